Context: an optimization exercise on an open-source flow, tuned for small area and a short achievable clock period. The choices shown serve that exercise and are no tape-out recipe.
Where RTL was checked, it was by simulation tests only, not by an equivalence proof against the original.
Order is by start time. A run may have started before the one above it ended, and the first run may already hold edits.
The series may have gaps, and a smaller design here may also do less where the tests do not look.
Function not checked in runs 2 and 3: the RTL went through the layout flow alone.
Power and IR drop assume default switching activity.

<file path="config.mk">
export PLATFORM = sky130hd
export DESIGN_NAME = decodeStage
export DESIGN_NICKNAME = decodeStage
export VERILOG_FILES = /design/flow/design.v
export SDC_FILE = /design/flow/constraint.sdc
export NUM_CORES = 4
export LEC_CHECK = 0
export CAP_MARGIN = 20
export CORE_MARGIN = 2
export CORE_UTILIZATION = 40
export SETUP_SLACK_MARGIN = 0.3
export SLEW_MARGIN = 20
</file>
<file path="constraint.sdc">
create_clock -name core_clock -period 8.5 [get_ports {CLK}]
set_input_delay 1.7000 -clock core_clock [delete_from_list [all_inputs] [get_ports {CLK}]]
set_output_delay 1.7000 -clock core_clock [all_outputs]
set_load 0.01 [all_outputs]
</file>
<file path="design.v">
package decodePkg;
	localparam int DataWidth = 32;
	localparam int RegAddrWidth = 5;
	localparam int RegCount = 2 ** RegAddrWidth;
	localparam int SyscallBubbles = 3;
	localparam int BubbleCntWidth = $clog2(SyscallBubbles + 1);
	typedef logic [DataWidth-1:0] word_t;
	typedef logic [RegAddrWidth-1:0] regAddr_t;
	typedef logic [5:0] aluCtrl_t;
	localparam regAddr_t LinkReg = 5'd31;      
	localparam regAddr_t SysArgReg = 5'd2;     
	localparam word_t LinkOffset = 32'd4;
	localparam logic [5:0] OpSpecial = 6'h00, OpRegimm = 6'h01, OpJ = 6'h02, OpJal = 6'h03;
	localparam logic [5:0] OpBeq = 6'h04, OpBne = 6'h05, OpBlez = 6'h06, OpBgtz = 6'h07;
	localparam logic [5:0] OpAddi = 6'h08, OpAddiu = 6'h09, OpSlti = 6'h0a, OpSltiu = 6'h0b;
	localparam logic [5:0] OpAndi = 6'h0c, OpOri = 6'h0d, OpXori = 6'h0e, OpLui = 6'h0f;
	localparam logic [5:0] OpLb = 6'h20, OpLh = 6'h21, OpLw = 6'h23, OpLbu = 6'h24;
	localparam logic [5:0] OpLhu = 6'h25, OpSb = 6'h28, OpSh = 6'h29, OpSw = 6'h2b;
	localparam logic [5:0] FnSll = 6'h00, FnSrl = 6'h02, FnSra = 6'h03, FnSllv = 6'h04;
	localparam logic [5:0] FnSrlv = 6'h06, FnSrav = 6'h07, FnJr = 6'h08, FnJalr = 6'h09;
	localparam logic [5:0] FnSyscall = 6'h0c, FnAdd = 6'h20, FnAddu = 6'h21, FnSub = 6'h22;
	localparam logic [5:0] FnSubu = 6'h23, FnAnd = 6'h24, FnOr = 6'h25, FnXor = 6'h26;
	localparam logic [5:0] FnNor = 6'h27, FnSlt = 6'h2a, FnSltu = 6'h2b;
	localparam regAddr_t RtBltz = 5'h00, RtBgez = 5'h01, RtBltzal = 5'h10, RtBgezal = 5'h11;
	localparam aluCtrl_t AluAdd = 6'b000001, AluAddu = 6'b110111, AluSub = 6'b011101;
	localparam aluCtrl_t AluSubu = 6'b011110, AluAnd = 6'b000100, AluOr = 6'b010000;
	localparam aluCtrl_t AluXor = 6'b011111, AluNor = 6'b001111, AluSlt = 6'b010101;
	localparam aluCtrl_t AluSltu = 6'b111111, AluSll = 6'b010011, AluSrl = 6'b011011;
	localparam aluCtrl_t AluSra = 6'b011001, AluSllv = 6'b010100, AluSrlv = 6'b011100;
	localparam aluCtrl_t AluSrav = 6'b011010, AluLui = 6'b001000;
	localparam aluCtrl_t AluBeq = 6'b100010, AluBne = 6'b101001, AluBlez = 6'b100110;
	localparam aluCtrl_t AluBgtz = 6'b100101, AluBltz = 6'b100111, AluBgez = 6'b100011;
	localparam aluCtrl_t AluJump = 6'b001110, AluJr = 6'b111110;
	localparam aluCtrl_t AluLb = 6'b100001, AluLh = 6'b101011, AluLw = 6'b111101;
	localparam aluCtrl_t AluLbu = 6'b101010, AluLhu = 6'b101100, AluSb = 6'b101111;
	localparam aluCtrl_t AluSh = 6'b110000, AluSw = 6'b110001;
	typedef struct packed {
		logic [5:0] opcode;
		regAddr_t rs;
		regAddr_t rt;
		regAddr_t rd;
		logic [4:0] shamt;
		logic [5:0] funct;
	} rFmt_t;
	typedef struct packed {
		logic [5:0] opcode;
		regAddr_t rs;
		regAddr_t rt;
		logic [15:0] imm16;
	} iFmt_t;
	typedef struct packed {
		logic [5:0] opcode;
		logic [25:0] index26;
	} jFmt_t;
	typedef union packed {
		rFmt_t r;
		iFmt_t i;
		jFmt_t j;
	} instr_t;
	typedef struct packed {
		logic link;
		logic regDst;
		logic jump;
		logic branch;
		logic memRead;
		logic memToReg;
		logic memWrite;
		logic aluSrc;
		logic regWrite;
		logic jumpIndex;     
		logic signExt;
		logic syscall;
		aluCtrl_t aluCtrl;
	} ctrl_t;
	typedef struct packed {
		logic writeback;
		regAddr_t dest;
		word_t data;
	} fwdSrc_t;
	typedef struct packed {
		word_t opA;
		word_t opB;
		regAddr_t dest;
		logic writeback;
		logic takenBranch;
		logic memRead;
		logic memToReg;
		logic memWrite;
		logic aluSrc;
		aluCtrl_t aluCtrl;
		regAddr_t srcA;      
		regAddr_t srcB;
		logic [4:0] shamt;
	} idEx_t;
endpackage
import decodePkg::*;
module instrDecoder (
	input decodePkg::instr_t instr,
	output decodePkg::ctrl_t ctrl
);
	always_comb begin
		ctrl = '0;
		case (instr.r.opcode)
			OpSpecial: begin
				case (instr.r.funct)
					FnSll, FnSrl, FnSra, FnSllv, FnSrlv, FnSrav, FnAdd, FnAddu,
					FnSub, FnSubu, FnAnd, FnOr, FnXor, FnNor, FnSlt, FnSltu: begin
						ctrl.regDst = 1'b1;
						ctrl.regWrite = 1'b1;
						case (instr.r.funct)
							FnSll:   ctrl.aluCtrl = AluSll;
							FnSrl:   ctrl.aluCtrl = AluSrl;
							FnSra:   ctrl.aluCtrl = AluSra;
							FnSllv:  ctrl.aluCtrl = AluSllv;
							FnSrlv:  ctrl.aluCtrl = AluSrlv;
							FnSrav:  ctrl.aluCtrl = AluSrav;
							FnAdd:   ctrl.aluCtrl = AluAdd;
							FnAddu:  ctrl.aluCtrl = AluAddu;
							FnSub:   ctrl.aluCtrl = AluSub;
							FnSubu:  ctrl.aluCtrl = AluSubu;
							FnAnd:   ctrl.aluCtrl = AluAnd;
							FnOr:    ctrl.aluCtrl = AluOr;
							FnXor:   ctrl.aluCtrl = AluXor;
							FnNor:   ctrl.aluCtrl = AluNor;
							FnSlt:   ctrl.aluCtrl = AluSlt;
							default: ctrl.aluCtrl = AluSltu;
						endcase
					end
					FnJr: begin
						ctrl.jump = 1'b1;
						ctrl.aluCtrl = AluJr;
					end
					FnJalr: begin
						ctrl.regDst = 1'b1;          
						ctrl.regWrite = 1'b1;
						ctrl.aluCtrl = AluAdd;
						ctrl.link = 1'b1;
						ctrl.jump = 1'b1;
					end
					FnSyscall: begin
						ctrl.aluSrc = 1'b1;
						ctrl.regWrite = 1'b1;
						ctrl.signExt = 1'b1;
						ctrl.aluCtrl = AluAdd;
						ctrl.syscall = 1'b1;
					end
					default: ctrl = '0;
				endcase
			end
			OpRegimm: begin
				case (instr.i.rt)
					RtBltz: begin
						ctrl.branch = 1'b1;
						ctrl.signExt = 1'b1;
						ctrl.aluCtrl = AluBltz;
					end
					RtBgez: begin
						ctrl.branch = 1'b1;
						ctrl.signExt = 1'b1;
						ctrl.aluCtrl = AluBgez;
					end
					RtBltzal, RtBgezal: begin
						ctrl.branch = 1'b1;
						ctrl.signExt = 1'b1;
						ctrl.aluCtrl = AluAdd;       
						ctrl.link = 1'b1;
						ctrl.regWrite = 1'b1;
					end
					default: ctrl = '0;
				endcase
			end
			OpJ: begin
				ctrl.jump = 1'b1;
				ctrl.jumpIndex = 1'b1;
				ctrl.aluCtrl = AluJump;
			end
			OpJal: begin
				ctrl.link = 1'b1;
				ctrl.jump = 1'b1;
				ctrl.jumpIndex = 1'b1;
				ctrl.regWrite = 1'b1;
				ctrl.aluCtrl = AluAdd;
			end
			OpBeq, OpBne, OpBlez, OpBgtz: begin
				ctrl.branch = 1'b1;
				ctrl.signExt = 1'b1;    
				case (instr.r.opcode)
					OpBeq:   ctrl.aluCtrl = AluBeq;
					OpBne:   ctrl.aluCtrl = AluBne;
					OpBlez:  ctrl.aluCtrl = AluBlez;
					default: ctrl.aluCtrl = AluBgtz;
				endcase
			end
			OpAddi, OpAddiu, OpSlti, OpSltiu, OpAndi, OpOri, OpXori, OpLui: begin
				ctrl.aluSrc = 1'b1;
				ctrl.regWrite = 1'b1;
				case (instr.r.opcode)
					OpAddi:  begin ctrl.aluCtrl = AluAdd;  ctrl.signExt = 1'b1; end
					OpAddiu: begin ctrl.aluCtrl = AluAddu; ctrl.signExt = 1'b1; end
					OpSlti:  begin ctrl.aluCtrl = AluSlt;  ctrl.signExt = 1'b1; end
					OpSltiu: begin ctrl.aluCtrl = AluSltu; ctrl.signExt = 1'b1; end   
					OpAndi:  ctrl.aluCtrl = AluAnd;
					OpOri:   ctrl.aluCtrl = AluOr;
					OpXori:  ctrl.aluCtrl = AluXor;
					default: ctrl.aluCtrl = AluLui;
				endcase
			end
			OpLb, OpLh, OpLw, OpLbu, OpLhu: begin
				ctrl.aluSrc = 1'b1;
				ctrl.regWrite = 1'b1;
				ctrl.signExt = 1'b1;
				ctrl.memRead = 1'b1;
				ctrl.memToReg = 1'b1;
				case (instr.r.opcode)
					OpLb:    ctrl.aluCtrl = AluLb;
					OpLh:    ctrl.aluCtrl = AluLh;
					OpLw:    ctrl.aluCtrl = AluLw;
					OpLbu:   ctrl.aluCtrl = AluLbu;
					default: ctrl.aluCtrl = AluLhu;
				endcase
			end
			OpSb, OpSh, OpSw: begin
				ctrl.aluSrc = 1'b1;
				ctrl.signExt = 1'b1;
				ctrl.memWrite = 1'b1;
				case (instr.r.opcode)
					OpSb:    ctrl.aluCtrl = AluSb;
					OpSh:    ctrl.aluCtrl = AluSh;
					default: ctrl.aluCtrl = AluSw;
				endcase
			end
			default: ctrl = '0;
		endcase
	end
endmodule
import decodePkg::*;
module regFile (
	input logic CLK,
	input decodePkg::regAddr_t srcA,
	input decodePkg::regAddr_t srcB,
	input decodePkg::fwdSrc_t wb,
	input decodePkg::word_t wbData,
	output decodePkg::word_t rdA,
	output decodePkg::word_t rdB,
	output decodePkg::word_t sysArg
);
	logic [DataWidth-1:0] regs [0:RegCount-1];
	always_ff @(posedge CLK) begin
		if (wb.writeback) begin
			regs[wb.dest] <= wbData;
		end
	end
	assign rdA = regs[srcA];
	assign rdB = regs[srcB];
	assign sysArg = regs[SysArgReg];   
endmodule
import decodePkg::*;
module operandForward (
	input decodePkg::regAddr_t srcA,
	input decodePkg::regAddr_t srcB,
	input decodePkg::word_t rdA,
	input decodePkg::word_t rdB,
	input decodePkg::fwdSrc_t exFwd,
	input decodePkg::fwdSrc_t memFwd,
	input decodePkg::fwdSrc_t wbFwd,
	output decodePkg::word_t fwdA,
	output decodePkg::word_t fwdB
);
	always_comb begin
		if (exFwd.writeback && (exFwd.dest == srcA)) begin
			fwdA = exFwd.data;       
		end else if (memFwd.writeback && (memFwd.dest == srcA)) begin
			fwdA = memFwd.data;
		end else if (wbFwd.writeback && (wbFwd.dest == srcA)) begin
			fwdA = wbFwd.data;
		end else begin
			fwdA = rdA;
		end
	end
	always_comb begin
		if (exFwd.writeback && (exFwd.dest == srcB)) begin
			fwdB = exFwd.data;
		end else if (memFwd.writeback && (memFwd.dest == srcB)) begin
			fwdB = memFwd.data;
		end else if (wbFwd.writeback && (wbFwd.dest == srcB)) begin
			fwdB = wbFwd.data;
		end else begin
			fwdB = rdB;
		end
	end
endmodule
import decodePkg::*;
module branchResolve (
	input decodePkg::instr_t instr,
	input decodePkg::ctrl_t ctrl,
	input decodePkg::word_t fwdA,
	input decodePkg::word_t fwdB,
	input decodePkg::word_t pca,
	input decodePkg::word_t cia,
	output logic taken,
	output decodePkg::word_t nextPc
);
	logic cond;
	decodePkg::word_t offset;
	decodePkg::word_t branchTarget;
	decodePkg::word_t jumpTarget;
	always_comb begin
		case (instr.i.opcode)
			OpBeq:  cond = (fwdA == fwdB);
			OpBne:  cond = (fwdA != fwdB);
			OpBlez: cond = ($signed(fwdA) <= 0);
			OpBgtz: cond = ($signed(fwdA) > 0);
			OpRegimm: begin
				case (instr.i.rt)
					RtBltz, RtBltzal: cond = ($signed(fwdA) < 0);
					RtBgez, RtBgezal: cond = ($signed(fwdA) >= 0);
					default:          cond = 1'b0;
				endcase
			end
			default: cond = 1'b0;
		endcase
	end
	assign taken = ctrl.jump | (ctrl.branch & cond);
	assign offset = {{(DataWidth-18){instr.i.imm16[15]}}, instr.i.imm16, 2'b00};
	assign branchTarget = pca + offset;
	assign jumpTarget = {cia[31:28], instr.j.index26, 2'b00};   
	always_comb begin
		if (ctrl.jump && ctrl.jumpIndex) begin
			nextPc = jumpTarget;
		end else if (ctrl.jump) begin
			nextPc = fwdA;                   
		end else if (taken) begin
			nextPc = branchTarget;
		end else begin
			nextPc = pca;
		end
	end
endmodule
import decodePkg::*;
module decodeStage (
	input logic CLK,
	input logic RESET,
	input logic FREEZE,
	input decodePkg::instr_t instr,
	input decodePkg::word_t pca,
	input decodePkg::word_t cia,
	input decodePkg::fwdSrc_t exFwd,
	input decodePkg::fwdSrc_t memFwd,
	input decodePkg::fwdSrc_t wbFwd,
	input decodePkg::word_t wbData,
	output decodePkg::idEx_t idEx,
	output decodePkg::word_t nextPc,
	output logic fetchNull,
	output logic insertBubble,
	output logic sysPulse
);
	decodePkg::ctrl_t ctrl;
	decodePkg::word_t rdA;
	decodePkg::word_t rdB;
	decodePkg::word_t sysArg;
	decodePkg::word_t fwdA;
	decodePkg::word_t fwdB;
	decodePkg::word_t imm;
	logic taken;
	decodePkg::regAddr_t dest;
	decodePkg::idEx_t idExNext;
	logic [BubbleCntWidth-1:0] bubbleCnt;
	instrDecoder u_decoder (
		.instr (instr),
		.ctrl  (ctrl)
	);
	regFile u_regFile (
		.CLK    (CLK),
		.srcA   (instr.r.rs),
		.srcB   (instr.r.rt),
		.wb     (wbFwd),
		.wbData (wbData),
		.rdA    (rdA),
		.rdB    (rdB),
		.sysArg (sysArg)
	);
	operandForward u_forward (
		.srcA   (instr.r.rs),
		.srcB   (instr.r.rt),
		.rdA    (rdA),
		.rdB    (rdB),
		.exFwd  (exFwd),
		.memFwd (memFwd),
		.wbFwd  (wbFwd),
		.fwdA   (fwdA),
		.fwdB   (fwdB)
	);
	branchResolve u_branch (
		.instr  (instr),
		.ctrl   (ctrl),
		.fwdA   (fwdA),
		.fwdB   (fwdB),
		.pca    (pca),
		.cia    (cia),
		.taken  (taken),
		.nextPc (nextPc)
	);
	assign fetchNull = taken;
	assign imm = ctrl.signExt ? {{(DataWidth-16){instr.i.imm16[15]}}, instr.i.imm16}
	                          : {{(DataWidth-16){1'b0}}, instr.i.imm16};
	always_comb begin
		if (ctrl.regDst)       dest = instr.r.rd;
		else if (ctrl.link)    dest = LinkReg;
		else if (ctrl.syscall) dest = '0;
		else                   dest = instr.i.rt;
	end
	always_comb begin
		idExNext = '0;
		idExNext.opA = ctrl.link ? pca : (ctrl.syscall ? sysArg : rdA);
		if (ctrl.link)         idExNext.opB = LinkOffset;
		else if (ctrl.syscall) idExNext.opB = '0;
		else if (ctrl.aluSrc)  idExNext.opB = imm;
		else                   idExNext.opB = rdB;
		idExNext.dest = dest;
		idExNext.writeback = (ctrl.regWrite && (dest != '0)) || ctrl.memToReg;
		idExNext.takenBranch = taken;
		idExNext.memRead = ctrl.memRead;
		idExNext.memToReg = ctrl.memToReg;
		idExNext.memWrite = ctrl.memWrite;
		idExNext.aluSrc = ctrl.aluSrc;
		idExNext.aluCtrl = ctrl.aluCtrl;
		idExNext.srcA = (ctrl.link || ctrl.syscall) ? '0 : instr.r.rs;
		idExNext.srcB = (ctrl.aluSrc || ctrl.link || ctrl.syscall) ? '0 : instr.r.rt;
		idExNext.shamt = instr.r.shamt;
	end
	assign insertBubble = ctrl.syscall && (bubbleCnt != '0);
	assign sysPulse = ctrl.syscall && (bubbleCnt == '0);
	always_ff @(posedge CLK or negedge RESET) begin
		if (!RESET) begin
			bubbleCnt <= BubbleCntWidth'(SyscallBubbles);
		end else if (!FREEZE) begin
			if (insertBubble) begin
				bubbleCnt <= bubbleCnt - 1'b1;
			end else begin
				bubbleCnt <= BubbleCntWidth'(SyscallBubbles);   
			end
		end
	end
	always_ff @(posedge CLK or negedge RESET) begin
		if (!RESET) begin
			idEx <= '0;
		end else if (!FREEZE) begin
			idEx <= insertBubble ? '0 : idExNext;    
		end
	end
endmodule
</file>
<file path="run.sh">
#!/bin/bash
# synth_recipe.tcl (not shown) runs the flow's synth.tcl, then flattens the netlist and writes it again
# the make line also repeats each setting of config.mk as NAME=value (left out here)
make -C /OpenROAD-flow-scripts/flow DESIGN_CONFIG=/design/flow/config.mk WORK_HOME=/design/flow/orfs CLKGATE_MAP_FILE= SYNTH_SCRIPT=/design/flow/synth_recipe.tcl finish
</file>
==> results_dict.tcl, run 1 <==
set metrics [dict create \
    die_height_microns 387 \
    critical_path_peak_fanout 19 \
    cts.sinks 1121 \
    grt_max_degree 96 \
    timing.hold.worst.start "idEx[69]" \
    grt_antenna_before_repair 18 \
    buffer_ports.inserted 347 \
    floorplan.core_area_sq_um 146000 \
    detailroute.via_count 45000 \
    worst-endpoint-arrival_ns 6.56 \
    setup_viol 0 \
    wire_per_inst_microns 36.7 \
    worst_ir_drop_vdd_v 0.000162 \
    timing_hold_violations_final 0 \
    setup_ws_ns 0.239 \
    tritoncts "built" \
    yosys_register_bits 1121 \
    min_period_ns 8.26 \
    yosys_warning_total 5 \
    synth.yosys.seq_area_share 0.564 \
    global_route_wire_length_before_repair_mm 345 \
    number_of_global_route_vias_before_repair 43400 \
    timing.slew.headroom 0.197 \
    detailed_router_iteration_count_before_antenna_repair 8 \
    run_status "timing/DRC/antenna clean" \
    final_layout_size_suffix_gt1_frac 0.233 \
    synth.distinct_cells 97 \
    p_total_mw 13.7 \
    worstReg2RegStart "u_regFile.regs[8][15]" \
    gr_overflow_total 0 \
    start_util 0.404 \
    max_cap_violations 0 \
    cts_buffer_depth 3 \
    placed_cells_incl_taps 6677 \
    hold_path.class "reg -> reg" \
    post_synthesis_to_final_layout_area_growth_pct 23.0 \
    die_area_sq_um 150000 \
    synth_fp_nets 4503 \
    cts.reportedPaths.clkPinSlew_ns 0.06 \
    worst_setup_path_end_kind "output pin" \
    drcViolationCount 0 \
    htreeDepth 3 \
    tightest_slew_ns 1.19 \
    path_class "in -> out" \
    rows 140 \
    final.period_utilization 0.972 \
    cts-buffers-inserted 113 \
    ioPinCount 376 \
    wl_mm 254 \
    groute.usage.overall 0.328 \
    layout_commonest_cell "sky130_fd_sc_hd__edfxtp_1" \
    cts_root_buf "sky130_fd_sc_hd__clkbuf_16" \
    ant_nets 0 \
    synthCells 4222 \
    layout.cells.most_common_list "sky130_fd_sc_hd__edfxtp_1 (1024), sky130_fd_sc_hd__mux2i_1 (600), sky130_fd_sc_hd__buf_4 (448), sky130_fd_sc_hd__clkdlybuf4s50_1 (281), sky130_fd_sc_hd__nand2_1 (260)" \
    syn_area_sq_um 58800 \
    finish.cell_count_without_fillers 6914 \
    highest_achievable_clock_rate_mhz 121 \
    ys_async_sr_fraction 0.0865 \
    clock_latency_on_the_worst_skew_pair_ns 0.78 \
    syn_avg_cell_area_sq_um 13.9 \
    fin_nets 5178 \
    rsz0062_at_grt "yes" \
    worstPathRequired_ns 6.80 \
    setup_tns_ns 0 \
    gp_congestion 1.05 \
    power_density_over_cell_area_nw_per_um2 190 \
    chipWidth_microns 387 \
    dp.final_hpwl_mm 185 \
    p_leak_nw 26.4 \
    maxSlewViolCount 0 \
    synth_enable_flop_cells 1024 \
    dp_slack_ns -0.503 \
    synthFlopType "sky130_fd_sc_hd__edfxtp_1" \
    setup.worst_path.start "instr[23]" \
    skew_ns 0.0315 \
    cp-start-kind "input pin" \
    detail_route.vias_per_cell 6.51 \
    drt-initial-drc-count 6070 \
]
[timing repair]
action,4_1_cts,5_1_grt
setup buffers,3,14
endpoints found under the hold margin,0,0
hold buffers,0,0
setup endpoints to repair,31,31
pin swaps,13,8
gates cloned,1,4
resized for setup,78,62
[metrics by stage]
step                hold slack [ns]  area [sq um]   util
global placement              0.459         67800  0.465
finish                        0.475         72300  0.496
floorplan                     0.453         58800      -
CTS                           0.481         71900  0.493
global route                  0.494         72300  0.496
detailed placement            0.468         67800  0.465
[state kept, by name (all words and copies together) (netlist names)]
register	cells
bubbleCnt	2
idEx	95
u_regFile.regs	1024
[final cells by class]
type	count	area, sq um
inverters	47	176
well taps	1917	2400
repair buffers	889	8590
multi-input cells	2725	24100
diodes	5	12.5
flip-flops and latches	1121	33200
fillers	12600	73400
clock buffers	134	2930
clock inverters	76	892
[routing by layer]
layer  global-route usage  vias to the layer above  wire length (microns)
met2                0.510                     3114                 114000
met4                0.218                       18                  20000
met3               0.0673                      716                  25900
met5                    0                        -                    106
li1                     -                    18400                      -
met1                0.416                    22800                  94100
[worst max-delay path: stages]
cell and delay (ns):
sky130_fd_sc_hd__buf_16 0.20, sky130_fd_sc_hd__buf_8 0.22, sky130_fd_sc_hd__buf_12 0.19, sky130_fd_sc_hd__buf_16 0.18, sky130_fd_sc_hd__mux2i_1 0.39, sky130_fd_sc_hd__o22ai_1 0.13, sky130_fd_sc_hd__nor4_1 0.21, sky130_fd_sc_hd__buf_4 0.19
sky130_fd_sc_hd__nand4_1 0.27, sky130_fd_sc_hd__o211ai_1 0.22, sky130_fd_sc_hd__nand3_1 0.16, sky130_fd_sc_hd__buf_4 0.20, sky130_fd_sc_hd__nor4_4 0.30, sky130_fd_sc_hd__nand3_2 0.13, sky130_fd_sc_hd__nor4_4 0.34, sky130_fd_sc_hd__a211oi_2 0.09
sky130_fd_sc_hd__a211oi_4 0.23, sky130_fd_sc_hd__buf_4 0.22, sky130_fd_sc_hd__a21oi_1 0.08, sky130_fd_sc_hd__xnor2_1 0.13, sky130_fd_sc_hd__o21ai_1 0.15, sky130_fd_sc_hd__clkdlybuf4s50_1 0.56
[report_power, final]
group          internal, mW  switching, mW
clock network          2.96           2.26
logic                 0.962           1.32
registers              6.14         0.0772
[Yosys cell counts, types with 11 or more instances]
library cell | n | area share
sky130_fd_sc_hd__nand2b_1 | 16 | 0.0017
sky130_fd_sc_hd__mux4_2 | 258 | 0.099
sky130_fd_sc_hd__o21a_1 | 12 | 0.0015
sky130_fd_sc_hd__clkbuf_1 | 113 | 0.0072
sky130_fd_sc_hd__nor4_1 | 27 | 0.0029
sky130_fd_sc_hd__nor2b_1 | 19 | 0.0020
sky130_fd_sc_hd__buf_6 | 64 | 0.012
sky130_fd_sc_hd__buf_1 | 19 | 0.0012
sky130_fd_sc_hd__or3_1 | 20 | 0.0021
sky130_fd_sc_hd__nor3_1 | 71 | 0.0060
sky130_fd_sc_hd__inv_1 | 47 | 0.0030
sky130_fd_sc_hd__a32oi_1 | 12 | 0.0018
sky130_fd_sc_hd__and2_1 | 28 | 0.0030
sky130_fd_sc_hd__mux2i_1 | 605 | 0.10
sky130_fd_sc_hd__a41oi_1 | 20 | 0.0030
sky130_fd_sc_hd__edfxtp_1 | 1024 | 0.52
sky130_fd_sc_hd__nand4_1 | 25 | 0.0027
sky130_fd_sc_hd__a22o_1 | 26 | 0.0039
sky130_fd_sc_hd__nand2_1 | 261 | 0.017
sky130_fd_sc_hd__buf_2 | 83 | 0.0071
sky130_fd_sc_hd__o21ai_0 | 124 | 0.011
sky130_fd_sc_hd__a31oi_1 | 18 | 0.0019
sky130_fd_sc_hd__dfrtp_1 | 95 | 0.040
sky130_fd_sc_hd__xnor2_1 | 43 | 0.0064
sky130_fd_sc_hd__nand3_1 | 130 | 0.011
sky130_fd_sc_hd__xor2_1 | 37 | 0.0055
sky130_fd_sc_hd__a21oi_1 | 144 | 0.012
sky130_fd_sc_hd__buf_4 | 49 | 0.0063
sky130_fd_sc_hd__o21ai_1 | 16 | 0.0014
sky130_fd_sc_hd__a21o_1 | 43 | 0.0055
sky130_fd_sc_hd__a22oi_1 | 122 | 0.016
sky130_fd_sc_hd__a211oi_1 | 56 | 0.0071
sky130_fd_sc_hd__o31ai_1 | 11 | 0.0014
sky130_fd_sc_hd__ha_1 | 35 | 0.0074
sky130_fd_sc_hd__o22ai_1 | 190 | 0.020
sky130_fd_sc_hd__nor2_1 | 137 | 0.0087
sky130_fd_sc_hd__a221oi_1 | 17 | 0.0025
sky130_fd_sc_hd__and3_1 | 22 | 0.0023
[worst paths after layout]
kind	to	slack, ns	cells past startpoint
max	nextPc[31]	0.24	22
min	idEx[69]	0.47	1
max reg2reg	idEx[25]	4.37	15
min reg2reg	idEx[69]	0.47	1
max in group asynchronous	idEx[41]	6.29	2
min in group asynchronous	idEx[18]	0.91	1
[logic make-up (layout without fill, tap and decap cells)]
logic type                 count (synthesis)  after routing  synth area share
AOI/OAI and AO/OA                        912            912             0.105
xor gates and xnor gates                  80             80            0.0119
adders and majority gates                 36             36           0.00779
buffers and inverters                    376           1146            0.0373
DFF                                     1121           1121             0.564
muxes                                    871            871             0.203
other                                      0              5                 0
and+or+nand+nor                          826            826            0.0709
==> inputs of run 2 (changes only) <==
--- a/design.v
+++ b/design.v
@@ -247,11 +247,62 @@
 	logic [DataWidth-1:0] regs [0:RegCount-1];
-	always_ff @(posedge CLK) begin
-		if (wb.writeback) begin
-			regs[wb.dest] <= wbData;
+	logic [RegCount*DataWidth-1:0] regsFlat;
+	logic [RegCount-1:0] we;
+	logic [RegCount-1:0] selA;
+	logic [RegCount-1:0] selB;
+	always_comb begin
+		for (int i = 0; i < RegCount; i++) begin
+			we[i] = wb.writeback && (wb.dest == RegAddrWidth'(i));
+			selA[i] = (srcA == RegAddrWidth'(i));
+			selB[i] = (srcB == RegAddrWidth'(i));
 		end
 	end
-	assign rdA = regs[srcA];
-	assign rdB = regs[srcB];
+	for (genvar i = 0; i < RegCount; i++) begin : g_reg
+		always_ff @(posedge CLK) begin
+			if (we[i]) begin
+				regs[i] <= wbData;
+			end
+		end
+	end
+	for (genvar i = 0; i < RegCount; i++) begin : g_flat
+		assign regsFlat[i*DataWidth +: DataWidth] = regs[i];
+	end
+	readPort u_portA (.sel(selA), .regs(regsFlat), .rd(rdA));
+	readPort u_portB (.sel(selB), .regs(regsFlat), .rd(rdB));
 	assign sysArg = regs[SysArgReg];   
 endmodule
+module readPort (
+	input logic [RegCount-1:0] sel,
+	input logic [RegCount*DataWidth-1:0] regs,
+	output decodePkg::word_t rd
+);
+	for (genvar b = 0; b < DataWidth; b++) begin : g_bit
+		logic [10:0] n;
+		for (genvar k = 0; k < 10; k++) begin : g_aoi
+			aoi222 u_aoi (
+				.a0(sel[3*k]),   .b0(regs[(3*k)*DataWidth+b]),
+				.a1(sel[3*k+1]), .b1(regs[(3*k+1)*DataWidth+b]),
+				.a2(sel[3*k+2]), .b2(regs[(3*k+2)*DataWidth+b]),
+				.y(n[k])
+			);
+		end
+		aoi22 u_aoi_last (
+			.a0(sel[30]), .b0(regs[(30)*DataWidth+b]),
+			.a1(sel[31]), .b1(regs[(31)*DataWidth+b]),
+			.y(n[10])
+		);
+		assign rd[b] = ~&n;
+	end
+endmodule
+module aoi222 (
+	input logic a0, b0, a1, b1, a2, b2,
+	output logic y
+);
+	assign y = ~((a0 & b0) | (a1 & b1) | (a2 & b2));
+endmodule
+module aoi22 (
+	input logic a0, b0, a1, b1,
+	output logic y
+);
+	assign y = ~((a0 & b0) | (a1 & b1));
+endmodule
 import decodePkg::*;
--- a/config.mk
+++ b/config.mk
@@ -12 +12,2 @@
 export SLEW_MARGIN = 20
+export SYNTH_HIERARCHICAL = 1
==> results_dict.tcl, run 2 <==
set metrics [dict create \
    cts-buffers-inserted 116 \
    chipWidth_microns 363 \
    critical_path.top_delay_family "buffers and inverters" \
    worst_setup_path_end_kind "output pin" \
    buffer_ports.inserted 347 \
    detail_route.vias_per_cell 6.84 \
    fin_nets 5046 \
    synth.yosys.seq_area_share 0.646 \
    cts.sinks 1122 \
    worst-endpoint-arrival_ns 7.14 \
    tritoncts "built" \
    yosys.cell_count.top_type "sky130_fd_sc_hd__edfxtp_1" \
    p_leak_nw 23.7 \
    synthFlopType "sky130_fd_sc_hd__edfxtp_1" \
    layout.cells.most_common_list "sky130_fd_sc_hd__edfxtp_1 (1024), sky130_fd_sc_hd__buf_4 (714), sky130_fd_sc_hd__a222oi_1 (640), sky130_fd_sc_hd__clkdlybuf4s50_1 (282), sky130_fd_sc_hd__nand2_1 (256)" \
    power_density_over_cell_area_nw_per_um2 193 \
    max_cap_violations 0 \
    floorplan.core_area_sq_um 128000 \
    gp_congestion 1.06 \
    synth_top_cell_by_area "sky130_fd_sc_hd__edfxtp_1" \
    cp.depth 29 \
    worst_ir_drop_vdd_v 0.000167 \
    most_used_standard_cells_in_the_synthesized_netlist "sky130_fd_sc_hd__edfxtp_1 (1024), sky130_fd_sc_hd__a222oi_1 (640), sky130_fd_sc_hd__nand2_1 (259)" \
    post_dp_cell_area_sq_um 63500 \
    maxSlewViolCount 0 \
    syn_area_sq_um 51400 \
    critPathBufInv 13 \
    skew_ns 0.0604 \
    detailed_router_iteration_count_before_antenna_repair 11 \
    htreeDepth 3 \
    synth_fp_nets 3884 \
    drt-initial-drc-count 9451 \
    rsz0062_at_grt "yes" \
    final_layout_size_suffix_gt1_frac 0.298 \
    grt_antenna_before_repair 19 \
    setup_ws_ns -0.338 \
    regMostFlops "u_regFile.regs" \
    dp_slack_ns -1.32 \
    design_area_sq_um 68900 \
    crit_slowest_cell "sky130_fd_sc_hd__or3_4" \
    rows 131 \
    gr_overflow_total 0 \
    synth.top_cell.area_share 0.598 \
    cell_internal_power_mw 9.83 \
    min_period_ns 8.84 \
    worstPathRequired_ns 6.80 \
    ant_nets 0 \
    dp.final_hpwl_mm 170 \
    timing_hold_violations_final 0 \
    p_total_mw 13.3 \
    clock_latency_on_the_worst_skew_pair_ns 0.76 \
    die_height_microns 363 \
    post_cts_hold_buffer_count 0 \
    so_faults "setup timing" \
    tightest_slew_ns 1.15 \
    critical_path_peak_fanout 8 \
    timing.slew.headroom 0.230 \
    cp-start-kind "input pin" \
    grt_use_met2 0.557 \
    highest_achievable_clock_rate_mhz 113 \
    start_util 0.403 \
    setup_viol 31 \
    sequentialPowerShare 0.467 \
    wl_mm 232 \
    yosys_warning_total 12 \
    die_area_sq_um 131000 \
    worstReg2RegStart "u_regFile.regs[2][28]" \
    largest_registers "u_regFile.regs: 1024 flops, idEx: 96 flops, bubbleCnt: 2 flops" \
    number_of_global_route_vias_before_repair 43500 \
    worst-r2r-cell-count 21 \
    layout_commonest_cell "sky130_fd_sc_hd__edfxtp_1" \
    hold-path-cell-count 2 \
    clock_power_share 0.376 \
    cpPeakStageDelay_ns 0.51 \
    groute.usage.overall 0.342 \
    global_route.peak_usage_layer "met2" \
    whs_ns 0.485 \
    cts.reportedPaths.clkPinSlew_ns 0.06 \
    path_class "in -> out" \
    global_route_wire_length_before_repair_mm 319 \
    cts_root_buf "sky130_fd_sc_hd__clkbuf_16" \
    run_status "complete, but fails checks" \
    filler_cell_count 10700 \
    regToRegSetupSlack_ns 3.62 \
    grtUsageMet1 0.410 \
    synth_enable_flop_cells 1024 \
    yosys_register_bits 1122 \
    grt_max_degree 108 \
    reg2reg_to "idEx[25]" \
    drcViolationCount 0 \
    ioPinCount 376 \
    setup.worst_path.start "instr[19]" \
    largest_register_ff_count 1024 \
    ys_async_sr_fraction 0.0873 \
    critical_path.endpoint "nextPc[9]" \
    synth.distinct_cells 89 \
    post_synthesis_to_final_layout_area_growth_pct 34.0 \
    final.period_utilization 1.04 \
    detailroute.via_count 44700 \
    hold_path.class "reg -> reg" \
    total_switching_power_mw 3.50 \
    cts_buffer_depth 3 \
    synthCells 3603 \
    wire_per_inst_microns 35.5 \
    power.share.switching 0.263 \
    yosys-top-cells-area "sky130_fd_sc_hd__edfxtp_1 (60%), sky130_fd_sc_hd__a222oi_1 (12%), sky130_fd_sc_hd__dfrtp_1 (4.7%), sky130_fd_sc_hd__o21ai_0 (2.0%), sky130_fd_sc_hd__nand2_1 (1.9%)" \
    syn_avg_cell_area_sq_um 14.3 \
    comb_power_share 0.157 \
    globalRouteMet3Util 0.0840 \
]
run 2: through the flow:
stage / instances / setup TNS (ns) / util
final: 6538 / -6.76 / 0.541
after global routing: 6533 / -9.13 / 0.540
after CTS: 6508 / -1.32 / 0.538
after detailed placement: 6227 / -35.89 / 0.498
after global placement: 6226 / -34.01 / 0.498
after floorplan: 3603 / 0 / -
run 2: cells by family after synthesis:
family	after synthesis	share of synthesized area
fa+ha+maj	36	0.00890
mux	57	0.0111
compound gates	1254	0.216
xor+xnor	81	0.0138
buf+inv	184	0.0194
simple gates	869	0.0854
flops	1122	0.646
run 2: tightest hold or removal path, cell delays in order, from the launching register on:
cell,delay (ns)
sky130_fd_sc_hd__dfrtp_1,0.34
sky130_fd_sc_hd__nand2_1,0.05
sky130_fd_sc_hd__o21ai_0,0.06
run 2: area by class of cell:
| cell class | count | area, sq um | area share |
|---|---|---|---|
| antenna | 11 | 27.5 | 0.000399 |
| clock buffer | 139 | 3040 | 0.0441 |
| clock inverter | 79 | 677 | 0.00982 |
| inverter | 25 | 93.8 | 0.00136 |
| multi-input combinational | 2301 | 18700 | 0.271 |
| sequential | 1122 | 33200 | 0.482 |
| tap | 1662 | 2080 | 0.0302 |
| timing repair buffer | 1199 | 11200 | 0.162 |
run 2: power by group through the flow:
stage	logic (mW)	registers (mW)	clock network, mW
floorplan	0.671	6.35	0
finish	2.09	6.22	5.02
CTS	2.01	6.23	5.06
detailed placement	1.92	6.34	0
global placement	1.91	6.33	0
global route	2.15	6.23	5.27
run 2: worst min-delay path by stage:
| stage | from | slack [ns] | endpoint |
|---|---|---|---|
| finish | idEx[21] | 0.48 | idEx[21] |
| global route | idEx[15] | 0.50 | idEx[15] |
| CTS | idEx[39] | 0.49 | idEx[39] |
| detailed placement | idEx[55] | 0.47 | idEx[55] |
| global placement | idEx[0] | 0.46 | idEx[0] |
| floorplan | bubbleCnt[1] | 0.45 | bubbleCnt[1] |
run 2: repair_timing:
action,in CTS,in global routing
pin swaps,109,62
setup endpoints to repair,31,31
setup buffers,56,16
resized for setup,340,39
gates cloned,7,0
run 2: per-layer routing:
layer	part of all wire	vias to the layer above	wire length (microns)
met5	0.000056	-	13
met4	0.072	2	16600
met3	0.11	656	26300
met2	0.46	3382	108000
met1	0.35	22300	81500
li1	-	18400	-
run 2: Yosys stat by module (local to each module, per instance):
module / area, sq um / flops+latches / cells / copies in the design
aoi222: 10.0 / 0 / 1 / 640
regFile: 31600 / 1024 / 1197 / 1
operandForward: 2690 / 0 / 384 / 1
aoi22: 12.5 / 0 / 1 / 64
branchResolve: 2810 / 0 / 391 / 1
instrDecoder: 928 / 0 / 147 / 1
readPort: 761 / 0 / 128 / 2
decodeStage: 4630 / 98 / 524 / 1
==> inputs of run 3 (changes only) <==
--- a/design.v
+++ b/design.v
@@ -242,4 +242,4 @@
 	input decodePkg::word_t wbData,
-	output decodePkg::word_t rdA,
-	output decodePkg::word_t rdB,
+	output logic [3*DataWidth-1:0] rdA_m,    
+	output logic [3*DataWidth-1:0] rdB_m,
 	output decodePkg::word_t sysArg
@@ -264,8 +264,6 @@
 		end
-	end
-	for (genvar i = 0; i < RegCount; i++) begin : g_flat
 		assign regsFlat[i*DataWidth +: DataWidth] = regs[i];
 	end
-	readPort u_portA (.sel(selA), .regs(regsFlat), .rd(rdA));
-	readPort u_portB (.sel(selB), .regs(regsFlat), .rd(rdB));
+	readPort u_portA (.sel(selA), .regs(regsFlat), .m(rdA_m));
+	readPort u_portB (.sel(selB), .regs(regsFlat), .m(rdB_m));
 	assign sysArg = regs[SysArgReg];   
@@ -275,3 +273,3 @@
 	input logic [RegCount*DataWidth-1:0] regs,
-	output decodePkg::word_t rd
+	output logic [3*DataWidth-1:0] m
 );
@@ -288,7 +286,9 @@
 		aoi22 u_aoi_last (
-			.a0(sel[30]), .b0(regs[(30)*DataWidth+b]),
-			.a1(sel[31]), .b1(regs[(31)*DataWidth+b]),
+			.a0(sel[30]), .b0(regs[30*DataWidth+b]),
+			.a1(sel[31]), .b1(regs[31*DataWidth+b]),
 			.y(n[10])
 		);
-		assign rd[b] = ~&n;
+		nand4g u_m0 (.a(n[0]), .b(n[1]), .c(n[2]), .d(n[3]), .y(m[3*b]));
+		nand4g u_m1 (.a(n[4]), .b(n[5]), .c(n[6]), .d(n[7]), .y(m[3*b+1]));
+		nand3g u_m2 (.a(n[8]), .b(n[9]), .c(n[10]), .y(m[3*b+2]));
 	end
@@ -307,2 +307,26 @@
 endmodule
+module nand4g (
+	input logic a, b, c, d,
+	output logic y
+);
+	assign y = ~(a & b & c & d);
+endmodule
+module nand3g (
+	input logic a, b, c,
+	output logic y
+);
+	assign y = ~(a & b & c);
+endmodule
+module o31aig (
+	input logic a1, a2, a3, b1,
+	output logic y
+);
+	assign y = ~((a1 | a2 | a3) & b1);
+endmodule
+module o21aig (
+	input logic a1, a2, b1,
+	output logic y
+);
+	assign y = ~((a1 | a2) & b1);
+endmodule
 import decodePkg::*;
@@ -311,4 +335,4 @@
 	input decodePkg::regAddr_t srcB,
-	input decodePkg::word_t rdA,
-	input decodePkg::word_t rdB,
+	input logic [3*DataWidth-1:0] rdA_m,
+	input logic [3*DataWidth-1:0] rdB_m,
 	input decodePkg::fwdSrc_t exFwd,
@@ -319,23 +343,29 @@
 );
-	always_comb begin
-		if (exFwd.writeback && (exFwd.dest == srcA)) begin
-			fwdA = exFwd.data;       
-		end else if (memFwd.writeback && (memFwd.dest == srcA)) begin
-			fwdA = memFwd.data;
-		end else if (wbFwd.writeback && (wbFwd.dest == srcA)) begin
-			fwdA = wbFwd.data;
-		end else begin
-			fwdA = rdA;
-		end
-	end
-	always_comb begin
-		if (exFwd.writeback && (exFwd.dest == srcB)) begin
-			fwdB = exFwd.data;
-		end else if (memFwd.writeback && (memFwd.dest == srcB)) begin
-			fwdB = memFwd.data;
-		end else if (wbFwd.writeback && (wbFwd.dest == srcB)) begin
-			fwdB = wbFwd.data;
-		end else begin
-			fwdB = rdB;
-		end
+	fwdPort u_fwdA (.src(srcA), .rd_m(rdA_m), .exFwd(exFwd), .memFwd(memFwd), .wbFwd(wbFwd), .fwd(fwdA));
+	fwdPort u_fwdB (.src(srcB), .rd_m(rdB_m), .exFwd(exFwd), .memFwd(memFwd), .wbFwd(wbFwd), .fwd(fwdB));
+endmodule
+module fwdPort (
+	input decodePkg::regAddr_t src,
+	input logic [3*DataWidth-1:0] rd_m,
+	input decodePkg::fwdSrc_t exFwd,
+	input decodePkg::fwdSrc_t memFwd,
+	input decodePkg::fwdSrc_t wbFwd,
+	output decodePkg::word_t fwd
+);
+	logic hitEx, hitMem, hitWb;
+	logic selEx, selMem, selWb, selRd;
+	assign hitEx = exFwd.writeback && (exFwd.dest == src);
+	assign hitMem = memFwd.writeback && (memFwd.dest == src);
+	assign hitWb = wbFwd.writeback && (wbFwd.dest == src);
+	assign selEx = hitEx;
+	assign selMem = !hitEx && hitMem;
+	assign selWb = !hitEx && !hitMem && hitWb;
+	assign selRd = !hitEx && !hitMem && !hitWb;
+	for (genvar b = 0; b < DataWidth; b++) begin : g_bit
+		logic [3:0] t;
+		nand2g u_ex (.a(selEx), .b(exFwd.data[b]), .y(t[0]));
+		nand2g u_mem (.a(selMem), .b(memFwd.data[b]), .y(t[1]));
+		nand2g u_wb (.a(selWb), .b(wbFwd.data[b]), .y(t[2]));
+		o31aig u_rd (.a1(rd_m[3*b]), .a2(rd_m[3*b+1]), .a3(rd_m[3*b+2]), .b1(selRd), .y(t[3]));
+		nand4g u_out (.a(t[0]), .b(t[1]), .c(t[2]), .d(t[3]), .y(fwd[b]));
 	end
@@ -353,2 +383,9 @@
 );
+	logic [1:0] eqR;
+	logic eq, neg, neg_n, leZ, le_n;
+	logic isBeq, isBne, isBlez, isBgtz, isBltz, isBgez;
+	logic isRegimmBr;
+	logic [5:0] term_n;
+	logic [1:0] any;
+	logic cond_n;
 	logic cond;
@@ -357,19 +394,25 @@
 	decodePkg::word_t jumpTarget;
-	always_comb begin
-		case (instr.i.opcode)
-			OpBeq:  cond = (fwdA == fwdB);
-			OpBne:  cond = (fwdA != fwdB);
-			OpBlez: cond = ($signed(fwdA) <= 0);
-			OpBgtz: cond = ($signed(fwdA) > 0);
-			OpRegimm: begin
-				case (instr.i.rt)
-					RtBltz, RtBltzal: cond = ($signed(fwdA) < 0);
-					RtBgez, RtBgezal: cond = ($signed(fwdA) >= 0);
-					default:          cond = 1'b0;
-				endcase
-			end
-			default: cond = 1'b0;
-		endcase
-	end
-	assign taken = ctrl.jump | (ctrl.branch & cond);
+	decodePkg::word_t seqPc;
+	assign isBeq = (instr.i.opcode == OpBeq);
+	assign isBne = (instr.i.opcode == OpBne);
+	assign isBlez = (instr.i.opcode == OpBlez);
+	assign isBgtz = (instr.i.opcode == OpBgtz);
+	assign isRegimmBr = (instr.i.opcode == OpRegimm) && (instr.i.rt[3:1] == 3'b000);
+	assign isBltz = isRegimmBr && !instr.i.rt[0];     
+	assign isBgez = isRegimmBr && instr.i.rt[0];      
+	eqTree u_eq (.a(fwdA), .b(fwdB), .r(eqR), .eq(eq));
+	leTree u_le (.a(fwdA), .z(leZ), .le_n(le_n));
+	assign neg = fwdA[DataWidth-1];
+	assign neg_n = ~neg;
+	nand2g u_beq (.a(eq), .b(isBeq), .y(term_n[0]));
+	o21aig u_bne (.a1(eqR[0]), .a2(eqR[1]), .b1(isBne), .y(term_n[1]));      
+	o21aig u_blez (.a1(neg), .a2(leZ), .b1(isBlez), .y(term_n[2]));         
+	nand2g u_bgtz (.a(le_n), .b(isBgtz), .y(term_n[3]));
+	nand2g u_bltz (.a(neg), .b(isBltz), .y(term_n[4]));
+	nand2g u_bgez (.a(neg_n), .b(isBgez), .y(term_n[5]));
+	nand3g u_any0 (.a(term_n[0]), .b(term_n[1]), .c(term_n[2]), .y(any[0]));
+	nand3g u_any1 (.a(term_n[3]), .b(term_n[4]), .c(term_n[5]), .y(any[1]));
+	nor2g u_cond (.a(any[0]), .b(any[1]), .y(cond_n));
+	assign cond = ~cond_n;
+	assign taken = ctrl.jump | cond;
 	assign offset = {{(DataWidth-18){instr.i.imm16[15]}}, instr.i.imm16, 2'b00};
@@ -379,11 +422,90 @@
 		if (ctrl.jump && ctrl.jumpIndex) begin
-			nextPc = jumpTarget;
+			seqPc = jumpTarget;
 		end else if (ctrl.jump) begin
-			nextPc = fwdA;                   
-		end else if (taken) begin
-			nextPc = branchTarget;
+			seqPc = fwdA;                    
 		end else begin
-			nextPc = pca;
+			seqPc = pca;
 		end
 	end
+	for (genvar b = 0; b < DataWidth; b++) begin : g_pc
+		mux2g u_mux (.s(cond_n), .a1(seqPc[b]), .a0(branchTarget[b]), .y(nextPc[b]));
+	end
+endmodule
+module eqTree (
+	input decodePkg::word_t a,
+	input decodePkg::word_t b,
+	output logic [1:0] r,
+	output logic eq
+);
+	logic [31:0] x;
+	logic [7:0] p;
+	logic [3:0] q;
+	for (genvar i = 0; i < 32; i++) begin : g_x
+		xnor2g u_x (.a(a[i]), .b(b[i]), .y(x[i]));
+	end
+	for (genvar i = 0; i < 8; i++) begin : g_p
+		nand4g u_p (.a(x[4*i]), .b(x[4*i+1]), .c(x[4*i+2]), .d(x[4*i+3]), .y(p[i]));
+	end
+	for (genvar i = 0; i < 4; i++) begin : g_q
+		nor2g u_q (.a(p[2*i]), .b(p[2*i+1]), .y(q[i]));
+	end
+	for (genvar i = 0; i < 2; i++) begin : g_r
+		nand2g u_r (.a(q[2*i]), .b(q[2*i+1]), .y(r[i]));
+	end
+	nor2g u_eq (.a(r[0]), .b(r[1]), .y(eq));
+endmodule
+module leTree (
+	input decodePkg::word_t a,
+	output logic z,
+	output logic le_n
+);
+	logic [15:0] p;
+	logic [7:0] q;
+	logic [3:0] r;
+	logic [1:0] t;
+	for (genvar i = 0; i < 15; i++) begin : g_p
+		nor2g u_p (.a(a[2*i]), .b(a[2*i+1]), .y(p[i]));
+	end
+	assign p[15] = ~a[30];
+	for (genvar i = 0; i < 8; i++) begin : g_q
+		nand2g u_q (.a(p[2*i]), .b(p[2*i+1]), .y(q[i]));
+	end
+	for (genvar i = 0; i < 4; i++) begin : g_r
+		nor2g u_r (.a(q[2*i]), .b(q[2*i+1]), .y(r[i]));
+	end
+	for (genvar i = 0; i < 2; i++) begin : g_t
+		nand2g u_t (.a(r[2*i]), .b(r[2*i+1]), .y(t[i]));
+	end
+	nor2g u_z (.a(t[0]), .b(t[1]), .y(z));
+	nor2g u_le (.a(a[31]), .b(z), .y(le_n));
+endmodule
+module xnor2g (
+	input logic a, b,
+	output logic y
+);
+	assign y = ~(a ^ b);
+endmodule
+module nand2g (
+	input logic a, b,
+	output logic y
+);
+	assign y = ~(a & b);
+endmodule
+module nor2g (
+	input logic a, b,
+	output logic y
+);
+	assign y = ~(a | b);
+endmodule
+module nor4g (
+	input logic a, b, c, d,
+	output logic y
+);
+	assign y = ~(a | b | c | d);
+endmodule
+module mux2g (
+	input logic s, a1, a0,
+	output logic y
+);
+	assign y = s ? a1 : a0;
 endmodule
@@ -408,2 +530,4 @@
 	decodePkg::ctrl_t ctrl;
+	logic [3*DataWidth-1:0] rdA_m;
+	logic [3*DataWidth-1:0] rdB_m;
 	decodePkg::word_t rdA;
@@ -428,4 +552,4 @@
 		.wbData (wbData),
-		.rdA    (rdA),
-		.rdB    (rdB),
+		.rdA_m  (rdA_m),
+		.rdB_m  (rdB_m),
 		.sysArg (sysArg)
@@ -435,4 +559,4 @@
 		.srcB   (instr.r.rt),
-		.rdA    (rdA),
-		.rdB    (rdB),
+		.rdA_m  (rdA_m),
+		.rdB_m  (rdB_m),
 		.exFwd  (exFwd),
@@ -454,2 +578,6 @@
 	assign fetchNull = taken;
+	for (genvar b = 0; b < DataWidth; b++) begin : g_rd
+		assign rdA[b] = |rdA_m[3*b +: 3];
+		assign rdB[b] = |rdB_m[3*b +: 3];
+	end
 	assign imm = ctrl.signExt ? {{(DataWidth-16){instr.i.imm16[15]}}, instr.i.imm16}
==> flow/run.sh (new file) <==
#!/bin/bash
# The standard layout (standard.sh: ORFS synthesis to final layout), with two changes:
# the I/O ports get plain buf_4 buffers instead of the delay cells buffer_ports picks by
# default, and the resizer may swap cells across footprints. The full make output goes to
# standard.log here; ORFS's per-step logs are under orfs/logs/.
set -euo pipefail
bash standard.sh \
	"BUFFER_PORTS_ARGS=-buffer_cell sky130_fd_sc_hd__buf_4" \
	MATCH_CELL_FOOTPRINT=0 \
	finish > standard.log 2>&1
==> standard.sh (new file) <==
#!/bin/bash
# synth_recipe.tcl (not shown) runs the flow's synth.tcl, then flattens the netlist and writes it again
# the make line also repeats each setting of config.mk as NAME=value (left out here)
make -C /OpenROAD-flow-scripts/flow DESIGN_CONFIG=/design/flow/config.mk WORK_HOME=/design/flow/orfs CLKGATE_MAP_FILE= SYNTH_SCRIPT=/design/flow/synth_recipe.tcl "${@:-finish}"
--- a/config.mk
+++ b/config.mk
@@ -7,2 +7,3 @@
 export LEC_CHECK = 0
+export ABC_CLOCK_PERIOD_IN_PS = 100000
 export CAP_MARGIN = 20
@@ -10,3 +11,4 @@
 export CORE_UTILIZATION = 40
-export SETUP_SLACK_MARGIN = 0.3
+export CTS_BUF_LIST = sky130_fd_sc_hd__clkbuf_4 sky130_fd_sc_hd__clkbuf_8
+export SETUP_SLACK_MARGIN = 3.0
 export SLEW_MARGIN = 20
removed: run.sh
==> results_dict.tcl, run 3 <==
set metrics [dict create \
    cpPeakStageDelay_ns 0.45 \
    worst-endpoint-arrival_ns 5.95 \
    layout.cells.most_common_list "sky130_fd_sc_hd__edfxtp_1 (1024), sky130_fd_sc_hd__a222oi_1 (640), sky130_fd_sc_hd__buf_4 (627), sky130_fd_sc_hd__nand2_1 (361), sky130_fd_sc_hd__nand4_1 (210)" \
    post_synthesis_to_final_layout_area_growth_pct 25.9 \
    worst_ir_drop_vdd_v 0.000164 \
    highest_achievable_clock_rate_mhz 131 \
    critical_path.top_delay_family "simple AND/OR/NAND/NOR gates" \
    grt_antenna_before_repair 21 \
    largest_register_ff_count 1024 \
    synthCells 3666 \
    worstPathRequired_ns 6.80 \
    setup_viol 0 \
    tritoncts "built" \
    clock_latency_on_the_worst_skew_pair_ns 0.92 \
    min_period_ns 7.65 \
    filler_cell_count 11000 \
    setup_tns_ns 0 \
    fin_nets 4781 \
    wire_per_inst_microns 39.4 \
    layout_commonest_cell "sky130_fd_sc_hd__edfxtp_1" \
    tightest_slew_ns 1.31 \
    ant_nets 0 \
    yosys_warning_total 11 \
    postLayoutCoreUtil 0.507 \
    timing_hold_violations_final 0 \
    gp_congestion 1.00 \
    buffer_ports.inserted 347 \
    rows 131 \
    critPathBufInv 7 \
    detailed_router_iteration_count_before_antenna_repair 14 \
    rsz0062_at_grt "yes" \
    skew_ns 0.0455 \
    gr_overflow_total 0 \
    groute.usage.overall 0.365 \
    power_density_over_cell_area_nw_per_um2 202 \
    cp-start-kind "input pin" \
    max_cap_violations 0 \
    synth_fp_nets 3948 \
    htreeDepth 4 \
    grt_max_degree 91 \
    crit_slowest_cell "sky130_fd_sc_hd__nand4_1" \
    wl_mm 249 \
    regMostFlops "u_regFile.regs" \
    cts-buffers-inserted 186 \
    number_of_global_route_vias_before_repair 42100 \
    largest_registers "u_regFile.regs: 1024 flops, idEx: 96 flops, bubbleCnt: 2 flops" \
    cts_root_buf "sky130_fd_sc_hd__clkbuf_8" \
    cts.sinks 1122 \
    drt-initial-drc-count 10900 \
    syn_area_sq_um 51500 \
    die_area_sq_um 132000 \
    area.sequential_sq_um 33200 \
    cts.reportedPaths.clkPinSlew_ns 0.06 \
    floorplan.core_area_sq_um 128000 \
    dp.final_hpwl_mm 158 \
    detailroute.via_count 45700 \
    detail_route.vias_per_cell 7.23 \
    maxSlewViolCount 0 \
    chipWidth_microns 363 \
    post_cts_hold_buffer_count 0 \
    cts_buffer_depth 3 \
    run_status "timing/DRC/antenna clean" \
    worst_setup_path_end_kind "output pin" \
    drcViolationCount 0 \
    syn_avg_cell_area_sq_um 14.0 \
    ioPinCount 376 \
    final_layout_size_suffix_gt1_frac 0.300 \
    path_class "in -> out" \
    p_leak_nw 22.2 \
    start_util 0.403 \
    hold_path.class "reg -> reg" \
    timing.slew.headroom 0.114 \
    multiInputGateArea_sq_um 18800 \
    global_route_wire_length_before_repair_mm 333 \
    die_height_microns 363 \
    final.period_utilization 0.900 \
    critical_path_peak_fanout 13 \
    ordered_cell_list_for_the_critical_path "buf_12, nand3b_1, buf_6, nor2_4, buf_4, a222oi_1, nand4_1, o31ai_2, nand4_1, buf_4, nor2_1, nand2_1, nor2_1, nand2_2, nor2_4, nor2_1, nand2_1, nand3_2, nor2_4, buf_12, clkbuf_16, mux2_4, buf_6" \
]
[run 3: per-layer routing]
metal  global-route usage  up-vias  part of all wire
li1                     -    17900                 -
met1                0.445    22500              0.34
met2                0.534     4407              0.42
met3                0.164      879              0.17
met4                0.204       24             0.069
met5               0.0192        -            0.0020
[run 3: report_power, final]
group	internal, mW	switching [mW]
logic	0.710	1.23
clock network	2.62	2.27
registers	6.15	0.0816
[run 3: area by class of cell]
cell class              count  area share
diodes                     13    0.000502
well taps                1662      0.0321
clock buffers             271      0.0504
clock inverters            67     0.00730
inverters                  30     0.00180
repair buffers            749       0.104
multi-input cells        2410       0.291
flip-flops and latches   1122       0.513
[run 3: timing repair]
| action | 4_1_cts | 5_1_grt |
|---|---|---|
| setup buffers | 129 | 17 |
| gates resized for setup | 141 | 31 |
| cloned | 24 | 1 |
| pin swaps | 147 | 39 |
| setup endpoints to repair | 34 | 34 |
[run 3: worst register-to-register path: stages, from the launching register on]
cell and delay, ns:
sky130_fd_sc_hd__edfxtp_1 0.40, sky130_fd_sc_hd__a222oi_1 0.41, sky130_fd_sc_hd__nand4_1 0.42, sky130_fd_sc_hd__o31ai_2 0.43, sky130_fd_sc_hd__nand4_1 0.19, sky130_fd_sc_hd__buf_4 0.22
sky130_fd_sc_hd__nor2_1 0.10, sky130_fd_sc_hd__nand2_1 0.06, sky130_fd_sc_hd__nor2_1 0.11, sky130_fd_sc_hd__nand2_2 0.10, sky130_fd_sc_hd__nor2_4 0.17, sky130_fd_sc_hd__nor2_1 0.07
sky130_fd_sc_hd__nand2_1 0.07, sky130_fd_sc_hd__nand3_2 0.08, sky130_fd_sc_hd__nor2_4 0.13, sky130_fd_sc_hd__buf_12 0.17, sky130_fd_sc_hd__buf_12 0.17, sky130_fd_sc_hd__buf_8 0.13
sky130_fd_sc_hd__nand2b_4 0.06, sky130_fd_sc_hd__buf_4 0.15, sky130_fd_sc_hd__nand2_1 0.05, sky130_fd_sc_hd__o21ai_0 0.07
[run 3: path summary, 6_finish.rpt]
check | start | depth (start not counted) | to | slack [ns]
setup / recovery | instr[25] | 23 | nextPc[1] | 0.85
hold / removal | idEx[23] | 1 | idEx[23] | 0.48
setup reg to reg | u_regFile.regs[15][24] | 21 | idEx[25] | 4.60
hold reg to reg | idEx[23] | 1 | idEx[23] | 0.48
max in group asynchronous | RESET | 2 | idEx[88] | 6.37
min in group asynchronous | RESET | 1 | idEx[25] | 0.93
[run 3: through the flow]
stage	setup WS [ns]	hold slack, ns	instance area (sq um)	total power [mW]	cells
2_1_floorplan	1.33	0.453	51700	7.07	3666
3_5_place_dp	0.451	0.472	58600	8.02	5802
3_3_place_gp	0.395	0.466	58600	8.01	5802
5_1_grt	0.870	0.507	64800	13.4	6316
6_report	0.850	0.479	64800	13.1	6324
4_1_cts	1.13	0.485	64500	13.0	6293
==> inputs of run 4 (changes only) <==
--- a/design.v
+++ b/design.v
@@ -430,3 +430,6 @@
 	for (genvar b = 0; b < DataWidth; b++) begin : g_pc
-		mux2g u_mux (.s(cond_n), .a1(seqPc[b]), .a0(branchTarget[b]), .y(nextPc[b]));
+		logic u_n, v_n;
+		o21aig u_br (.a1(any[0]), .a2(any[1]), .b1(branchTarget[b]), .y(u_n));
+		nand2g u_seq (.a(cond_n), .b(seqPc[b]), .y(v_n));
+		nand2g u_pc (.a(u_n), .b(v_n), .y(nextPc[b]));
 	end
@@ -499,14 +502,2 @@
 endmodule
-module nor4g (
-	input logic a, b, c, d,
-	output logic y
-);
-	assign y = ~(a | b | c | d);
-endmodule
-module mux2g (
-	input logic s, a1, a0,
-	output logic y
-);
-	assign y = s ? a1 : a0;
-endmodule
 import decodePkg::*;
==> flow/run.sh (replaced) <==
#!/bin/bash
# The standard layout (standard.sh: ORFS synthesis to final layout), with these changes:
# - the I/O ports get plain buf_2 buffers instead of the delay cells buffer_ports picks by
#   default (the resizer still sizes them),
# - the resizer may swap cells across footprints,
# - CTS uses no dummy load cells (same options as ORFS's default otherwise).
# The full make output goes to standard.log here; ORFS's per-step logs are under orfs/logs/.
set -euo pipefail
bash standard.sh \
	"BUFFER_PORTS_ARGS=-buffer_cell sky130_fd_sc_hd__buf_2" \
	MATCH_CELL_FOOTPRINT=0 \
	"CTS_ARGS=-sink_clustering_enable -repair_clock_nets -dont_use_dummy_load -buf_list {sky130_fd_sc_hd__clkbuf_4 sky130_fd_sc_hd__clkbuf_8}" \
	finish > standard.log 2>&1
--- a/config.mk
+++ b/config.mk
@@ -12,2 +12,3 @@
 export CTS_BUF_LIST = sky130_fd_sc_hd__clkbuf_4 sky130_fd_sc_hd__clkbuf_8
+export PLACE_DENSITY = 0.5
 export SETUP_SLACK_MARGIN = 3.0
==> results_dict.tcl, run 4 <==
set metrics [dict create \
    skew_ns 0.101 \
    filler_cell_count 11300 \
    clock_latency_on_the_worst_skew_pair_ns 0.97 \
    dp.final_hpwl_mm 167 \
    start_util 0.403 \
    drcViolationCount 0 \
    run_status "timing/DRC/antenna clean" \
    drt-initial-drc-count 10500 \
    maxSlewViolCount 0 \
    regMostFlops "u_regFile.regs" \
    buffer_ports.inserted 347 \
    number_of_global_route_vias_before_repair 42100 \
    tightest_slew_ns 1.31 \
    layout.cells.most_common_list "sky130_fd_sc_hd__edfxtp_1 (1024), sky130_fd_sc_hd__a222oi_1 (640), sky130_fd_sc_hd__nand2_1 (367), sky130_fd_sc_hd__buf_4 (360), sky130_fd_sc_hd__buf_2 (302)" \
    tritoncts "built" \
    final.period_utilization 0.883 \
    gr_overflow_total 0 \
    groute.usage.overall 0.390 \
    min_period_ns 7.50 \
    wl_met3_mm 39.0 \
    syn_area_sq_um 51400 \
    dp_slack_ns 0.215 \
    setup_ws_ns 0.996 \
    cp-start-kind "input pin" \
    dr_wl_met2_mm 114 \
    hold_path.class "reg -> reg" \
    worst_ir_drop_vdd_v 0.000197 \
    rows 131 \
    syn_avg_cell_area_sq_um 13.8 \
    timing_hold_violations_final 0 \
    cts_buffer_depth 3 \
    cts.sinks 1122 \
    chipWidth_microns 362 \
    largest_register_ff_count 1024 \
    cts.reportedPaths.clkPinSlew_ns 0.06 \
    ant_nets 0 \
    power_density_over_cell_area_nw_per_um2 192 \
    critical_path_peak_fanout 20 \
    top_layer_used "met5" \
    post_synthesis_to_final_layout_area_growth_pct 24.1 \
    wl_mm 265 \
    worst-endpoint-arrival_ns 5.80 \
    path_class "in -> out" \
    final_layout_size_suffix_gt1_frac 0.297 \
    ioPinCount 376 \
    worstPathRequired_ns 6.80 \
    cts_root_buf "sky130_fd_sc_hd__clkbuf_8" \
    grt_antenna_before_repair 23 \
    fin_nets 4916 \
    die_area_sq_um 131000 \
    synthCells 3730 \
    gp_congestion 0.963 \
    cts-buffers-inserted 192 \
    floorplan.core_area_sq_um 128000 \
    setup_tns_ns 0 \
    setup_viol 0 \
    regToRegSetupSlack_ns 4.54 \
    timing.slew.headroom 0.121 \
    p_leak_nw 21.7 \
    detailroute.via_count 45800 \
    htreeDepth 4 \
    wl_met1_mm 95.1 \
    max_cap_violations 0 \
    synth_fp_nets 4012 \
    global_route_wire_length_before_repair_mm 351 \
    worst_setup_path_end_kind "output pin" \
    highest_achievable_clock_rate_mhz 133 \
    yosys_warning_total 11 \
    detail_route.vias_per_cell 7.25 \
    grt_max_degree 93 \
    detailed_router_iteration_count_before_antenna_repair 14 \
    post_cts_hold_buffer_count 0 \
    die_height_microns 362 \
    largest_registers "u_regFile.regs: 1024 flops, idEx: 96 flops, bubbleCnt: 2 flops" \
    wire_per_inst_microns 42.0 \
    rsz0062_at_grt "yes" \
    layout_commonest_cell "sky130_fd_sc_hd__edfxtp_1" \
]
## run 4: cell types whose count changed in the layout (fill, tap and decap cells not counted), moves of 8 or more
cell                       change
sky130_fd_sc_hd__buf_2       +302
sky130_fd_sc_hd__buf_4       -267
sky130_fd_sc_hd__clkbuf_4     -74
sky130_fd_sc_hd__clkinv_1     -44
sky130_fd_sc_hd__mux2_4       -32
sky130_fd_sc_hd__nand2_2      +45
sky130_fd_sc_hd__nand2_4      +13
sky130_fd_sc_hd__nor2_4        +8
sky130_fd_sc_hd__o21ai_1      +33
## run 4: routing by layer
layer  up-vias  global-route usage
li1      18100                   -
met1     23100               0.492
met2      3823               0.584
met3       695               0.140
met4        18               0.212
met5         -                   0
## run 4: worst max-delay path: stages
cell and delay, ns:
sky130_fd_sc_hd__buf_12 0.13, sky130_fd_sc_hd__buf_4 0.18, sky130_fd_sc_hd__nand3_4 0.11, sky130_fd_sc_hd__buf_4 0.16, sky130_fd_sc_hd__nor2_4 0.15, sky130_fd_sc_hd__a222oi_1 0.75, sky130_fd_sc_hd__nand3_1 0.32, sky130_fd_sc_hd__o31ai_2 0.38
sky130_fd_sc_hd__nand4_1 0.25, sky130_fd_sc_hd__xnor2_1 0.27, sky130_fd_sc_hd__nand4_1 0.11, sky130_fd_sc_hd__nor2_1 0.14, sky130_fd_sc_hd__nand2_1 0.09, sky130_fd_sc_hd__o21ai_2 0.18, sky130_fd_sc_hd__nand3_4 0.12, sky130_fd_sc_hd__nor2_4 0.14
sky130_fd_sc_hd__buf_12 0.15, sky130_fd_sc_hd__clkbuf_16 0.19, sky130_fd_sc_hd__nand2_2 0.06, sky130_fd_sc_hd__nand2_2 0.07, sky130_fd_sc_hd__buf_6 0.10
## run 4: repair_timing
item                       in CTS  in global routing
setup buffers                 223                 36
pin swaps                     179                 52
gates resized for setup       197                 75
gates cloned                   35                  2
setup endpoints to repair      35                 34
## run 4: stage by stage
step	instances	util	hold slack [ns]	total power, mW	cell area, sq um
after floorplan	3730	-	0.453	7.07	51700
after global placement	5805	0.447	0.462	7.96	56900
after detailed placement	5805	0.447	0.466	7.96	56900
after CTS	6255	0.494	0.478	12.1	63000
after global routing	6298	0.500	0.498	12.5	63700
final	6309	0.500	0.474	12.2	63700
## run 4: final timing paths
check                                      start            to  depth (start not counted)
max                                    instr[18]    nextPc[26]                         21
min                                 bubbleCnt[1]  bubbleCnt[1]                          2
max reg2reg                u_regFile.regs[0][21]      idEx[25]                         18
min reg2reg                         bubbleCnt[1]  bubbleCnt[1]                          2
max in group asynchronous                  RESET      idEx[94]                          2
min in group asynchronous                  RESET      idEx[66]                          1
## run 4: power by group
part,internal [mW],switching (mW),total [mW]
Combinational,0.656,1.29,1.94
Clock,1.97,2.07,4.04
Sequential,6.16,0.0832,6.24
## run 4: final cells by class
class,instances,area (sq um),share of cell area
timing repair buffer,802,6540,0.103
multi-input combinational,2486,19100,0.300
clock buffer,192,2640,0.0415
sequential,1122,33200,0.521
antenna,15,37.5,0.000589
inverter,30,116,0.00183
tap,1662,2080,0.0326
==> inputs of run 5 (changes only) <==
--- a/design.v
+++ b/design.v
@@ -391,2 +391,3 @@
 	logic cond;
+	logic [3:0] anyLo, anyHi, condQ_n;     
 	decodePkg::word_t offset;
@@ -416,2 +417,7 @@
 	assign cond = ~cond_n;
+	for (genvar k = 0; k < 4; k++) begin : g_condQ
+		nand3g u_any0 (.a(term_n[0]), .b(term_n[1]), .c(term_n[2]), .y(anyLo[k]));
+		nand3g u_any1 (.a(term_n[3]), .b(term_n[4]), .c(term_n[5]), .y(anyHi[k]));
+		nor2g u_cond (.a(anyLo[k]), .b(anyHi[k]), .y(condQ_n[k]));
+	end
 	assign taken = ctrl.jump | cond;
@@ -431,4 +437,4 @@
 		logic u_n, v_n;
-		o21aig u_br (.a1(any[0]), .a2(any[1]), .b1(branchTarget[b]), .y(u_n));
-		nand2g u_seq (.a(cond_n), .b(seqPc[b]), .y(v_n));
+		o21aig u_br (.a1(anyLo[b/8]), .a2(anyHi[b/8]), .b1(branchTarget[b]), .y(u_n));
+		nand2g u_seq (.a(condQ_n[b/8]), .b(seqPc[b]), .y(v_n));
 		nand2g u_pc (.a(u_n), .b(v_n), .y(nextPc[b]));
--- a/flow/run.sh
+++ b/flow/run.sh
@@ -5,3 +5,4 @@
 # - the resizer may swap cells across footprints,
-# - CTS uses no dummy load cells (same options as ORFS's default otherwise).
+# - CTS uses no dummy load cells and clusters up to 14 sinks within 50 um per leaf buffer
+#   (ORFS's other CTS options unchanged).
 # The full make output goes to standard.log here; ORFS's per-step logs are under orfs/logs/.
@@ -11,3 +12,3 @@
 	MATCH_CELL_FOOTPRINT=0 \
-	"CTS_ARGS=-sink_clustering_enable -repair_clock_nets -dont_use_dummy_load -buf_list {sky130_fd_sc_hd__clkbuf_4 sky130_fd_sc_hd__clkbuf_8}" \
+	"CTS_ARGS=-sink_clustering_enable -repair_clock_nets -dont_use_dummy_load -sink_clustering_size 14 -sink_clustering_max_diameter 50 -buf_list {sky130_fd_sc_hd__clkbuf_4 sky130_fd_sc_hd__clkbuf_8}" \
 	finish > standard.log 2>&1
==> results_dict.tcl, run 5 <==
set metrics [dict create \
    gr_overflow_total 0 \
    skew_ns 0.0688 \
    tightest_slew_ns 1.20 \
    cts.reportedPaths.clkPinSlew_ns 0.03 \
    worstPathRequired_ns 6.80 \
    global_route_wire_length_before_repair_mm 336 \
    critical_path.top_delay_family "simple AND/OR/NAND/NOR gates" \
    rows 131 \
    cts_buffer_depth 3 \
    ordered_cell_list_for_the_critical_path "buf_6, buf_4, xnor2_1, and3_1, nor3_4, buf_4, nand2_1, nand4_1, xnor2_1, nand4_1, nor2_4, nand2_2, o21ai_4, buf_12, nand3_4, buf_6, o21ai_1, nand2_2, buf_2" \
    cts_root_buf "sky130_fd_sc_hd__clkbuf_8" \
    ioPinCount 376 \
    max_cap_violations 0 \
    ant_nets 0 \
    largest_register_ff_count 1024 \
    worst-r2r-cell-count 19 \
    hold_path.class "reg -> reg" \
    detailed_router_iteration_count_before_antenna_repair 13 \
    timing.hold.worst.start "idEx[19]" \
    path_class "in -> out" \
    maxSlewViolCount 0 \
    detailroute.via_count 45000 \
    cp-start-kind "input pin" \
    timing_hold_violations_final 0 \
    post_dp_cell_area_sq_um 57800 \
    start_util 0.403 \
    timing.slew.headroom 0.196 \
    detail_route.vias_per_cell 7.17 \
    syn_area_sq_um 51400 \
    worst-endpoint-arrival_ns 5.74 \
    min_period_ns 7.44 \
    final.period_utilization 0.875 \
    floorplan.core_area_sq_um 128000 \
    worst_ir_drop_vdd_v 0.000136 \
    grt_antenna_before_repair 37 \
    p_leak_nw 21.5 \
    power_density_over_cell_area_nw_per_um2 181 \
    layout.cells.most_common_list "sky130_fd_sc_hd__edfxtp_1 (1024), sky130_fd_sc_hd__a222oi_1 (640), sky130_fd_sc_hd__nand2_1 (382), sky130_fd_sc_hd__buf_4 (364), sky130_fd_sc_hd__buf_2 (318)" \
    worstReg2RegStart "u_regFile.regs[18][24]" \
    dp.final_hpwl_mm 164 \
    synth_fp_nets 4024 \
    p_total_mw 11.4 \
    post_cts_hold_buffer_count 0 \
    chipWidth_microns 363 \
    post_synthesis_to_final_layout_area_growth_pct 22.7 \
    wire_per_inst_microns 40.1 \
    setup_viol 0 \
    syn_avg_cell_area_sq_um 13.7 \
    fin_nets 4875 \
    groute.usage.overall 0.370 \
    reg2reg_to "idEx[25]" \
    crit_slowest_cell "sky130_fd_sc_hd__nor3_4" \
    drt-initial-drc-count 9922 \
    regToRegSetupSlack_ns 4.66 \
    largest_registers "u_regFile.regs: 1024 flops, idEx: 96 flops, bubbleCnt: 2 flops" \
    hold-path-cell-count 2 \
    rsz0062_at_grt "yes" \
    wl_mm 252 \
    synthCells 3742 \
    cts.sinks 1122 \
    drcViolationCount 0 \
    final_layout_size_suffix_gt1_frac 0.294 \
    highest_achievable_clock_rate_mhz 134 \
    worst_setup_path_end_kind "output pin" \
    design_area_sq_um 63100 \
    htreeDepth 4 \
    setup_tns_ns 0 \
    run_status "timing/DRC/antenna clean" \
    cpPeakStageDelay_ns 0.68 \
    regMostFlops "u_regFile.regs" \
    clock_latency_on_the_worst_skew_pair_ns 0.92 \
    gp_congestion 0.946 \
    buffer_ports.inserted 347 \
    cts-buffers-inserted 134 \
    hold_end "idEx[19]" \
    number_of_global_route_vias_before_repair 41800 \
    grt_max_degree 73 \
    tritoncts "built" \
    die_area_sq_um 131000 \
    layout_commonest_cell "sky130_fd_sc_hd__edfxtp_1" \
    critical_path_peak_fanout 10 \
    critPathBufInv 6 \
    die_height_microns 363 \
    yosys_warning_total 11 \
]
## run 5: cell type report
cell class                      instances  area [sq um]
Fill cell                           11500         64400
Sequential cell                      1122         33200
Multi-Input combinational cell       2483         19200
Timing Repair Buffer                  822          6580
Tap cell                             1662          2080
Clock buffer                          134          1840
Inverter                               30           113
Antenna cell                           25          62.6
## run 5: layer usage
metal	GRT usage	vias to the layer above	share of wire
met4	0.161	16	0.050
met2	0.555	3719	0.43
met3	0.134	597	0.15
met5	0	-	0.00038
li1	-	18100	-
met1	0.481	22600	0.37
## run 5: worst register-to-register path: cells and delay by family (launching register included)
kind / cells / cell delay (ns)
simple gates: 11 / 1.47
compound gates: 3 / 0.91
buf+inv: 4 / 0.73
flops: 1 / 0.39
xor+xnor: 1 / 0.21
## run 5: timing repair
item	4_1_cts	5_1_grt
cloned	19	2
endpoints found under the setup margin	35	34
gates resized for setup	235	42
setup buffers	197	17
pin swaps	230	44
## run 5: how the worst max path moves through the flow
stage               startpoint         end  slack [ns]  depth (start not counted)
floorplan            instr[24]   nextPc[0]        1.90                         15
global placement     instr[22]  nextPc[26]        0.32                         20
detailed placement   instr[22]  nextPc[26]        0.20                         20
CTS                  instr[24]  nextPc[10]        1.33                         25
global route         instr[24]  nextPc[10]        1.08                         24
finish               instr[16]   nextPc[3]        1.06                         19
## run 5: stage by stage
| stage | util | cells | worst slack (ns) | hold WS, ns |
|---|---|---|---|---|
| floorplan | - | 3742 | 1.90 | 0.453 |
| global placement | 0.453 | 5884 | 0.315 | 0.460 |
| detailed placement | 0.453 | 5884 | 0.199 | 0.468 |
| CTS | 0.491 | 6234 | 1.33 | 0.480 |
| global route | 0.494 | 6263 | 1.08 | 0.501 |
| finish | 0.495 | 6278 | 1.06 | 0.476 |
## run 5: power breakdown
part | switching (mW) | internal [mW]
combinational | 1.24 | 0.669
sequential | 0.0696 | 6.15
clock | 1.90 | 1.39
==> inputs of run 6 (changes only) <==
--- a/config.mk
+++ b/config.mk
@@ -10,5 +10,4 @@
 export CORE_MARGIN = 2
-export CORE_UTILIZATION = 40
-export CTS_BUF_LIST = sky130_fd_sc_hd__clkbuf_4 sky130_fd_sc_hd__clkbuf_8
-export PLACE_DENSITY = 0.5
+export CORE_UTILIZATION = 65
+export PLACE_DENSITY = 0.78
 export SETUP_SLACK_MARGIN = 3.0
==> results_dict.tcl, run 6 <==
set metrics [dict create \
    die_area_sq_um 81400 \
    number_of_global_route_vias_before_repair 42900 \
    filler_cell_count 4698 \
    clock_latency_on_the_worst_skew_pair_ns 0.80 \
    grt_antenna_before_repair 26 \
    critical_path_peak_fanout 13 \
    detail_route.vias_per_cell 8.40 \
    cts_buffer_depth 3 \
    syn_avg_cell_area_sq_um 13.7 \
    ioPinCount 376 \
    fin_nets 4789 \
    drcViolationCount 0 \
    path_class "in -> out" \
    whs_ns 0.473 \
    top_layer_used "met5" \
    final.period_utilization 0.882 \
    chipWidth_microns 285 \
    largest_register_ff_count 1024 \
    synth_fp_nets 4024 \
    groute.usage.overall 0.502 \
    start_util 0.654 \
    dr_wl_met2_mm 91.3 \
    p_leak_nw 21.2 \
    tightest_slew_ns 1.07 \
    cts.sinks 1122 \
    synthCells 3742 \
    wl_met1_mm 64.1 \
    worst_setup_path_end_kind "output pin" \
    rsz0062_at_grt "yes" \
    detailed_router_iteration_count_before_antenna_repair 22 \
    global_route_wire_length_before_repair_mm 294 \
    dp.final_hpwl_mm 133 \
    maxSlewViolCount 0 \
    ant_nets 0 \
    post_cts_hold_buffer_count 0 \
    cp-start-kind "input pin" \
    power_density_over_cell_area_nw_per_um2 177 \
    worst-endpoint-arrival_ns 5.80 \
    min_period_ns 7.50 \
    setup_viol 0 \
    largest_registers "u_regFile.regs: 1024 flops, idEx: 96 flops, bubbleCnt: 2 flops" \
    max_cap_violations 0 \
    cts_root_buf "sky130_fd_sc_hd__clkbuf_8" \
    wire_per_inst_microns 39.0 \
    cts-buffers-inserted 108 \
    yosys_warning_total 11 \
    setup_tns_ns 0 \
    drt-initial-drc-count 13700 \
    gp_congestion 1.00 \
    highest_achievable_clock_rate_mhz 133 \
    die_height_microns 285 \
    hold_path.class "reg -> reg" \
    post_dp_cell_area_sq_um 56300 \
    design_area_sq_um 61600 \
    buffer_ports.inserted 347 \
    syn_area_sq_um 51400 \
    floorplan.core_area_sq_um 78600 \
    worst_ir_drop_vdd_v 0.000200 \
    rows 103 \
    final_layout_size_suffix_gt1_frac 0.280 \
    timing_hold_violations_final 0 \
    timing.slew.headroom 0.286 \
    htreeDepth 3 \
    p_total_mw 10.9 \
    grt_max_degree 86 \
    run_status "timing/DRC/antenna clean" \
    wl_met3_mm 42.8 \
    detailroute.via_count 46800 \
    post_synthesis_to_final_layout_area_growth_pct 19.8 \
    layout_commonest_cell "sky130_fd_sc_hd__edfxtp_1" \
    cts.reportedPaths.clkPinSlew_ns 0.05 \
    tritoncts "built" \
    wl_mm 217 \
    gr_overflow_total 0 \
    regMostFlops "u_regFile.regs" \
    layout.cells.most_common_list "sky130_fd_sc_hd__edfxtp_1 (1024), sky130_fd_sc_hd__a222oi_1 (640), sky130_fd_sc_hd__nand2_1 (381), sky130_fd_sc_hd__buf_2 (310), sky130_fd_sc_hd__buf_4 (294)" \
    skew_ns 0.101 \
    worstPathRequired_ns 6.80 \
]
-- run 6: what timing repair did --
action                                 4_1_cts  5_1_grt
endpoints found under the hold margin        0        0
setup buffers                              158       62
pin swaps                                  218      121
cloned                                       6       10
setup endpoints to repair                   34       35
resized for setup                          251      110
-- run 6: worst paths after layout --
path	slack, ns	depth (start not counted)	startpoint	endpoint
max in group asynchronous	6.17	2	RESET	idEx[6]
worst max register to register	4.71	19	u_regFile.regs[15][24]	idEx[25]
worst min register to register	0.47	2	idEx[14]	idEx[14]
worst max-delay path	1.00	20	instr[25]	nextPc[12]
min in group asynchronous	0.93	1	RESET	idEx[69]
worst min-delay path	0.47	2	idEx[14]	idEx[14]
-- run 6: cell type report --
class	instances	area, sq um	area share
tap	1050	1310	0.0213
clock buffer	108	1490	0.0241
sequential	1122	33200	0.539
antenna	20	50.0	0.000812
multi-input combinational	2473	19000	0.308
inverter	30	113	0.00183
timing repair buffer	772	6430	0.104
-- run 6: critical path: stages --
cell and delay [ns]:
sky130_fd_sc_hd__buf_12 0.13, sky130_fd_sc_hd__or3b_4 0.48, sky130_fd_sc_hd__buf_6 0.15, sky130_fd_sc_hd__nor2_4 0.58
sky130_fd_sc_hd__buf_12 0.25, sky130_fd_sc_hd__a222oi_1 0.10, sky130_fd_sc_hd__nand4_1 0.22, sky130_fd_sc_hd__o31ai_4 0.15
sky130_fd_sc_hd__nand4_1 0.19, sky130_fd_sc_hd__xnor2_1 0.13, sky130_fd_sc_hd__nand4_1 0.31, sky130_fd_sc_hd__nor2_2 0.25
sky130_fd_sc_hd__nand2_4 0.10, sky130_fd_sc_hd__o21ai_4 0.17, sky130_fd_sc_hd__buf_12 0.14, sky130_fd_sc_hd__nand3_4 0.10
sky130_fd_sc_hd__nor2_4 0.26, sky130_fd_sc_hd__nand2_1 0.11, sky130_fd_sc_hd__nand2_2 0.09, sky130_fd_sc_hd__buf_2 0.14
-- run 6: per-layer routing --
layer | vias to the layer above | GRT usage
met3 | 1411 | 0.232
met5 | - | 0.0238
met1 | 21900 | 0.611
met2 | 5585 | 0.755
li1 | 17900 | -
met4 | 18 | 0.250
-- run 6: stage by stage --
step	worst slack [ns]	cells	util
after floorplan	1.90	3742	-
after global placement	0.548	5210	0.715
after detailed placement	0.390	5211	0.716
after CTS	1.37	5483	0.767
after global routing	1.02	5567	0.783
final	1.00	5575	0.784
-- run 6: where the power goes --
group	switching [mW]	internal (mW)
sequential	0.0841	6.15
combinational	1.14	0.642
clock	1.76	1.12
==> inputs of run 7 (changes only) <==
--- a/design.v
+++ b/design.v
@@ -246,12 +246,27 @@
 );
+	localparam int Half = DataWidth / 2;
 	logic [DataWidth-1:0] regs [0:RegCount-1];
 	logic [RegCount*DataWidth-1:0] regsFlat;
-	logic [RegCount-1:0] we;
-	logic [RegCount-1:0] selA;
-	logic [RegCount-1:0] selB;
+	logic [3:0] loA_n, loB_n, loW_n;      
+	logic [7:0] hiA_n, hiB_n, hiW_n;      
+	logic [2*RegCount-1:0] selA;          
+	logic [2*RegCount-1:0] selB;
+	logic [2*RegCount-1:0] we;            
 	always_comb begin
-		for (int i = 0; i < RegCount; i++) begin
-			we[i] = wb.writeback && (wb.dest == RegAddrWidth'(i));
-			selA[i] = (srcA == RegAddrWidth'(i));
-			selB[i] = (srcB == RegAddrWidth'(i));
+		for (int k = 0; k < 4; k++) begin
+			loA_n[k] = !(srcA[1:0] == 2'(k));
+			loB_n[k] = !(srcB[1:0] == 2'(k));
+			loW_n[k] = !(wb.writeback && (wb.dest[1:0] == 2'(k)));
+		end
+		for (int j = 0; j < 8; j++) begin
+			hiA_n[j] = !(srcA[4:2] == 3'(j));
+			hiB_n[j] = !(srcB[4:2] == 3'(j));
+			hiW_n[j] = !(wb.dest[4:2] == 3'(j));
+		end
+	end
+	for (genvar c = 0; c < 2; c++) begin : g_copy
+		for (genvar i = 0; i < RegCount; i++) begin : g_dec
+			nor2g u_selA (.a(hiA_n[i/4]), .b(loA_n[i%4]), .y(selA[c*RegCount+i]));
+			nor2g u_selB (.a(hiB_n[i/4]), .b(loB_n[i%4]), .y(selB[c*RegCount+i]));
+			nor2g u_we (.a(hiW_n[i/4]), .b(loW_n[i%4]), .y(we[c*RegCount+i]));
 		end
@@ -261,3 +276,6 @@
 			if (we[i]) begin
-				regs[i] <= wbData;
+				regs[i][Half-1:0] <= wbData[Half-1:0];
+			end
+			if (we[RegCount+i]) begin
+				regs[i][DataWidth-1:Half] <= wbData[DataWidth-1:Half];
 			end
@@ -271,3 +289,3 @@
 module readPort (
-	input logic [RegCount-1:0] sel,
+	input logic [2*RegCount-1:0] sel,     
 	input logic [RegCount*DataWidth-1:0] regs,
@@ -277,7 +295,9 @@
 		logic [10:0] n;
+		logic [RegCount-1:0] s;
+		assign s = sel[(b / (DataWidth/2))*RegCount +: RegCount];
 		for (genvar k = 0; k < 10; k++) begin : g_aoi
 			aoi222 u_aoi (
-				.a0(sel[3*k]),   .b0(regs[(3*k)*DataWidth+b]),
-				.a1(sel[3*k+1]), .b1(regs[(3*k+1)*DataWidth+b]),
-				.a2(sel[3*k+2]), .b2(regs[(3*k+2)*DataWidth+b]),
+				.a0(s[3*k]),   .b0(regs[(3*k)*DataWidth+b]),
+				.a1(s[3*k+1]), .b1(regs[(3*k+1)*DataWidth+b]),
+				.a2(s[3*k+2]), .b2(regs[(3*k+2)*DataWidth+b]),
 				.y(n[k])
@@ -286,4 +306,4 @@
 		aoi22 u_aoi_last (
-			.a0(sel[30]), .b0(regs[30*DataWidth+b]),
-			.a1(sel[31]), .b1(regs[31*DataWidth+b]),
+			.a0(s[30]), .b0(regs[30*DataWidth+b]),
+			.a1(s[31]), .b1(regs[31*DataWidth+b]),
 			.y(n[10])
==> results_dict.tcl, run 7 <==
set metrics [dict create \
    run_status "timing/DRC/antenna clean" \
    worst-endpoint-arrival_ns 5.80 \
    fin_nets 4944 \
    detailed_router_iteration_count_before_antenna_repair 22 \
    die_area_sq_um 81800 \
    path_class "in -> out" \
    skew_ns 0.0896 \
    design_area_sq_um 61500 \
    regMostFlops "u_regFile.regs" \
    wl_mm 204 \
    buffer_ports.inserted 347 \
    worst_setup_path_end_kind "output pin" \
    largest_register_ff_count 1024 \
    gp_congestion 1.04 \
    max_cap_violations 0 \
    ioPinCount 376 \
    cts_root_buf "sky130_fd_sc_hd__clkbuf_8" \
    die_height_microns 286 \
    min_period_ns 7.50 \
    cp-start-kind "input pin" \
    worst_ir_drop_vdd_v 0.000167 \
    worstPathRequired_ns 6.80 \
    syn_area_sq_um 51700 \
    largest_registers "u_regFile.regs: 1024 flops, idEx: 96 flops, bubbleCnt: 2 flops" \
    power_density_over_cell_area_nw_per_um2 176 \
    detail_route.vias_per_cell 8.17 \
    critical_path_peak_fanout 8 \
    yosys_warning_total 11 \
    drt-initial-drc-count 13400 \
    ant_nets 0 \
    start_util 0.656 \
    tritoncts "built" \
    cpPeakStageDelay_ns 0.53 \
    htreeDepth 3 \
    rsz0062_at_grt "yes" \
    dp.final_hpwl_mm 128 \
    timing_hold_violations_final 0 \
    whs_ns 0.472 \
    tightest_slew_ns 1.09 \
    cts.sinks 1122 \
    gr_overflow_total 0 \
    post_dp_cell_area_sq_um 56300 \
    worst-r2r-cell-count 17 \
    setup_viol 0 \
    rows 103 \
    cts-buffers-inserted 106 \
    p_total_mw 10.8 \
    global_route_wire_length_before_repair_mm 279 \
    p_leak_nw 21.3 \
    crit_slowest_cell "sky130_fd_sc_hd__o31ai_4" \
    wire_per_inst_microns 35.6 \
    floorplan.core_area_sq_um 78900 \
    cts_buffer_depth 3 \
    synth_fp_nets 4115 \
    final_layout_size_suffix_gt1_frac 0.276 \
    timing.slew.headroom 0.273 \
    final.period_utilization 0.883 \
    post_synthesis_to_final_layout_area_growth_pct 18.9 \
    postLayoutCoreUtil 0.779 \
    grt_max_degree 78 \
    highest_achievable_clock_rate_mhz 133 \
    regToRegSetupSlack_ns 4.59 \
    layout_commonest_cell "sky130_fd_sc_hd__edfxtp_1" \
    cts.reportedPaths.clkPinSlew_ns 0.04 \
    hold_path.class "reg -> reg" \
    setup_tns_ns 0 \
    groute.usage.overall 0.470 \
    syn_avg_cell_area_sq_um 13.5 \
    clock_latency_on_the_worst_skew_pair_ns 0.81 \
    grt_antenna_before_repair 12 \
    drcViolationCount 0 \
    number_of_global_route_vias_before_repair 42800 \
    ordered_cell_list_for_the_critical_path "buf_12, buf_6, nand2_8, buf_12, nor2_2, buf_6, a222oi_1, nand4_1, o31ai_4, nand4_1, xnor2_1, nand4_1, nor2_2, nand2_4, o21ai_4, buf_12, nand3_4, buf_4, o21ai_2, nand2_2, buf_6" \
    hold-path-cell-count 2 \
    maxSlewViolCount 0 \
    post_cts_hold_buffer_count 0 \
    detailroute.via_count 46800 \
    synthCells 3833 \
    layout.cells.most_common_list "sky130_fd_sc_hd__edfxtp_1 (1024), sky130_fd_sc_hd__a222oi_1 (640), sky130_fd_sc_hd__nand2_1 (382), sky130_fd_sc_hd__buf_4 (382), sky130_fd_sc_hd__buf_2 (315)" \
    chipWidth_microns 286 \
]
-- run 7: layout make-up --
class,instances,area [sq um]
timing repair buffer,824,6260
inverter,29,109
clock buffer,106,1460
tap,1050,1310
sequential,1122,33200
fill,4701,17400
antenna,12,30.0
multi-input combinational,2579,19100
-- run 7: routing by layer --
metal | vias up | global-route usage | wire [microns]
met5 | - | 0.00407 | 440
met4 | 18 | 0.242 | 14400
met3 | 1211 | 0.205 | 39500
met2 | 5286 | 0.704 | 87000
met1 | 22000 | 0.582 | 62500
li1 | 18300 | - | -
-- run 7: power by group --
| group | switching [mW] | internal (mW) |
|---|---|---|
| Sequential | 0.0773 | 6.14 |
| Clock | 1.70 | 1.10 |
| Combinational | 1.13 | 0.663 |
-- run 7: critical path, delay by kind of cell --
family / cells / cell delay [ns]
AOI/OAI and AO/OA: 4 / 1.26
xor gates and xnor gates: 1 / 0.25
buffers and inverters: 7 / 1.09
and+or+nand+nor: 9 / 1.46
-- run 7: path summary, 6_finish.rpt --
kind | startpoint | end
hold / removal | idEx[19] | idEx[19]
setup reg to reg | u_regFile.regs[24][26] | idEx[25]
hold reg to reg | idEx[19] | idEx[19]
min in group asynchronous | RESET | idEx[12]
setup / recovery | instr[16] | nextPc[20]
max in group asynchronous | RESET | idEx[25]
-- run 7: repair_timing --
item                       4_1_cts  5_1_grt
gates resized for setup        269       95
setup endpoints to repair       35       34
gates cloned                    14        5
setup buffers                  166       73
pin swaps                      208      142
-- run 7: through the flow --
stage,worst slack [ns],instances
global route,1.03,5716
CTS,1.38,5632
global placement,0.498,5345
finish,0.995,5722
detailed placement,0.425,5346
floorplan,1.90,3833

[what the ideal ports hide]
In the flow no input, the clock included, has a driving cell. The finished layouts below were timed again as built, in two steps.
Step 1, drivers: a clkbuf_16 drives CLK and a buf_2 each remaining input, both assumed.
Step 2, shift: input delay + t, output delay - t, t = (earliest + latest rising clock arrival at the registers) / 2. This alone moves slack from input paths to output paths.
Slacks: no drivers / after step 1 / after step 2; pairs: no drivers / after step 1.
| run | t (ns) | slack for setup (ns) | hold slack, ns | slew at the worst register clock pin (ns) | cell pins on the clock port's net |
|---|---|---|---|---|---|
| run 1 | 0.847 | 0.239 / 0.152 / 0.152 | 0.475 / 0.475 / 0.475 | 0.08 / 0.08 | 1 |
| run 2 | 0.810 | -0.338 / -0.365 / -0.365 | 0.485 / 0.485 / 0.485 | 0.07 / 0.07 | 1 |
| run 3 | 0.982 | 0.850 / 0.542 / 0.542 | 0.479 / 0.479 / 0.479 | 0.07 / 0.07 | 1 |
| run 4 | 1.002 | 0.996 / 0.773 / 0.773 | 0.474 / 0.474 / 0.474 | 0.06 / 0.06 | 1 |
| run 5 | 0.957 | 1.065 / 1.016 / 1.016 | 0.476 / 0.476 / 0.476 | 0.09 / 0.09 | 1 |
| run 6 | 0.822 | 1.001 / 0.744 / 0.744 | 0.473 / 0.473 / 0.473 | 0.10 / 0.10 | 1 |
| run 7 | 0.832 | 0.995 / 0.824 / 0.824 | 0.472 / 0.472 / 0.472 | 0.10 / 0.10 | 1 |
The setup slack of run 3, which loses most, moves by -0.308 ns with the drivers and by -0.308 ns with both steps.
